What follows belongs to an exercise in optimizing a design on an open flow for small area and a short achievable clock period; a production flow would make more cautious choices. The RTL was checked by simulation tests, not by an equivalence proof against the original design. The runs stand in the order in which they began. Some may have run side by side, so a run need not build on the results above it, and the first need not be the original design. Some runs may be left out. An edit can pass the tests and still lose a function that they never use. Power figures rest on the tool's default switching activity, not on a simulated workload.

===== flow/config.mk =====
export PLATFORM = sky130hd
export DESIGN_NAME = aluSystem
export DESIGN_NICKNAME = aluSystem
export VERILOG_FILES = /design/flow/design.v
export SDC_FILE = /design/flow/constraint.sdc
export NUM_CORES = 4
export LEC_CHECK = 0
export CAP_MARGIN = 20
export CORE_MARGIN = 2
export CORE_UTILIZATION = 40
export SETUP_SLACK_MARGIN = 0.3
export SLEW_MARGIN = 20

===== flow/constraint.sdc =====
create_clock -name core_clock -period 9.0 [get_ports {clk}]
set_input_delay 1.8000 -clock core_clock [delete_from_list [all_inputs] [get_ports {clk}]]
set_output_delay 1.8000 -clock core_clock [all_outputs]
set_load 0.01 [all_outputs]

===== flow/design.v =====
package datapathPkg;
   typedef logic [8-1:0] dataT;
   typedef logic [8-1:0] addrT;
   typedef logic [16-1:0]   instrT;
   typedef enum logic [1:0] {
      regClear = 2'd0,
      regLoad  = 2'd1,
      regDec   = 2'd2,
      regInc   = 2'd3
   } regFunT;
   typedef logic [3:0] regSelT;
endpackage
package aluPkg;
   typedef enum logic [3:0] {
      opPassA  = 4'd0,
      opPassB  = 4'd1,
      opNotA   = 4'd2,
      opNotB   = 4'd3,
      opAdd    = 4'd4,
      opSub    = 4'd5,
      opCmpSel = 4'd6,
      opAnd    = 4'd7,
      opOr     = 4'd8,
      opNand   = 4'd9,
      opXor    = 4'd10,
      opLsl    = 4'd11,
      opLsr    = 4'd12,
      opAsl    = 4'd13,
      opAsr    = 4'd14,
      opRor    = 4'd15
   } aluOpT;
   typedef logic [4-1:0] flagsT;
   localparam int flagO = 0;
   localparam int flagN = 1;
   localparam int flagC = 2;
   localparam int flagZ = 3;
endpackage
`timescale 1ns/10ps
module regFile (
   input  logic   clk,
   input  logic   arstN,
   input  datapathPkg::dataT   load,
   input  logic [2:0] outASel,
   input  logic [2:0] outBSel,
   input  datapathPkg::regFunT funSel,
   input  datapathPkg::regSelT rSel,
   input  datapathPkg::regSelT tSel,
   output datapathPkg::dataT   aOut,
   output datapathPkg::dataT   bOut
);
   datapathPkg::dataT       regs [8];    
   logic [7:0] en;
   always_comb begin
      for (int i = 0; i < 4; i++) begin
         en[i]     = tSel[3-i];
         en[i + 4] = rSel[3-i];
      end
   end
   always_ff @(posedge clk or negedge arstN) begin
      if (!arstN) begin
         for (int i = 0; i < 8; i++) begin
            regs[i] <= '0;
         end
      end else begin
         for (int i = 0; i < 8; i++) begin
            if (en[i]) begin
               case (funSel)
                  datapathPkg::regClear: regs[i] <= '0;
                  datapathPkg::regLoad:  regs[i] <= load;
                  datapathPkg::regDec:   regs[i] <= regs[i] - datapathPkg::dataT'(1);    
                  datapathPkg::regInc:   regs[i] <= regs[i] + datapathPkg::dataT'(1);
                  default:  regs[i] <= regs[i];
               endcase
            end
         end
      end
   end
   assign aOut = regs[outASel];
   assign bOut = regs[outBSel];
endmodule
`timescale 1ns/10ps
module addrRegFile (
   input  logic       clk,
   input  logic       arstN,
   input  datapathPkg::dataT       load,
   input  logic [1:0] outCSel,
   input  logic [1:0] outDSel,
   input  datapathPkg::regFunT     funSel,
   input  datapathPkg::regSelT     regSel,
   output datapathPkg::dataT       outC,
   output datapathPkg::addrT       outD
);
   datapathPkg::dataT regs [4];    
   always_ff @(posedge clk or negedge arstN) begin
      if (!arstN) begin
         for (int i = 0; i < 4; i++) begin
            regs[i] <= '0;
         end
      end else begin
         for (int i = 0; i < 4; i++) begin
            if (regSel[3-i]) begin    
               case (funSel)
                  datapathPkg::regClear: regs[i] <= '0;
                  datapathPkg::regLoad:  regs[i] <= load;
                  datapathPkg::regDec:   regs[i] <= regs[i] - datapathPkg::dataT'(1);
                  datapathPkg::regInc:   regs[i] <= regs[i] + datapathPkg::dataT'(1);
                  default:  regs[i] <= regs[i];
               endcase
            end
         end
      end
   end
   assign outC = regs[outCSel];
   assign outD = datapathPkg::addrT'(regs[outDSel]);
endmodule
`timescale 1ns/10ps
module instrReg (
   input  logic   clk,
   input  logic   arstN,
   input  datapathPkg::dataT   data,
   input  logic   enable,
   input  logic   lh,
   input  datapathPkg::regFunT funSel,
   output datapathPkg::instrT  irOut
);
   always_ff @(posedge clk or negedge arstN) begin
      if (!arstN) begin
         irOut <= '0;
      end else if (enable) begin
         case (funSel)
            datapathPkg::regClear: irOut <= '0;
            datapathPkg::regLoad: begin
               if (!lh) begin
                  irOut[8-1:0] <= data;
               end else begin
                  irOut[16-1:8] <= data;
               end
            end
            datapathPkg::regDec:  irOut <= irOut - datapathPkg::instrT'(1);    
            datapathPkg::regInc:  irOut <= irOut + datapathPkg::instrT'(1);
            default: irOut <= irOut;
         endcase
      end
   end
endmodule
`timescale 1ns/10ps
module dataMemory (
   input  logic clk,
   input  datapathPkg::addrT address,
   input  datapathPkg::dataT data,
   input  logic wr,
   input  logic cs,
   output datapathPkg::dataT dataOut
);
   datapathPkg::dataT mem [256];
   always_ff @(posedge clk) begin
      if (!cs && wr) begin
         mem[address] <= data;
      end
   end
   assign dataOut = (!cs && !wr) ? mem[address] : '0;    
endmodule
`timescale 1ns/10ps
module alu (
   input  datapathPkg::dataT  a,
   input  datapathPkg::dataT  b,
   input  aluPkg::aluOpT op,
   output aluPkg::flagsT flags,
   output datapathPkg::dataT  result
);
   localparam int msb = 8 - 1;
   logic [8:0] sum;
   logic [8:0] diff;
   logic             subO;
   datapathPkg::dataT             flagSrc;
   assign sum  = {1'b0, a} + {1'b0, b};
   assign diff = {1'b0, a} + {1'b0, ~b} + (8+1)'(1);
   assign subO = (a[msb] ^ b[msb]) & (a[msb] ^ diff[msb]);
   always_comb begin
      result = '0;
      flags  = '0;
      case (op)
         aluPkg::opPassA: result = a;
         aluPkg::opPassB: result = b;
         aluPkg::opNotA:  result = ~a;
         aluPkg::opNotB:  result = ~b;
         aluPkg::opAdd: begin
            result       = sum[msb:0];
            flags[aluPkg::flagC] = sum[8];
            flags[aluPkg::flagO] = (a[msb] & b[msb]) ^ sum[msb];
         end
         aluPkg::opSub: begin
            result       = diff[msb:0];
            flags[aluPkg::flagC] = diff[8];
            flags[aluPkg::flagO] = subO;
         end
         aluPkg::opCmpSel: begin
            flags[aluPkg::flagC] = diff[8];
            flags[aluPkg::flagO] = subO;
            if (!subO && !diff[msb] && diff[msb:0] != '0) begin
               result = a;
            end else if (subO && !a[msb]) begin
               result = a;
            end
         end
         aluPkg::opAnd:  result = a & b;
         aluPkg::opOr:   result = a | b;
         aluPkg::opNand: result = ~(a & b);
         aluPkg::opXor:  result = a ^ b;
         aluPkg::opLsl: begin
            result       = {a[msb-1:0], 1'b0};
            flags[aluPkg::flagC] = a[msb];
         end
         aluPkg::opLsr: begin
            result       = {1'b0, a[msb:1]};
            flags[aluPkg::flagC] = a[0];
         end
         aluPkg::opAsl: begin
            result       = {a[msb-1:0], 1'b0};
            flags[aluPkg::flagO] = a[msb] ^ a[msb-1];    
         end
         aluPkg::opAsr:  result = {a[msb], a[msb:1]};
         aluPkg::opRor: begin
            result       = {a[0], a[msb:1]};
            flags[aluPkg::flagC] = a[0];
         end
         default: result = '0;
      endcase
      flagSrc      = (op == aluPkg::opCmpSel) ? diff[msb:0] : result;
      flags[aluPkg::flagZ] = (flagSrc == '0);
      flags[aluPkg::flagN] = (op == aluPkg::opAsr) ? 1'b0 : flagSrc[msb];
   end
endmodule
`timescale 1ns/10ps
module aluSystem (
   input  logic       clk,
   input  logic       arstN,
   input  logic [1:0] ARF_OutCSel,
   input  logic [1:0] ARF_OutDSel,
   input  datapathPkg::regFunT     IR_Funsel,
   input  datapathPkg::regFunT     ARF_FunSel,
   input  datapathPkg::regFunT     RF_FunSel,
   input  aluPkg::aluOpT      ALU_FunSel,
   input  datapathPkg::regSelT     RF_RSel,
   input  datapathPkg::regSelT     RF_TSel,
   input  datapathPkg::regSelT     ARF_RegSel,
   input  logic       Mem_WR,
   input  logic       Mem_CS,
   input  logic       IR_Enable,
   input  logic       IR_LH,
   input  logic       MuxCSel,
   input  logic [1:0] MuxASel,
   input  logic [1:0] MuxBSel,
   input  logic [2:0] RF_OutASel,
   input  logic [2:0] RF_OutBSel,
   output datapathPkg::dataT       AOut,
   output datapathPkg::dataT       BOut,
   output datapathPkg::dataT       ALUOut,
   output datapathPkg::dataT       ARF_AOut,
   output datapathPkg::dataT       Address,
   output datapathPkg::dataT       MemoryOut,
   output datapathPkg::dataT       MuxAOut,
   output datapathPkg::dataT       MuxBOut,
   output datapathPkg::dataT       MuxCOut,
   output aluPkg::flagsT      ALUOutFlag,
   output datapathPkg::instrT      IROut
);
   always_comb begin
      case (MuxASel)
         2'd0:    MuxAOut = ALUOut;
         2'd1:    MuxAOut = MemoryOut;
         2'd2:    MuxAOut = IROut[8-1:0];
         default: MuxAOut = ARF_AOut;
      endcase
   end
   always_comb begin
      case (MuxBSel)
         2'd0:    MuxBOut = ALUOut;
         2'd1:    MuxBOut = MemoryOut;
         2'd2:    MuxBOut = IROut[8-1:0];
         default: MuxBOut = ARF_AOut;
      endcase
   end
   assign MuxCOut = MuxCSel ? ARF_AOut : AOut;
   regFile uRegFile (
      .clk(clk), .arstN(arstN), .load(MuxAOut),
      .outASel(RF_OutASel), .outBSel(RF_OutBSel), .funSel(RF_FunSel),
      .rSel(RF_RSel), .tSel(RF_TSel), .aOut(AOut), .bOut(BOut)
   );
   addrRegFile uAddrRegFile (
      .clk(clk), .arstN(arstN), .load(MuxBOut),
      .outCSel(ARF_OutCSel), .outDSel(ARF_OutDSel), .funSel(ARF_FunSel),
      .regSel(ARF_RegSel), .outC(ARF_AOut), .outD(Address)
   );
   instrReg uInstrReg (
      .clk(clk), .arstN(arstN), .data(MemoryOut), .enable(IR_Enable),
      .lh(IR_LH), .funSel(IR_Funsel), .irOut(IROut)
   );
   dataMemory uDataMemory (
      .clk(clk), .address(Address), .data(ALUOut),
      .wr(Mem_WR), .cs(Mem_CS), .dataOut(MemoryOut)
   );
   alu uAlu (
      .a(MuxCOut), .b(BOut), .op(ALU_FunSel), .flags(ALUOutFlag), .result(ALUOut)
   );
endmodule

===== flow/run.sh =====
#!/bin/bash
# synth_recipe.tcl (not shown) runs the flow's synth.tcl, then flattens the netlist and writes it again
# the make line also repeats each setting of config.mk as NAME=value (left out here)
make -C /OpenROAD-flow-scripts/flow DESIGN_CONFIG=/design/flow/config.mk WORK_HOME=/design/flow/orfs CLKGATE_MAP_FILE= SYNTH_SCRIPT=/design/flow/synth_recipe.tcl finish

==> results.txt, run 1 <==
Vias 59680; kind of critical path input port to output pin; initial core utilization 40.27%; critical path fanouts, max 10; Netlist cell types 106; GRT Total Usage 25.21%; post-DR vias/cell 5.959; fin. max-slew vios 0; Setup-failing EPs final 0; Register-to-Register Path Depth 19; Synth Warn # 8; Max-Slew Margin vs Limit 21.83%; kind of start point of the critical path input port; width of the chip 490.8 µm; hold slack 0.5425 ns; DRC violations left 0; # rows 178; first-pass GRT wire length 438000 µm; grt total ovfl 0; largest area contributor in the netlist edfxtp_1; Max Cap Viol 0; Hold Crit Depth 1; final hold vios 0; Worst-path clk slew 0.06 ns; pwr/cell area 291.9 nW/µm²; cells after synthesis 6261; cts hold-fix bufs 0; design area 109300 µm²; Crit path max-delay family buffers and inverters; H-tree depth 4; initial antenna violation count 15; Critical Path AT 6.88 ns; Avg Cell Area, Syn 15.14 µm²; number of global-route vias before repair 57290; r2r setup slk 2.70 ns; CTS buffer count 214; number of buffers added on ports 134; die area 240900 µm²; Critical-path top delay cell or4b_4; CTS sink cnt 2160; post-synthesis sequential area ratio 67.83%; die height 490.8 µm; Max stage delay on crit path 0.59 ns; Detail Placement HPWL 208700 µm; measured slew at the worst slew-check pin 1.173 ns; skew final 0.07167 ns; worst reg2reg path endpoint uDataMemory.mem[250][0]; RSZ-0062 raised after global routing true; Hold Crit Class flop to flop; Fmax 0.1152 GHz; min Tclk post-route 8.677 ns; share of layout cells above drive strength 1 16.56%; wire length per cell 31.15 µm; placed cell areas 101800 µm²; Leak Pwr 37.77 nW; RR Startpoint uRegFile.regs[5][1]; period utilization 96.41%; Non-Filler Instances 10020; Peak supply drop 0.1957 mV; DRT antenna net count 0; Placer Congestion 0.9484; Placeable Area 235400 µm²; CTS tree done; Final Net Count 6838; placed insts 9601; worst-path cell chain clkdlybuf4s50_1 > buf_6 > mux2_2 > inv_2 > buf_4 > nor2b_2 > nand2_1 > buf_12 > o22ai_2 > nor4_4 > buf_6 > o211ai_1 > or4b_4 > buf_4 > or3_4 > nand2_1 > clkdlybuf4s50_1; I/O Pins 135; Buf+Inv Stages, Crit Path 8; Synth top area share 64.88%; clk root buf clkbuf_16; Setup crit end kind output pin; deepest clock path buffer count 3; asr flop ratio synth 5.185%; status no timing/DRC/antenna violations; worst path required time 7.20 ns; Main synth FF type edfxtp_1; Post-synth EDFFs 2048; Final Util 46.43%; DRT iter0 DRCs 7495; mapped cell area 94790 µm²; P&R area growth vs syn 15.30%; worst hold endpoint uRegFile.regs[2][7]; first drt pass iteration count 6; final WL 312000 µm; Clock Latency Late Sink 0.89 ns; Net Count, Synth 6416; leading cell type by number of instances after synthesis edfxtp_1; largest net degree at the start of global routing 165; Yosys reg bits 2160; most area-consuming cells after synthesis edfxtp_1 (65%), mux2i_1 (6.8%), mux4_2 (4.4%); Hold Crit Start uRegFile.regs[2][7]; most frequent cells after synthesis edfxtp_1 (2048), mux2i_1 (643), nand2_1 (593)
placed cells by master (no fill, tap or decap), types with 21 or more instances in the layout:
master	Yosys	routed
a32oi_1	22	22
mux4_2	187	185
o21ai_0	64	61
buf_12	6	50
and2_1	32	32
o21bai_1	41	41
bufinv_16	0	21
nand2_1	593	590
a31oi_1	102	98
dfrtp_1	112	112
inv_1	119	115
mux2i_1	643	638
nor2_1	491	485
nor4_1	39	33
nor2b_1	120	115
o22ai_1	66	65
clkbuf_16	0	217
nand4_1	24	24
nand2b_1	30	29
a22oi_1	54	49
clkbuf_1	138	45
a311oi_1	73	72
a311o_1	21	21
clkdlybuf4s50_1	0	114
ha_1	98	94
clkinv_1	3	52
mux2_2	33	30
nand3_1	47	47
xor2_1	22	22
buf_4	48	402
xnor2_1	67	66
o211ai_1	24	24
a21oi_1	147	142
nor3_1	37	34
a211oi_1	136	129
clkinv_2	0	39
edfxtp_1	2048	2048
cell type report:
type	instances	area [µm²]
well taps	3150	3941
multi-input cells	3580	27920
fillers	20290	126100
repair buffers	601	5668
flip-flops and latches	2160	64300
clock inverters	132	1335
clock buffers	261	5574
diodes	5	12.51
inverters	124	514.2
repair inverters	2	27.53
layer usage:
metal  wire (µm)  part of all wire (%)  GRT usage, %  vias up
met1      126100                    40         34.81    30690
met2      140100                    45         38.66     3274
met4       13060                   4.2         9.206       14
li1            -                     -             -    25140
met3       32690                    10         6.194      567
met5          90                 0.029             0        -
state kept, by name, indices dropped and copies added (netlist names):
name	count
uRegFile.regs	64
uAddrRegFile.regs	32
uInstrReg.irOut	16
uDataMemory.mem	2048
worst reg2reg max path, stage by stage (launching register included):
cell       delay (ns)
dfrtp_1          0.49
mux2_2           0.31
a221oi_1         0.37
o21ai_2          0.13
mux2i_4          0.19
buf_4            0.15
ha_1             0.23
o21bai_1         0.33
buf_4            0.19
a2111oi_2        0.06
buf_4            0.14
nor3_4           0.23
nor2_1           0.10
a211oi_2         0.31
a21oi_1          0.11
o211ai_1         0.25
buf_4            0.22
buf_4            0.17
buf_4            0.69
buf_4            1.09
metrics by stage:
stage / worst slack (ns) / setup TNS [ns] / power [mW]
floorplan: -5.373 / -1705.06 / 18.28
global placement: -0.2446 / -0.9280 / 22.68
detailed placement: -0.2361 / -0.8936 / 22.83
CTS: 0.2507 / 0 / 31.71
global route: 0.2043 / 0 / 32.77
finish: 0.3232 / 0 / 31.90
how the worst max path moves through the flow:
stage	depth (start not counted)	start	end
floorplan	17	RF_OutASel[1]	MuxAOut[0]
global placement	23	RF_OutASel[1]	ALUOutFlag[3]
detailed placement	16	ARF_OutDSel[1]	MuxAOut[5]
CTS	16	ARF_OutDSel[0]	MuxAOut[5]
global route	20	RF_OutASel[2]	MuxBOut[7]
finish	17	ARF_OutDSel[1]	MuxAOut[5]
cells by family after synthesis:
group | after synthesis | share of synthesized area, %
compound gates | 976 | 7.489
fa+ha+maj | 113 | 1.600
buf+inv | 521 | 3.229
flops | 2160 | 67.83
xor+xnor | 89 | 0.8223
simple gates | 1537 | 7.347
mux | 865 | 11.68
power by group:
part / switching, mW / internal (mW)
clock network: 3.90 / 5.01
registers: 0.268 / 12.5
logic: 6.90 / 3.28
total: 11.1 / 20.8
timing repair:
action / 4_1_cts / 5_1_grt
setup endpoints to repair: 23 / 22
gates resized for setup: 36 / 59
setup buffers: 7 / 4
pin swaps: 4 / 12
cloned: 3 / 2
==> run 2: changes to the inputs <==
--- a/flow/design.v
+++ b/flow/design.v
@@ -9,6 +9,21 @@
       regInc   = 2'd3
    } regFunT;
    typedef logic [3:0] regSelT;
+   function automatic logic [8-1:0] stepVal(input logic [8-1:0] q,
+                                                  input logic [8-1:0] d,
+                                                  input logic en,
+                                                  input logic [1:0] fun);
+      logic               ld;
+      logic               keep;
+      logic [8-1:0] t;
+      ld   = en & (fun == 2'd1);
+      keep = ~(en & ~fun[1]);
+      t[0] = en & fun[1];
+      for (int i = 1; i < 8; i++) begin
+         t[i] = t[i-1] & (q[i-1] ^ ~fun[0]);
+      end
+      stepVal = ({8{ld}} & d) | ({8{keep}} & (q ^ t));
+   endfunction
 endpackage
 package aluPkg;
    typedef enum logic [3:0] {
@@ -49,6 +64,7 @@
    output datapathPkg::dataT   bOut
 );
    datapathPkg::dataT       regs [8];    
+   datapathPkg::dataT       nxt  [8];
    logic [7:0] en;
    always_comb begin
       for (int i = 0; i < 4; i++) begin
@@ -56,6 +72,11 @@
          en[i + 4] = rSel[3-i];
       end
    end
+   always_comb begin
+      for (int i = 0; i < 8; i++) begin
+         nxt[i] = datapathPkg::stepVal(regs[i], load, en[i], funSel);
+      end
+   end
    always_ff @(posedge clk or negedge arstN) begin
       if (!arstN) begin
          for (int i = 0; i < 8; i++) begin
@@ -63,15 +84,7 @@
          end
       end else begin
          for (int i = 0; i < 8; i++) begin
-            if (en[i]) begin
-               case (funSel)
-                  datapathPkg::regClear: regs[i] <= '0;
-                  datapathPkg::regLoad:  regs[i] <= load;
-                  datapathPkg::regDec:   regs[i] <= regs[i] - datapathPkg::dataT'(1);    
-                  datapathPkg::regInc:   regs[i] <= regs[i] + datapathPkg::dataT'(1);
-                  default:  regs[i] <= regs[i];
-               endcase
-            end
+            regs[i] <= nxt[i];
          end
       end
    end
@@ -91,6 +104,12 @@
    output datapathPkg::addrT       outD
 );
    datapathPkg::dataT regs [4];    
+   datapathPkg::dataT nxt  [4];
+   always_comb begin
+      for (int i = 0; i < 4; i++) begin
+         nxt[i] = datapathPkg::stepVal(regs[i], load, regSel[3-i], funSel);    
+      end
+   end
    always_ff @(posedge clk or negedge arstN) begin
       if (!arstN) begin
          for (int i = 0; i < 4; i++) begin
@@ -98,15 +117,7 @@
          end
       end else begin
          for (int i = 0; i < 4; i++) begin
-            if (regSel[3-i]) begin    
-               case (funSel)
-                  datapathPkg::regClear: regs[i] <= '0;
-                  datapathPkg::regLoad:  regs[i] <= load;
-                  datapathPkg::regDec:   regs[i] <= regs[i] - datapathPkg::dataT'(1);
-                  datapathPkg::regInc:   regs[i] <= regs[i] + datapathPkg::dataT'(1);
-                  default:  regs[i] <= regs[i];
-               endcase
-            end
+            regs[i] <= nxt[i];
          end
       end
    end
@@ -123,23 +134,27 @@
    input  datapathPkg::regFunT funSel,
    output datapathPkg::instrT  irOut
 );
+   logic                ldLo, ldHi, clr;
+   logic [16-1:0]    t;
+   datapathPkg::instrT  nxt;
+   always_comb begin
+      ldLo = enable & (funSel == datapathPkg::regLoad) & ~lh;
+      ldHi = enable & (funSel == datapathPkg::regLoad) &  lh;
+      clr  = enable & (funSel == datapathPkg::regClear);
+      t[0] = enable & funSel[1];
+      for (int i = 1; i < 16; i++) begin
+         t[i] = t[i-1] & (irOut[i-1] ^ ~funSel[0]);
+      end
+      nxt[8-1:0]     = ({8{ldLo}} & data) |
+                             ({8{~(clr | ldLo)}} & (irOut[8-1:0] ^ t[8-1:0]));
+      nxt[16-1:8] = ({8{ldHi}} & data) |
+                             ({8{~(clr | ldHi)}} & (irOut[16-1:8] ^ t[16-1:8]));
+   end
    always_ff @(posedge clk or negedge arstN) begin
       if (!arstN) begin
          irOut <= '0;
-      end else if (enable) begin
-         case (funSel)
-            datapathPkg::regClear: irOut <= '0;
-            datapathPkg::regLoad: begin
-               if (!lh) begin
-                  irOut[8-1:0] <= data;
-               end else begin
-                  irOut[16-1:8] <= data;
-               end
-            end
-            datapathPkg::regDec:  irOut <= irOut - datapathPkg::instrT'(1);    
-            datapathPkg::regInc:  irOut <= irOut + datapathPkg::instrT'(1);
-            default: irOut <= irOut;
-         endcase
+      end else begin
+         irOut <= nxt;
       end
    end
 endmodule
@@ -152,13 +167,39 @@
    input  logic cs,
    output datapathPkg::dataT dataOut
 );
-   datapathPkg::dataT mem [256];
-   always_ff @(posedge clk) begin
-      if (!cs && wr) begin
-         mem[address] <= data;
+   logic [15:0] lo, hi, hiW, hiR;
+   logic        we, re;
+   assign we = !cs &&  wr;
+   assign re = !cs && !wr;
+   always_comb begin
+      for (int k = 0; k < 16; k++) begin
+         lo[k] = (address[3:0] == 4'(k));
+         hi[k] = (address[7:4] == 4'(k));
+      end
+   end
+   assign hiW = hi & {16{we}};
+   assign hiR = hi & {16{re}};
+   logic [256-1:0][8-1:0] mem;
+   for (genvar w = 0; w < 256; w++) begin : g_word
+      always_ff @(posedge clk) begin
+         if (hiW[w / 16] && lo[w % 16]) begin
+            mem[w] <= data;
+         end
+      end
+   end
+   logic [8-1:0] grp [16];
+   always_comb begin
+      for (int g = 0; g < 16; g++) begin
+         grp[g] = '0;
+         for (int j = 0; j < 16; j++) begin
+            grp[g] = grp[g] | (mem[g * 16 + j] & {8{lo[j]}});
+         end
+      end
+      dataOut = '0;
+      for (int g = 0; g < 16; g++) begin
+         dataOut = dataOut | (grp[g] & {8{hiR[g]}});
       end
    end
-   assign dataOut = (!cs && !wr) ? mem[address] : '0;    
 endmodule
 `timescale 1ns/10ps
 module alu (
--- a/flow/config.mk
+++ b/flow/config.mk
@@ -7,6 +7,6 @@
 export LEC_CHECK = 0
 export CAP_MARGIN = 20
 export CORE_MARGIN = 2
-export CORE_UTILIZATION = 40
-export SETUP_SLACK_MARGIN = 0.3
+export CORE_UTILIZATION = 50
+export SETUP_SLACK_MARGIN = 3.0
 export SLEW_MARGIN = 20
==> run 2 against run 1 <==
Critical path depth up 4; clock skew fell by 0.0024 ns; core utilization increased by 16 points; total power increased by 16%; count of clock-buffer cells in the layout rose by 2; sequential cell count is the same; register-to-register slack improved by 0.86 ns; die area decreased by 23%; synthesized cell count shrank 0.85%; sequential share of layout area is 2.0 points lower; final area grew 3.5%; largest power group is now combinational cells.
==> results.txt, run 2 <==
grt total ovfl 0 (unchanged); Final Util 62.51% (was 46.43%); post-DR vias/cell 7.360 (was 5.959); # rows 156 (was 178); Simple-Gate Fraction of Synth Area 7.094% (was 7.347%); kind of start point of the critical path input port (unchanged); Main synth FF type edfxtp_1 (unchanged); Post-synth EDFFs 2048 (unchanged); Net Sw Frac 38.60% (was 34.70%); cts hold-fix bufs 0 (unchanged); CTS sink cnt 2160 (unchanged); Hold Crit Class flop to flop (unchanged); Sw Pwr 14.28 mW (was 11.07 mW); Max-Slew Margin vs Limit 10.54% (was 21.83%); Register-to-Register Path Depth 25 (was 19); Detail Placement HPWL 276400 µm (was 208700 µm); final hold vios 0 (unchanged); Clock Latency Late Sink 0.94 ns (was 0.89 ns); Fin Setup TNS 0 ns (unchanged); adder-cell share of the synthesized area 0.3955% (was 1.600%); worst path required time 7.20 ns (about the same); asr flop ratio synth 5.185% (unchanged); post-synthesis sequential area ratio 70.57% (was 67.83%); first-pass GRT wire length 568400 µm (was 438000 µm); leading cell type by number of instances after synthesis edfxtp_1 (unchanged); sequential power share 35.6% (was 40.1%); pwr/cell area 327.1 nW/µm² (was 291.9 nW/µm²); combinational share of power 39.5% (was 31.9%); Peak supply drop 0.3353 mV (was 0.1957 mV); largest registers uDataMemory.mem x2048, uRegFile.regs x64, uAddrRegFile.regs x32 (unchanged); kind of critical path input port to output pin (unchanged); post-synthesis xor/xnor area fraction 1.202% (was 0.8223%); min Tclk post-route 8.017 ns (was 8.677 ns); clk root buf clkbuf_16 (unchanged); width of the chip 430.9 µm (was 490.8 µm); Critical Path AT 6.22 ns (was 6.88 ns); Setup crit end kind output pin (unchanged); Avg Cell Area, Syn 14.68 µm² (was 15.14 µm²); Synth top area share 67.50% (was 64.88%); most flop-heavy register uDataMemory.mem (unchanged); Netlist cell types 103 (was 106); most frequent cells after synthesis edfxtp_1 (2048), nor2_1 (461), a22oi_1 (407) (was edfxtp_1 (2048), mux2i_1 (643), nand2_1 (593)); final WL 436200 µm (was 312000 µm); post-synthesis compound-gate area fraction 13.58% (was 7.489%); CTS buffer count 218 (was 214); I/O Pins 135 (unchanged); wire length per cell 45.30 µm (was 31.15 µm); commonest non-fill, non-tap cell in the layout edfxtp_1 (unchanged); Fmax 0.1247 GHz (was 0.1152 GHz); skew final 0.06925 ns (was 0.07167 ns); worst hold endpoint uAddrRegFile.regs[0][7] (was uRegFile.regs[2][7]); initial antenna violation count 47 (was 15); most area-consuming cells after synthesis edfxtp_1 (67%), a22oi_1 (3.4%), dfrtp_1 (3.1%) (was edfxtp_1 (65%), mux2i_1 (6.8%), mux4_2 (4.4%)); die area 185700 µm² (was 240900 µm²); critical path fanouts, max 7 (was 10); DRT iter0 DRCs 13620 (was 7495); measured slew at the worst slew-check pin 1.337 ns (was 1.173 ns); Placer Congestion 1.031 (was 0.9484); Net Count, Synth 6277 (was 6416); dpl ws -0.1574 ns (was -0.2361 ns); Hold Crit Start uAddrRegFile.regs[0][7] (was uRegFile.regs[2][7]); status no timing/DRC/antenna violations (unchanged); Leak Pwr 38.16 nW (was 37.77 nW); Clk pwr share 24.8% (was 27.9%); Final Net Count 7103 (was 6838); number of buffers added on ports 134 (unchanged); r2r setup slk 3.56 ns (was 2.70 ns); fin worst setup slack 0.9831 ns (was 0.3232 ns); deepest clock path buffer count 3 (unchanged); first drt pass iteration count 11 (was 6); number of global-route vias before repair 64310 (was 57290); initial core utilization 50.36% (was 40.27%); Vias 70870 (was 59680); Worst-path clk slew 0.06 ns (about the same); Synth Warn # 11 (was 8); Hold Crit Depth 2 (was 1); mux contribution to synthesized area 4.453% (was 11.68%); Max Cap Viol 0 (unchanged); DRT antenna net count 0 (unchanged); period utilization 89.08% (was 96.41%); largest net degree at the start of global routing 190 (was 165); cells after synthesis 6208 (was 6261); total power 37.00 mW (was 31.90 mW); Setup-failing EPs final 0 (unchanged); most frequent cells in the layout edfxtp_1 (2048), buf_4 (632), nor2_1 (417) (was edfxtp_1 (2048), mux2i_1 (638), nand2_1 (590)); CTS tree done (unchanged); Placeable Area 180900 µm² (was 235400 µm²); RR Startpoint uRegFile.regs[3][0] (was uRegFile.regs[5][1]); max FFs per register 2048 (unchanged); DRC violations left 0 (unchanged); share of layout cells above drive strength 1 25.63% (was 16.56%); worst reg2reg path endpoint uDataMemory.mem[1324] (was uDataMemory.mem[250][0]); largest area contributor in the netlist edfxtp_1 (unchanged); P&R area growth vs syn 24.13% (was 15.30%); mapped cell area 91110 µm² (was 94790 µm²); GRT Total Usage 45.60% (was 25.21%); die height 430.9 µm (was 490.8 µm); fin. max-slew vios 0 (unchanged); Yosys reg bits 2160 (unchanged); internal power 22.72 mW (was 20.83 mW); RSZ-0062 raised after global routing true (unchanged); main combinational cell family by area after synthesis compound AO/OA/AOI/OAI gates (was multiplexers); H-tree depth 4 (unchanged)
==> run 2: repair_timing <==
item / 4_1_cts / 5_1_grt
gates cloned: 27 / 18
pin swaps: 111 / 89
resized for setup: 527 / 309
setup buffers: 223 / 51
endpoints found under the setup margin: 2102 / 1374
==> run 2: power by group through the flow <==
stage	sequential [mW]	clock, mW	combinational [mW]
global route	13.2	9.52	14.4
detailed placement	13.4	0	11.2
floorplan	13.5	0	4.90
global placement	13.4	0	11.1
CTS	13.2	9.13	12.7
finish	13.2	9.19	14.6
==> run 2: how the worst max path moves through the flow <==
stage,endpoint,slack (ns),cells after the start,from
finish,MuxAOut[5],0.98,21,ARF_OutDSel[0]
global route,MemoryOut[6],1.08,21,ARF_OutDSel[0]
CTS,MuxAOut[5],1.23,19,ARF_OutDSel[0]
detailed placement,MuxAOut[5],-0.16,18,ARF_OutDSel[0]
global placement,MuxAOut[5],-0.46,16,ARF_OutDSel[0]
floorplan,MuxBOut[6],-1.71,21,RF_OutBSel[2]
==> run 2: cell families after synthesis <==
| group | after synthesis |
|---|---|
| AO/OA/AOI/OAI | 1692 |
| XOR/XNOR | 125 |
| adder cells (fa/ha/maj) | 28 |
| buffers and inverters | 528 |
| flip-flops | 2160 |
| multiplexers | 338 |
| AND/OR/NAND/NOR | 1337 |
==> run 2: layout make-up <==
cell class | count | area [µm²]
Antenna cell | 40 | 100.1
Clock buffer | 263 | 5645
Clock inverter | 142 | 1435
Fill cell | 13600 | 67840
Inverter | 73 | 396.6
Multi-Input combinational cell | 3520 | 26750
Sequential cell | 2160 | 64300
Tap cell | 2370 | 2965
Timing Repair Buffer | 1052 | 11380
Timing Repair inverter | 9 | 127.6
==> run 2: metal layers <==
layer / GRT usage, % / vias to the layer above / routed length, µm
li1: - / 26580 / -
met1: 57.10 / 35480 / 145400
met2: 63.46 / 7048 / 179200
met3: 18.87 / 1728 / 70450
met4: 33.20 / 34 / 40680
met5: 0.4944 / - / 378
==> run 2: worst max-delay path: stages <==
cell and delay [ns]:
buf_8 0.10, buf_8 0.12, mux2i_2 0.15, mux2_4 0.33, buf_12 0.17, buf_6 0.15
clkinv_4 0.14, nor3b_4 0.60, buf_4 0.23, buf_8 0.15, a22o_1 0.15, nand2_1 0.09
a31oi_4 0.64, a2111oi_4 0.11, buf_4 0.19, nand4b_1 0.26, nor4_4 0.05, buf_4 0.18
buf_6 0.12, o221ai_4 0.27, buf_6 0.16
==> run 2: metrics by stage <==
stage / area (µm²) / hold WS (ns) / cells
detailed placement: 99460 / 0.6113 / 8864
floorplan: 91370 / 0.5463 / 6208
CTS: 110900 / 0.6293 / 9519
global route: 113000 / 0.6667 / 9600
global placement: 99270 / 0.6097 / 8857
finish: 113100 / 0.6273 / 9629
==> run 3: changes to the inputs <==
--- a/flow/design.v
+++ b/flow/design.v
@@ -61,7 +61,8 @@
    input  datapathPkg::regSelT rSel,
    input  datapathPkg::regSelT tSel,
    output datapathPkg::dataT   aOut,
-   output datapathPkg::dataT   bOut
+   output datapathPkg::dataT   bOut,
+   output logic [7:0][8-1:0] regsOut    
 );
    datapathPkg::dataT       regs [8];    
    datapathPkg::dataT       nxt  [8];
@@ -88,6 +89,11 @@
          end
       end
    end
+   always_comb begin
+      for (int i = 0; i < 8; i++) begin
+         regsOut[i] = regs[i];
+      end
+   end
    assign aOut = regs[outASel];
    assign bOut = regs[outBSel];
 endmodule
@@ -101,9 +107,15 @@
    input  datapathPkg::regFunT     funSel,
    input  datapathPkg::regSelT     regSel,
    output datapathPkg::dataT       outC,
-   output datapathPkg::addrT       outD
+   output datapathPkg::addrT       outD,
+   output logic [3:0][8-1:0] regsOut    
 );
    datapathPkg::dataT regs [4];    
+   always_comb begin
+      for (int i = 0; i < 4; i++) begin
+         regsOut[i] = regs[i];
+      end
+   end
    datapathPkg::dataT nxt  [4];
    always_comb begin
       for (int i = 0; i < 4; i++) begin
@@ -161,24 +173,13 @@
 `timescale 1ns/10ps
 module dataMemory (
    input  logic clk,
-   input  datapathPkg::addrT address,
+   input  logic [15:0] lo,
+   input  logic [15:0] hiR,
+   input  logic [15:0] hiW,
    input  datapathPkg::dataT data,
-   input  logic wr,
-   input  logic cs,
-   output datapathPkg::dataT dataOut
+   output datapathPkg::dataT dataOut,
+   output logic [15:0][8-1:0] grpOut    
 );
-   logic [15:0] lo, hi, hiW, hiR;
-   logic        we, re;
-   assign we = !cs &&  wr;
-   assign re = !cs && !wr;
-   always_comb begin
-      for (int k = 0; k < 16; k++) begin
-         lo[k] = (address[3:0] == 4'(k));
-         hi[k] = (address[7:4] == 4'(k));
-      end
-   end
-   assign hiW = hi & {16{we}};
-   assign hiR = hi & {16{re}};
    logic [256-1:0][8-1:0] mem;
    for (genvar w = 0; w < 256; w++) begin : g_word
       always_ff @(posedge clk) begin
@@ -195,6 +196,9 @@
             grp[g] = grp[g] | (mem[g * 16 + j] & {8{lo[j]}});
          end
       end
+      for (int g = 0; g < 16; g++) begin
+         grpOut[g] = grp[g];
+      end
       dataOut = '0;
       for (int g = 0; g < 16; g++) begin
          dataOut = dataOut | (grp[g] & {8{hiR[g]}});
@@ -207,69 +211,112 @@
    input  datapathPkg::dataT  b,
    input  aluPkg::aluOpT op,
    output aluPkg::flagsT flags,
-   output datapathPkg::dataT  result
+   output datapathPkg::dataT  result,
+   input  logic [15:0][8-1:0] memGrp,
+   input  logic [15:0]        memHiA,
+   input  logic [15:0]        memHiB,
+   input  datapathPkg::dataT  irLow,
+   input  datapathPkg::dataT  arfC,
+   input  logic [1:0]         muxASel,
+   input  logic [1:0]         muxBSel,
+   output datapathPkg::dataT  muxAOut,
+   output datapathPkg::dataT  muxBOut
 );
    localparam int msb = 8 - 1;
-   logic [8:0] sum;
-   logic [8:0] diff;
-   logic             subO;
-   datapathPkg::dataT             flagSrc;
+   logic [8:0]  sum;
+   logic [8:0]  diff;
+   logic              subO;
+   logic              gt;
+   logic [15:0]       sel;
+   datapathPkg::dataT res [16];
+   logic [15:0]       zv, nv, cv, ov;
+   logic [8-1:0] sumZ;
    assign sum  = {1'b0, a} + {1'b0, b};
    assign diff = {1'b0, a} + {1'b0, ~b} + (8+1)'(1);
    assign subO = (a[msb] ^ b[msb]) & (a[msb] ^ diff[msb]);
+   assign gt = (a[msb] != b[msb]) ? b[msb] : (a[msb-1:0] > b[msb-1:0]);
+   always_comb begin
+      sumZ[0] = a[0] ^ b[0];
+      for (int i = 1; i < 8; i++) begin
+         sumZ[i] = (a[i] ^ b[i]) ^ (a[i-1] | b[i-1]);
+      end
+   end
    always_comb begin
+      for (int k = 0; k < 16; k++) begin
+         sel[k] = (op == 4'(k));
+      end
+      res[aluPkg::opPassA]  = a;
+      res[aluPkg::opPassB]  = b;
+      res[aluPkg::opNotA]   = ~a;
+      res[aluPkg::opNotB]   = ~b;
+      res[aluPkg::opAdd]    = sum[msb:0];
+      res[aluPkg::opSub]    = diff[msb:0];
+      res[aluPkg::opCmpSel] = gt ? a : '0;
+      res[aluPkg::opAnd]    = a & b;
+      res[aluPkg::opOr]     = a | b;
+      res[aluPkg::opNand]   = ~(a & b);
+      res[aluPkg::opXor]    = a ^ b;
+      res[aluPkg::opLsl]    = {a[msb-1:0], 1'b0};
+      res[aluPkg::opLsr]    = {1'b0, a[msb:1]};
+      res[aluPkg::opAsl]    = {a[msb-1:0], 1'b0};
+      res[aluPkg::opAsr]    = {a[msb], a[msb:1]};
+      res[aluPkg::opRor]    = {a[0], a[msb:1]};
+      zv[aluPkg::opPassA]  = (a == '0);
+      zv[aluPkg::opPassB]  = (b == '0);
+      zv[aluPkg::opNotA]   = (a == '1);
+      zv[aluPkg::opNotB]   = (b == '1);
+      zv[aluPkg::opAdd]    = (sumZ == '0);
+      zv[aluPkg::opSub]    = (a == b);
+      zv[aluPkg::opCmpSel] = (a == b);
+      zv[aluPkg::opAnd]    = ((a & b) == '0);
+      zv[aluPkg::opOr]     = ((a | b) == '0);
+      zv[aluPkg::opNand]   = ((a & b) == '1);
+      zv[aluPkg::opXor]    = (a == b);
+      zv[aluPkg::opLsl]    = (a[msb-1:0] == '0);
+      zv[aluPkg::opLsr]    = (a[msb:1] == '0);
+      zv[aluPkg::opAsl]    = (a[msb-1:0] == '0);
+      zv[aluPkg::opAsr]    = (a[msb:1] == '0);
+      zv[aluPkg::opRor]    = (a == '0);
+      for (int k = 0; k < 16; k++) begin
+         nv[k] = res[k][msb];
+      end
+      nv[aluPkg::opCmpSel] = diff[msb];
+      nv[aluPkg::opAsr]    = 1'b0;
+      cv = '0;
+      cv[aluPkg::opAdd]    = sum[8];
+      cv[aluPkg::opSub]    = diff[8];
+      cv[aluPkg::opCmpSel] = diff[8];
+      cv[aluPkg::opLsl]    = a[msb];
+      cv[aluPkg::opLsr]    = a[0];
+      cv[aluPkg::opRor]    = a[0];
+      ov = '0;
+      ov[aluPkg::opAdd]    = (a[msb] & b[msb]) ^ sum[msb];
+      ov[aluPkg::opSub]    = subO;
+      ov[aluPkg::opCmpSel] = subO;
+      ov[aluPkg::opAsl]    = a[msb] ^ a[msb-1];
       result = '0;
-      flags  = '0;
-      case (op)
-         aluPkg::opPassA: result = a;
-         aluPkg::opPassB: result = b;
-         aluPkg::opNotA:  result = ~a;
-         aluPkg::opNotB:  result = ~b;
-         aluPkg::opAdd: begin
-            result       = sum[msb:0];
-            flags[aluPkg::flagC] = sum[8];
-            flags[aluPkg::flagO] = (a[msb] & b[msb]) ^ sum[msb];
-         end
-         aluPkg::opSub: begin
-            result       = diff[msb:0];
-            flags[aluPkg::flagC] = diff[8];
-            flags[aluPkg::flagO] = subO;
-         end
-         aluPkg::opCmpSel: begin
-            flags[aluPkg::flagC] = diff[8];
-            flags[aluPkg::flagO] = subO;
-            if (!subO && !diff[msb] && diff[msb:0] != '0) begin
-               result = a;
-            end else if (subO && !a[msb]) begin
-               result = a;
-            end
-         end
-         aluPkg::opAnd:  result = a & b;
-         aluPkg::opOr:   result = a | b;
-         aluPkg::opNand: result = ~(a & b);
-         aluPkg::opXor:  result = a ^ b;
-         aluPkg::opLsl: begin
-            result       = {a[msb-1:0], 1'b0};
-            flags[aluPkg::flagC] = a[msb];
-         end
-         aluPkg::opLsr: begin
-            result       = {1'b0, a[msb:1]};
-            flags[aluPkg::flagC] = a[0];
-         end
-         aluPkg::opAsl: begin
-            result       = {a[msb-1:0], 1'b0};
-            flags[aluPkg::flagO] = a[msb] ^ a[msb-1];    
-         end
-         aluPkg::opAsr:  result = {a[msb], a[msb:1]};
-         aluPkg::opRor: begin
-            result       = {a[0], a[msb:1]};
-            flags[aluPkg::flagC] = a[0];
-         end
-         default: result = '0;
-      endcase
-      flagSrc      = (op == aluPkg::opCmpSel) ? diff[msb:0] : result;
-      flags[aluPkg::flagZ] = (flagSrc == '0);
-      flags[aluPkg::flagN] = (op == aluPkg::opAsr) ? 1'b0 : flagSrc[msb];
+      for (int k = 0; k < 16; k++) begin
+         result = result | (res[k] & {8{sel[k]}});
+      end
+      muxAOut = '0;
+      muxBOut = '0;
+      for (int k = 0; k < 16; k++) begin
+         muxAOut = muxAOut | (res[k] & {8{sel[k] && muxASel == 2'd0}});
+         muxBOut = muxBOut | (res[k] & {8{sel[k] && muxBSel == 2'd0}});
+      end
+      for (int g = 0; g < 16; g++) begin
+         muxAOut = muxAOut | (memGrp[g] & {8{memHiA[g]}});
+         muxBOut = muxBOut | (memGrp[g] & {8{memHiB[g]}});
+      end
+      muxAOut = muxAOut | (irLow  & {8{muxASel == 2'd2}})
+                        | (arfC   & {8{muxASel == 2'd3}});
+      muxBOut = muxBOut | (irLow  & {8{muxBSel == 2'd2}})
+                        | (arfC   & {8{muxBSel == 2'd3}});
+      flags = '0;
+      flags[aluPkg::flagZ] = |(zv & sel);
+      flags[aluPkg::flagN] = |(nv & sel);
+      flags[aluPkg::flagC] = |(cv & sel);
+      flags[aluPkg::flagO] = |(ov & sel);
    end
 endmodule
 `timescale 1ns/10ps
@@ -306,42 +353,60 @@
    output aluPkg::flagsT      ALUOutFlag,
    output datapathPkg::instrT      IROut
 );
+   assign MuxCOut = MuxCSel ? ARF_AOut : AOut;
+   logic [7:0][8-1:0] rfRegs;
+   datapathPkg::dataT       aluA;
    always_comb begin
-      case (MuxASel)
-         2'd0:    MuxAOut = ALUOut;
-         2'd1:    MuxAOut = MemoryOut;
-         2'd2:    MuxAOut = IROut[8-1:0];
-         default: MuxAOut = ARF_AOut;
-      endcase
-   end
-   always_comb begin
-      case (MuxBSel)
-         2'd0:    MuxBOut = ALUOut;
-         2'd1:    MuxBOut = MemoryOut;
-         2'd2:    MuxBOut = IROut[8-1:0];
-         default: MuxBOut = ARF_AOut;
-      endcase
+      aluA = '0;
+      for (int r = 0; r < 8; r++) begin
+         aluA = aluA | (rfRegs[r] & {8{!MuxCSel && (RF_OutASel == 3'(r))}});
+      end
+      for (int r = 0; r < 4; r++) begin
+         aluA = aluA | (arfRegs[r] & {8{MuxCSel && (ARF_OutCSel == 2'(r))}});
+      end
    end
-   assign MuxCOut = MuxCSel ? ARF_AOut : AOut;
    regFile uRegFile (
       .clk(clk), .arstN(arstN), .load(MuxAOut),
       .outASel(RF_OutASel), .outBSel(RF_OutBSel), .funSel(RF_FunSel),
-      .rSel(RF_RSel), .tSel(RF_TSel), .aOut(AOut), .bOut(BOut)
+      .rSel(RF_RSel), .tSel(RF_TSel), .aOut(AOut), .bOut(BOut), .regsOut(rfRegs)
    );
    addrRegFile uAddrRegFile (
       .clk(clk), .arstN(arstN), .load(MuxBOut),
       .outCSel(ARF_OutCSel), .outDSel(ARF_OutDSel), .funSel(ARF_FunSel),
-      .regSel(ARF_RegSel), .outC(ARF_AOut), .outD(Address)
+      .regSel(ARF_RegSel), .outC(ARF_AOut), .outD(Address), .regsOut(arfRegs)
    );
+   logic [3:0][8-1:0] arfRegs;
+   logic [15:0] memLo, memHiR, memHiW;
+   logic        memRe, memWe;
+   assign memRe = !Mem_CS && !Mem_WR;
+   assign memWe = !Mem_CS &&  Mem_WR;
+   logic [3:0][15:0] loPre, hiPre;
+   always_comb begin
+      for (int r = 0; r < 4; r++) begin
+         for (int k = 0; k < 16; k++) begin
+            loPre[r][k] = (arfRegs[r][3:0] == 4'(k));
+            hiPre[r][k] = (arfRegs[r][7:4] == 4'(k));
+         end
+      end
+      memLo  = loPre[ARF_OutDSel];
+      memHiR = hiPre[ARF_OutDSel] & {16{memRe}};
+      memHiW = hiPre[ARF_OutDSel] & {16{memWe}};
+   end
    instrReg uInstrReg (
       .clk(clk), .arstN(arstN), .data(MemoryOut), .enable(IR_Enable),
       .lh(IR_LH), .funSel(IR_Funsel), .irOut(IROut)
    );
+   logic [15:0][8-1:0] memGrp;
+   logic [15:0]              memHiA, memHiB;
    dataMemory uDataMemory (
-      .clk(clk), .address(Address), .data(ALUOut),
-      .wr(Mem_WR), .cs(Mem_CS), .dataOut(MemoryOut)
+      .clk(clk), .lo(memLo), .hiR(memHiR), .hiW(memHiW), .data(ALUOut),
+      .dataOut(MemoryOut), .grpOut(memGrp)
    );
+   assign memHiA = memHiR & {16{MuxASel == 2'd1}};
+   assign memHiB = memHiR & {16{MuxBSel == 2'd1}};
    alu uAlu (
-      .a(MuxCOut), .b(BOut), .op(ALU_FunSel), .flags(ALUOutFlag), .result(ALUOut)
+      .a(aluA), .b(BOut), .op(ALU_FunSel), .flags(ALUOutFlag), .result(ALUOut),
+      .memGrp(memGrp), .memHiA(memHiA), .memHiB(memHiB), .irLow(IROut[8-1:0]), .arfC(ARF_AOut),
+      .muxASel(MuxASel), .muxBSel(MuxBSel), .muxAOut(MuxAOut), .muxBOut(MuxBOut)
    );
 endmodule
--- a/flow/config.mk
+++ b/flow/config.mk
@@ -8,5 +8,7 @@
 export CAP_MARGIN = 20
 export CORE_MARGIN = 2
 export CORE_UTILIZATION = 50
-export SETUP_SLACK_MARGIN = 3.0
+export PLACE_DENSITY = 0.65
+export SETUP_SLACK_MARGIN = 2.5
 export SLEW_MARGIN = 20
+export TNS_END_PERCENT = 0
==> run 3 against run 2 <==
Combinational power decreased by 57%; count of clock-buffer cells in the layout shrank 10; maximum frequency grew 3.6%; final area down 9.9%; register-to-register slack got worse by 0.93 ns; total power down 25%; hold slack gained 0.0063 ns; core utilization is 4.0 points lower; clock power is 6.1% lower; first-iteration DRC count is 17% lower; critical endpoint is now MuxBOut[1].
==> results.txt, run 3 <==
status no timing/DRC/antenna violations (unchanged); deepest clock path buffer count 3 (unchanged); mapped cell area 87610 µm² (was 91110 µm²); Max Cap Viol 0 (unchanged); period utilization 85.95% (was 89.08%); Placer Congestion 0.9635 (was 1.031); hold slack 0.6336 ns (was 0.6273 ns); DRC violations left 0 (unchanged); r2r setup slk 2.63 ns (was 3.56 ns); Final Net Count 6120 (was 7103); kind of start point of the critical path input port (unchanged); cts hold-fix bufs 0 (unchanged); Setup crit end MuxBOut[1] (was MuxAOut[5]); measured slew at the worst slew-check pin 1.191 ns (was 1.337 ns); CTS sink cnt 2160 (unchanged); RR Startpoint uAddrRegFile.regs[3][1] (was uRegFile.regs[3][0]); pwr/cell area 273.7 nW/µm² (was 327.1 nW/µm²); most area-consuming cells after synthesis edfxtp_1 (70%), a22oi_1 (3.6%), a222oi_1 (3.6%) (was edfxtp_1 (67%), a22oi_1 (3.4%), dfrtp_1 (3.1%)); first drt pass iteration count 10 (was 11); Synth Warn # 12 (was 11); final hold vios 0 (unchanged); leading cell type by number of instances after synthesis edfxtp_1 (unchanged); DRT antenna net count 0 (unchanged); Non-Filler Instances 8545 (was 9629); commonest non-fill, non-tap cell in the layout edfxtp_1 (unchanged); initial core utilization 50.35% (was 50.36%); Critical Path AT 5.94 ns (was 6.22 ns); most frequent cells after synthesis edfxtp_1 (2048), a22oi_1 (424), nor2_1 (407) (was edfxtp_1 (2048), nor2_1 (461), a22oi_1 (407)); Fmax 0.1293 GHz (was 0.1247 GHz); number of buffers added on ports 134 (unchanged); Max-Slew Margin vs Limit 20.28% (was 10.54%); Net Count, Synth 5772 (was 6277); share of layout cells above drive strength 1 16.73% (was 25.63%); initial antenna violation count 15 (was 47); largest area contributor in the netlist edfxtp_1 (unchanged); GRT Total Usage 33.08% (was 45.60%); die height 422.6 µm (was 430.9 µm); most flop-heavy register uDataMemory.mem (unchanged); Yosys reg bits 2160 (unchanged); skew final 0.05682 ns (was 0.06925 ns); Hold Crit Class flop to flop (unchanged); die area 178600 µm² (was 185700 µm²); post-DR vias/cell 6.968 (was 7.360); max FFs per register 2048 (unchanged); Register-to-Register Path Depth 18 (was 25); grt total ovfl 0 (unchanged); CP startpoint ARF_OutDSel[0] (unchanged); clk root buf clkbuf_16 (unchanged); # rows 153 (was 156); final WL 300900 µm (was 436200 µm); Detail Placement HPWL 186200 µm (was 276400 µm); DRT iter0 DRCs 11260 (was 13620); number of global-route vias before repair 55480 (was 64310); Post-synth EDFFs 2048 (unchanged); Clock Latency Late Sink 0.87 ns (was 0.94 ns); Main synth FF type edfxtp_1 (unchanged); fin. max-slew vios 0 (unchanged); most frequent cells in the layout edfxtp_1 (2048), a22oi_1 (422), nor2_1 (383) (was edfxtp_1 (2048), buf_4 (632), nor2_1 (417)); RSZ-0062 raised after global routing true (unchanged); asr flop ratio synth 5.185% (unchanged); largest registers uDataMemory.mem x2048, uRegFile.regs x64, uAddrRegFile.regs x32 (unchanged); Worst-path clk slew 0.06 ns (about the same); Peak supply drop 0.1834 mV (was 0.3353 mV); Vias 59540 (was 70870); cells after synthesis 5701 (was 6208); P&R area growth vs syn 16.26% (was 24.13%); Setup-failing EPs final 0 (unchanged); post-synthesis sequential area ratio 73.39% (was 70.57%); Setup crit end kind output pin (unchanged); CTS tree done (unchanged); first-pass GRT wire length 423700 µm (was 568400 µm); H-tree depth 4 (unchanged); critical path fanouts, max 13 (was 7); kind of critical path input port to output pin (unchanged); CTS buffer count 207 (was 218); Placeable Area 174000 µm² (was 180900 µm²); Netlist cell types 85 (was 103); worst path required time 7.20 ns (about the same); largest net degree at the start of global routing 195 (was 190); Avg Cell Area, Syn 15.37 µm² (was 14.68 µm²); width of the chip 422.6 µm (was 430.9 µm); placed insts 8054 (was 8864); wire length per cell 35.21 µm (was 45.30 µm); min Tclk post-route 7.736 ns (was 8.017 ns); I/O Pins 135 (unchanged); Leak Pwr 33.50 nW (was 38.16 nW); Synth top area share 70.19% (was 67.50%); worst reg2reg path endpoint uDataMemory.mem[931] (was uDataMemory.mem[1324])
==> run 3: changes by cell type in the layout (fill, tap and decap cells not counted), moves of 90 or more <==
cell,before,now
buf_6,106,16
buf_4,632,368
a222oi_1,24,311
o22ai_1,175,25
nand2_1,333,238
mux2i_1,201,32
==> run 3: critical path, stage by stage <==
cell           delay [ns]
buf_8                0.16
and2_4               0.21
buf_4                0.17
o41ai_1              0.13
and2_4               0.26
buf_12               0.18
buf_4                0.23
buf_4                0.20
a222oi_1             0.46
a31oi_2              0.40
nor4_2               0.40
buf_4                0.20
a31oi_1              0.09
a2111o_1             0.54
and2_4               0.20
dlygate4sd2_1        0.27
==> run 3: repair_timing <==
| item | in CTS | in global routing |
|---|---|---|
| cloned | 12 | 1 |
| setup buffers | 82 | 15 |
| pin swaps | 75 | 70 |
| resized for setup | 234 | 81 |
| setup endpoints to repair | 1094 | 288 |
==> run 3: report_power, final <==
part | leakage (nW) | switching (mW) | internal (mW)
clock network | 3.23 | 3.82 | 4.82
registers | 20.0 | 0.573 | 12.3
logic | 10.3 | 4.28 | 2.05
total | 33.5 | 8.67 | 19.2
==> run 3: through the flow <==
step                worst slack, ns  total power [mW]  instance area [µm²]  setup TNS, ns  utilization, %
finish                        1.264             27.88               101900              0           58.54
global route                  1.318             28.54               101900              0           58.53
CTS                           1.386             27.63               101400              0           58.28
detailed placement          0.09998             18.85                93120              0           53.51
global placement             0.1253             18.78                93100              0           53.50
floorplan                    -1.816             16.12                87890        -109.91               -
==> run 3: cell families (layout without fill, tap and decap cells) <==
kind of cell    after synthesis  in the layout  share of synthesized area, %
buf+inv                     521           1033                         2.702
other cells                   0              4                             0
fa+ha+maj                    28             28                        0.4084
xor+xnor                    129            129                         1.290
compound gates             1497           1497                         13.25
simple gates               1282           1285                         7.553
mux                          84             84                         1.401
flops                      2160           2160                         73.39
==> run 3: area by class of cell <==
cell class / count / area [µm²]
Fill cell: 13170 / 72150
Sequential cell: 2160 / 64310
Multi-Input combinational cell: 3023 / 22080
Timing Repair Buffer: 579 / 5602
Clock buffer: 253 / 5394
Tap cell: 2325 / 2909
Clock inverter: 123 / 1249
Inverter: 78 / 306.5
Antenna cell: 4 / 10.01
==> run 3: how the worst min path moves through the flow <==
stage | startpoint | slack, ns | cells past startpoint | endpoint
6_report | uInstrReg.irOut[15] | 0.63 | 3 | uInstrReg.irOut[15]
5_1_grt | uInstrReg.irOut[15] | 0.68 | 3 | uInstrReg.irOut[15]
4_1_cts | uRegFile.regs[2][0] | 0.64 | 1 | uRegFile.regs[2][0]
3_5_place_dp | uInstrReg.irOut[15] | 0.63 | 3 | uInstrReg.irOut[15]
3_3_place_gp | uInstrReg.irOut[15] | 0.60 | 3 | uInstrReg.irOut[15]
2_1_floorplan | uRegFile.regs[2][7] | 0.57 | 3 | uRegFile.regs[2][7]
==> run 3: routing by layer <==
metal | wire (µm) | vias to the layer above | share of wire (%) | track usage [%]
met3 | 40120 | 735 | 13 | 7.725
met2 | 134200 | 4668 | 45 | 49.37
met4 | 13750 | 10 | 4.6 | 12.92
met5 | 100 | - | 0.033 | 0.2151
met1 | 112700 | 30000 | 37 | 47.21
li1 | - | 24130 | - | -
==> run 4: changes to the inputs <==
--- a/flow/config.mk
+++ b/flow/config.mk
@@ -8,6 +8,9 @@
 export CAP_MARGIN = 20
 export CORE_MARGIN = 2
 export CORE_UTILIZATION = 50
+export CTS_BUF_LIST = sky130_fd_sc_hd__clkbuf_16
+export CTS_CLUSTER_DIAMETER = 80
+export CTS_CLUSTER_SIZE = 20
 export PLACE_DENSITY = 0.65
 export SETUP_SLACK_MARGIN = 2.5
 export SLEW_MARGIN = 20
==> run 4 against run 3 <==
Still clean; final area fell by 2.8%; final cell count fell by 2.5%; sequential share of layout area rose by 1.8 points; count of clock-buffer cells in the layout fell by 118; sequential power barely moved; synthesized cell count did not move; maximum frequency rose by 0.80%; die area did not move; clock skew fell by 0.016 ns; sequential cell count did not move; largest cell class unchanged; largest power group unchanged; highest routed layer unchanged.
==> results.txt, run 4 <==
grt total ovfl 0 (unchanged); Netlist cell types 85 (unchanged); Setup-failing EPs final 0 (unchanged); DRT antenna net count 0 (unchanged); number of global-route vias before repair 54820 (was 55480); final hold vios 0 (unchanged); Vias 58730 (was 59540); Clock Latency Late Sink 0.84 ns (was 0.87 ns); total power 25.28 mW (was 27.88 mW); Post-synth EDFFs 2048 (unchanged); period utilization 85.27% (was 85.95%); Net Count, Synth 5772 (unchanged); measured slew at the worst slew-check pin 1.252 ns (was 1.191 ns); most flop-heavy register uDataMemory.mem (unchanged); min Tclk post-route 7.674 ns (was 7.736 ns); I/O Pins 135 (unchanged); post-synthesis compound-gate area fraction 13.25% (unchanged); GRT Total Usage 32.91% (was 33.08%); Avg Cell Area, Syn 15.37 µm² (unchanged); cts hold-fix bufs 0 (unchanged); commonest non-fill, non-tap cell in the layout edfxtp_1 (unchanged); Synth Warn # 12 (unchanged); Main synth FF type edfxtp_1 (unchanged); number of buffers added on ports 134 (unchanged); cell mode on critical path buf_4 (unchanged); initial core utilization 50.35% (unchanged); Final Net Count 6050 (was 6120); kind of start point of the critical path input port (unchanged); post-DR vias/cell 7.047 (was 6.968); Hold Crit Class flop to flop (unchanged); width of the chip 422.6 µm (unchanged); deepest clock path buffer count 3 (unchanged); Fmax 0.1303 GHz (was 0.1293 GHz); leading cell type by number of instances after synthesis edfxtp_1 (unchanged); most frequent cells after synthesis edfxtp_1 (2048), a22oi_1 (424), nor2_1 (407) (unchanged); largest registers uDataMemory.mem x2048, uRegFile.regs x64, uAddrRegFile.regs x32 (unchanged); Register-to-Register Path Depth 17 (was 18); worst path required time 7.20 ns (about the same); first drt pass iteration count 9 (was 10); Setup crit end kind output pin (unchanged); CTS buffer count 130 (was 207); Yosys reg bits 2160 (unchanged); Max Cap Viol 0 (unchanged); Placeable Area 174000 µm² (unchanged); asr flop ratio synth 5.185% (unchanged); final WL 299000 µm (was 300900 µm); main combinational cell family by area after synthesis compound AO/OA/AOI/OAI gates (unchanged); Peak supply drop 0.1842 mV (was 0.1834 mV); skew final 0.04047 ns (was 0.05682 ns); mapped cell area 87610 µm² (unchanged); # rows 153 (unchanged); wire length per cell 35.88 µm (was 35.21 µm); Max stage delay on crit path 0.63 ns (was 0.54 ns); Synth top area share 70.19% (unchanged); cells after synthesis 5701 (unchanged); adder-cell share of the synthesized area 0.4084% (unchanged); share of layout cells above drive strength 1 15.20% (was 16.73%); max FFs per register 2048 (unchanged); CTS tree done (unchanged); die height 422.6 µm (unchanged); Placer Congestion 0.9635 (unchanged); largest area contributor in the netlist edfxtp_1 (unchanged); fin. max-slew vios 0 (unchanged); clk root buf clkbuf_16 (unchanged); dpl ws 0.09998 ns (unchanged); kind of critical path input port to output pin (unchanged); first-pass GRT wire length 421100 µm (was 423700 µm); pwr/cell area 255.4 nW/µm² (was 273.7 nW/µm²); mux contribution to synthesized area 1.401% (unchanged); Leak Pwr 32.10 nW (was 33.50 nW); most area-consuming cells after synthesis edfxtp_1 (70%), a22oi_1 (3.6%), a222oi_1 (3.6%) (unchanged); worst-path cell chain buf_12 > nor2b_4 > buf_6 > a32o_2 > or2_4 > buf_12 > buf_4 > buf_4 > a222oi_1 > and4_1 > a31oi_1 > buf_4 > nor4_1 > and4_4 > buf_8 > inv_4 > nor2_4 > nor3_2 > or2_4 > buf_6 (was buf_8 > and2_4 > buf_4 > o41ai_1 > and2_4 > buf_12 > buf_4 > buf_4 > a222oi_1 > a31oi_2 > nor4_2 > buf_4 > a31oi_1 > a2111o_1 > and2_4 > dlygate4sd2_1); initial antenna violation count 18 (was 15); CTS sink cnt 2160 (unchanged); post-synthesis xor/xnor area fraction 1.290% (unchanged); hold slack 0.6477 ns (was 0.6336 ns); Detail Placement HPWL 186200 µm (unchanged); RSZ-0062 raised after global routing true (unchanged); r2r setup slk 2.75 ns (was 2.63 ns); die area 178600 µm² (unchanged); fin worst setup slack 1.326 ns (was 1.264 ns); Critical-path top delay cell a222oi_1 (was a2111o_1); H-tree depth 4 (unchanged); largest net degree at the start of global routing 195 (unchanged); status no timing/DRC/antenna violations (unchanged); DRT iter0 DRCs 11280 (was 11260); Worst-path clk slew 0.08 ns (was 0.06 ns); critical path fanouts, max 6 (was 13); DRC violations left 0 (unchanged); design area 98990 µm² (was 101900 µm²); Hold Crit Depth 3 (unchanged); Max-Slew Margin vs Limit 16.51% (was 20.28%); most frequent cells in the layout edfxtp_1 (2048), a22oi_1 (423), nor2_1 (383) (was edfxtp_1 (2048), a22oi_1 (422), nor2_1 (383)); post-synthesis sequential area ratio 73.39% (unchanged); P&R area growth vs syn 12.99% (was 16.26%); Simple-Gate Fraction of Synth Area 7.553% (unchanged); placed cell areas 93120 µm² (unchanged); Critical Path AT 5.87 ns (was 5.94 ns)
[run 4: cell counts after synthesis]
No cell type changed its count.
[run 4: cell type report]
| type | instances | area [µm²] |
|---|---|---|
| clock inverter | 25 | 299.0 |
| fill | 13390 | 75020 |
| timing repair buffer | 586 | 5657 |
| sequential | 2160 | 64310 |
| antenna | 3 | 7.507 |
| multi-input combinational | 3023 | 22120 |
| inverter | 78 | 306.5 |
| clock buffer | 135 | 3378 |
| tap | 2325 | 2909 |
[run 4: final timing paths]
kind / to / startpoint
hold / removal: uInstrReg.irOut[15] / uInstrReg.irOut[15]
min in group asynchronous: uRegFile.regs[0][0] / arstN
max in group asynchronous: uAddrRegFile.regs[2][1] / arstN
setup reg to reg: uDataMemory.mem[947] / uAddrRegFile.regs[3][1]
setup / recovery: MuxAOut[0] / ARF_OutDSel[1]
hold reg to reg: uInstrReg.irOut[15] / uInstrReg.irOut[15]
[run 4: routing by layer]
metal	routed length (µm)	track usage (%)	part of all wire (%)
met5	89	0	0.030
met4	13190	13.31	4.4
met3	40100	8.233	13
met2	133700	49.06	45
met1	112000	46.47	37
[run 4: kinds of logic (layout without fill, tap and decap cells)]
| kind of cell | Yosys count | after routing |
|---|---|---|
| adder cells (fa/ha/maj) | 28 | 28 |
| buffers and inverters | 521 | 824 |
| XOR/XNOR | 129 | 129 |
| flip-flops | 2160 | 2160 |
| other | 0 | 3 |
| multiplexers | 84 | 84 |
| AND/OR/NAND/NOR | 1282 | 1285 |
| AO/OA/AOI/OAI | 1497 | 1497 |
[run 4: worst max-delay path, delay by kind of cell]
kind,cells,cell delay (ns)
AND/OR/NAND/NOR,8,1.81
buffers and inverters,9,1.22
AO/OA/AOI/OAI,3,1.02
[run 4: metrics by stage]
stage / setup TNS (ns) / instances / util, %
2_1_floorplan: -109.91 / 5701 / -
5_1_grt: 0 / 8332 / 56.88
3_5_place_dp: 0 / 8054 / 53.51
4_1_cts: 0 / 8322 / 56.67
6_report: 0 / 8335 / 56.89
3_3_place_gp: 0 / 8052 / 53.50
[run 4: power by group]
part | total (mW) | switching, mW | internal (mW)
clock network | 6.04 | 3.26 | 2.78
logic | 6.35 | 4.30 | 2.06
registers | 12.9 | 0.569 | 12.3
[run 4: what timing repair did]
action | 4_1_cts | 5_1_grt
endpoints found under the setup margin | 1094 | 294
setup buffers | 96 | 9
gates cloned | 12 | 1
pin swaps | 83 | 55
gates resized for setup | 253 | 63
==> run 5: changes to the inputs <==
--- a/flow/design.v
+++ b/flow/design.v
@@ -177,8 +177,7 @@
    input  logic [15:0] hiR,
    input  logic [15:0] hiW,
    input  datapathPkg::dataT data,
-   output datapathPkg::dataT dataOut,
-   output logic [15:0][8-1:0] grpOut    
+   output datapathPkg::dataT dataOut
 );
    logic [256-1:0][8-1:0] mem;
    for (genvar w = 0; w < 256; w++) begin : g_word
@@ -196,9 +195,6 @@
             grp[g] = grp[g] | (mem[g * 16 + j] & {8{lo[j]}});
          end
       end
-      for (int g = 0; g < 16; g++) begin
-         grpOut[g] = grp[g];
-      end
       dataOut = '0;
       for (int g = 0; g < 16; g++) begin
          dataOut = dataOut | (grp[g] & {8{hiR[g]}});
@@ -212,9 +208,7 @@
    input  aluPkg::aluOpT op,
    output aluPkg::flagsT flags,
    output datapathPkg::dataT  result,
-   input  logic [15:0][8-1:0] memGrp,
-   input  logic [15:0]        memHiA,
-   input  logic [15:0]        memHiB,
+   input  datapathPkg::dataT  memOut,
    input  datapathPkg::dataT  irLow,
    input  datapathPkg::dataT  arfC,
    input  logic [1:0]         muxASel,
@@ -304,13 +298,11 @@
          muxAOut = muxAOut | (res[k] & {8{sel[k] && muxASel == 2'd0}});
          muxBOut = muxBOut | (res[k] & {8{sel[k] && muxBSel == 2'd0}});
       end
-      for (int g = 0; g < 16; g++) begin
-         muxAOut = muxAOut | (memGrp[g] & {8{memHiA[g]}});
-         muxBOut = muxBOut | (memGrp[g] & {8{memHiB[g]}});
-      end
-      muxAOut = muxAOut | (irLow  & {8{muxASel == 2'd2}})
+      muxAOut = muxAOut | (memOut & {8{muxASel == 2'd1}})
+                        | (irLow  & {8{muxASel == 2'd2}})
                         | (arfC   & {8{muxASel == 2'd3}});
-      muxBOut = muxBOut | (irLow  & {8{muxBSel == 2'd2}})
+      muxBOut = muxBOut | (memOut & {8{muxBSel == 2'd1}})
+                        | (irLow  & {8{muxBSel == 2'd2}})
                         | (arfC   & {8{muxBSel == 2'd3}});
       flags = '0;
       flags[aluPkg::flagZ] = |(zv & sel);
@@ -396,17 +388,13 @@
       .clk(clk), .arstN(arstN), .data(MemoryOut), .enable(IR_Enable),
       .lh(IR_LH), .funSel(IR_Funsel), .irOut(IROut)
    );
-   logic [15:0][8-1:0] memGrp;
-   logic [15:0]              memHiA, memHiB;
    dataMemory uDataMemory (
       .clk(clk), .lo(memLo), .hiR(memHiR), .hiW(memHiW), .data(ALUOut),
-      .dataOut(MemoryOut), .grpOut(memGrp)
+      .dataOut(MemoryOut)
    );
-   assign memHiA = memHiR & {16{MuxASel == 2'd1}};
-   assign memHiB = memHiR & {16{MuxBSel == 2'd1}};
    alu uAlu (
       .a(aluA), .b(BOut), .op(ALU_FunSel), .flags(ALUOutFlag), .result(ALUOut),
-      .memGrp(memGrp), .memHiA(memHiA), .memHiB(memHiB), .irLow(IROut[8-1:0]), .arfC(ARF_AOut),
+      .memOut(MemoryOut), .irLow(IROut[8-1:0]), .arfC(ARF_AOut),
       .muxASel(MuxASel), .muxBSel(MuxBSel), .muxAOut(MuxAOut), .muxBOut(MuxBOut)
    );
 endmodule
==> run 5 against run 4 <==
Wire length is essentially flat; total power grew 2.2%; maximum frequency grew 3.1%; register-to-register slack gained 0.19 ns; area after synthesis grew 0.40%.
==> results.txt, run 5 <==
# fillers 13290 (was 13390); most flop-heavy register uDataMemory.mem (unchanged); Peak supply drop 0.2857 mV (was 0.1842 mV); I/O Pins 135 (unchanged); largest net degree at the start of global routing 224 (was 195); initial core utilization 50.44% (was 50.35%); FF/Latch Area 64320 µm² (was 64310 µm²); # rows 153 (unchanged); CTS sink cnt 2160 (unchanged); grt total ovfl 0 (unchanged); die height 423.4 µm (was 422.6 µm); post-DR vias/cell 6.973 (was 7.047); status no timing/DRC/antenna violations (unchanged); Synth top area share 69.91% (was 70.19%); number of buffers added on ports 134 (unchanged); most area-consuming cells after synthesis edfxtp_1 (70%), a22oi_1 (4.2%), dfrtp_1 (3.2%) (was edfxtp_1 (70%), a22oi_1 (3.6%), a222oi_1 (3.6%)); Worst-path clk slew 0.08 ns (about the same); Placer Congestion 0.9156 (was 0.9635); largest registers uDataMemory.mem x2048, uRegFile.regs x64, uAddrRegFile.regs x32 (unchanged); Max Cap Viol 0 (unchanged); cells after synthesis 5821 (was 5701); cts hold-fix bufs 0 (unchanged); Final Net Count 6223 (was 6050); Detail Placement HPWL 175300 µm (was 186200 µm); Clock Latency Late Sink 0.83 ns (was 0.84 ns); Critical Path AT 5.64 ns (was 5.87 ns); first drt pass iteration count 14 (was 9); period utilization 82.68% (was 85.27%); area of the multi-input gates 22870 µm² (was 22120 µm²); CTS tree done (unchanged); fin. max-slew vios 0 (unchanged); Hold Crit Class flop to flop (unchanged); kind of critical path input port to output pin (unchanged); first-pass GRT wire length 418600 µm (was 421100 µm); RSZ-0062 raised after global routing true (unchanged); initial antenna violation count 19 (was 18); Setup crit end kind output pin (unchanged); Final Util 57.54% (was 56.89%); CTS buffer count 130 (unchanged); Avg Cell Area, Syn 15.11 µm² (was 15.37 µm²); min Tclk post-route 7.442 ns (was 7.674 ns); most frequent cells in the layout edfxtp_1 (2048), a22oi_1 (477), nand2_1 (444) (was edfxtp_1 (2048), a22oi_1 (423), nor2_1 (383)); post-synthesis xor/xnor area fraction 1.155% (was 1.290%); post-synthesis compound-gate area fraction 12.44% (was 13.25%); Netlist cell types 92 (was 85); pwr/cell area 257.3 nW/µm² (was 255.4 nW/µm²); largest area contributor in the netlist edfxtp_1 (unchanged); clk root buf clkbuf_16 (unchanged); mapped cell area 87970 µm² (was 87610 µm²); Vias 59410 (was 58730); kind of start point of the critical path input port (unchanged); P&R area growth vs syn 14.08% (was 12.99%); placed cell areas 92720 µm² (was 93120 µm²); main combinational cell family by area after synthesis compound AO/OA/AOI/OAI gates (unchanged); GRT Total Usage 32.63% (was 32.91%); Non-Filler Instances 8520 (was 8335); post-synthesis sequential area ratio 73.10% (was 73.39%); DRT antenna net count 0 (unchanged); placed insts 8107 (was 8054); max FFs per register 2048 (unchanged); Main synth FF type edfxtp_1 (unchanged); deepest clock path buffer count 3 (unchanged); commonest non-fill, non-tap cell in the layout edfxtp_1 (unchanged); width of the chip 423.4 µm (was 422.6 µm); critical path fanouts, max 17 (was 6); H-tree depth 4 (unchanged); asr flop ratio synth 5.185% (unchanged); Setup-failing EPs final 0 (unchanged); DRC violations left 0 (unchanged); number of global-route vias before repair 55300 (was 54820); final WL 298900 µm (was 299000 µm); skew final 0.04299 ns (was 0.04047 ns); adder-cell share of the synthesized area 0.4153% (was 0.4084%); Max-Slew Margin vs Limit 17.93% (was 16.51%); Net Count, Synth 5892 (was 5772); measured slew at the worst slew-check pin 1.227 ns (was 1.252 ns); DRT iter0 DRCs 12050 (was 11280); Placeable Area 174400 µm² (was 174000 µm²); Post-synth EDFFs 2048 (unchanged); design area 100400 µm² (was 98990 µm²); hold slack 0.6532 ns (was 0.6477 ns); most frequent cells after synthesis edfxtp_1 (2048), a22oi_1 (490), nand2_1 (463) (was edfxtp_1 (2048), a22oi_1 (424), nor2_1 (407)); Simple-Gate Fraction of Synth Area 8.406% (was 7.553%); Synth Warn # 12 (unchanged); Leak Pwr 32.73 nW (was 32.10 nW); final hold vios 0 (unchanged); share of layout cells above drive strength 1 16.45% (was 15.20%); worst path required time 7.20 ns (about the same); mux contribution to synthesized area 1.693% (was 1.401%); Fmax 0.1344 GHz (was 0.1303 GHz); Yosys reg bits 2160 (unchanged); Fin Setup TNS 0 ns (unchanged); die area 179300 µm² (was 178600 µm²); wire length per cell 35.08 µm (was 35.88 µm); leading cell type by number of instances after synthesis edfxtp_1 (unchanged)
[run 5: cell count changes in the layout (fill, tap and decap cells not counted), moves of 33 or more]
cell      delta
a21oi_1     -39
a221oi_1    -49
a222oi_1    -61
a22o_1      -37
a22oi_1     +54
a31oi_1     -37
and4_1      -65
nand2_1    +206
nand4_1    +138
nor2_1      -56
o21ai_1     +33
[run 5: worst paths after layout]
check	cells after the start	endpoint	slack, ns	from
hold reg to reg	2	uInstrReg.irOut[15]	0.65	uInstrReg.irOut[15]
setup reg to reg	18	uDataMemory.mem[460]	2.94	uAddrRegFile.regs[3][1]
max in group asynchronous	2	uRegFile.regs[1][3]	6.60	arstN
min in group asynchronous	1	uAddrRegFile.regs[2][0]	1.03	arstN
hold / removal	2	uInstrReg.irOut[15]	0.65	uInstrReg.irOut[15]
setup / recovery	14	MemoryOut[1]	1.56	ARF_OutDSel[1]
[run 5: final cells by class]
type	count	share of cell area, %
clock inverters	29	0.2942
flip-flops and latches	2160	64.09
inverters	62	0.2593
clock buffers	135	3.366
well taps	2325	2.899
multi-input cells	3181	22.78
repair buffers	617	6.275
diodes	11	0.02743
[run 5: cells by family (layout without fill, tap and decap cells)]
family,count (synthesis),after routing
flip-flops,2160,2160
adder cells (fa/ha/maj),28,28
XOR/XNOR,116,116
AO/OA/AOI/OAI,1423,1423
multiplexers,108,111
AND/OR/NAND/NOR,1487,1503
buffers and inverters,499,843
other,0,11
[run 5: per-layer routing]
layer | routed length (µm) | part of all wire (%) | vias up | track usage [%]
met5 | 100 | 0.033 | - | 0
met4 | 15430 | 5.2 | 16 | 13.72
met3 | 42980 | 14 | 762 | 10.50
met2 | 129900 | 43 | 4514 | 47.45
met1 | 110500 | 37 | 29940 | 45.30
li1 | - | - | 24180 | -
[run 5: report_power, final]
| part | total [mW] | internal [mW] | switching (mW) |
|---|---|---|---|
| Clock | 6.00 | 2.73 | 3.27 |
| Combinational | 6.77 | 2.19 | 4.59 |
| Sequential | 13.1 | 12.5 | 0.557 |
[run 5: worst max-delay path: stages]
cell and delay, ns:
buf_16 0.13, buf_8 0.14, and2_4 0.16, buf_6 0.13
a222oi_1 0.47, buf_4 0.29, and2_2 0.66, a22oi_1 0.27
nand4_1 0.14, o21ai_0 0.23, o2111a_1 0.31, nand4_1 0.12
buf_4 0.21, clkdlybuf4s50_1 0.56
[run 5: repair_timing]
action                     4_1_cts  5_1_grt
gates cloned                    28        1
gates resized for setup        430       92
pin swaps                      110       61
setup endpoints to repair     1427       36
setup buffers                  178       29
[run 5: metrics by stage]
step | total power, mW | setup slack [ns]
2_1_floorplan | 16.50 | -4.794
3_3_place_gp | 18.91 | -0.5083
3_5_place_dp | 19.01 | -0.04081
4_1_cts | 25.47 | 1.724
5_1_grt | 26.46 | 1.614
6_report | 25.83 | 1.558
==> run 6: changes to the inputs <==
--- a/flow/config.mk
+++ b/flow/config.mk
@@ -7,11 +7,11 @@
 export LEC_CHECK = 0
 export CAP_MARGIN = 20
 export CORE_MARGIN = 2
-export CORE_UTILIZATION = 50
+export CORE_UTILIZATION = 55
 export CTS_BUF_LIST = sky130_fd_sc_hd__clkbuf_16
 export CTS_CLUSTER_DIAMETER = 80
 export CTS_CLUSTER_SIZE = 20
-export PLACE_DENSITY = 0.65
+export PLACE_DENSITY = 0.68
 export SETUP_SLACK_MARGIN = 2.5
 export SLEW_MARGIN = 20
 export TNS_END_PERCENT = 0
==> run 6 against run 5 <==
Count of clock-buffer cells in the layout shrank 14; area after synthesis is the same; sequential share of layout area grew 0.33 points; register-to-register slack gained 0.21 ns; core utilization grew 5.4 points; combinational power grew 0.6%; via count grew 0.43%; critical path depth grew 1; critical path type unchanged.
==> results.txt, run 6 <==
Max stage delay on crit path 0.61 ns (was 0.66 ns); Net Count, Synth 5892 (unchanged); design area 99830 µm² (was 100400 µm²); H-tree depth 3 (was 4); Setup-failing EPs final 0 (unchanged); post-DR vias/cell 7.187 (was 6.973); most flop-heavy register uDataMemory.mem (unchanged); # fillers 11370 (was 13290); Detail Placement HPWL 174200 µm (was 175300 µm); width of the chip 403.9 µm (was 423.4 µm); Post-synth EDFFs 2048 (unchanged); fin worst setup slack 1.676 ns (was 1.558 ns); Netlist cell types 92 (unchanged); P&R area growth vs syn 13.48% (was 14.08%); DRT antenna net count 0 (unchanged); die area 163200 µm² (was 179300 µm²); Synth Warn # 12 (unchanged); largest registers uDataMemory.mem x2048, uRegFile.regs x64, uAddrRegFile.regs x32 (unchanged); grt total ovfl 0 (unchanged); status no timing/DRC/antenna violations (unchanged); CTS buffer count 121 (was 130); Main synth FF type edfxtp_1 (unchanged); number of buffers added on ports 134 (unchanged); Avg Cell Area, Syn 15.11 µm² (unchanged); share of layout cells above drive strength 1 16.34% (was 16.45%); hold slack 0.6618 ns (was 0.6532 ns); cells after synthesis 5821 (unchanged); r2r setup slk 3.15 ns (was 2.94 ns); Fin Setup TNS 0 ns (unchanged); most frequent cells after synthesis edfxtp_1 (2048), a22oi_1 (490), nand2_1 (463) (unchanged); kind of critical path input port to output pin (unchanged); wire length per cell 35.61 µm (was 35.08 µm); Vias 59670 (was 59410); worst hold endpoint uRegFile.regs[2][7] (was uInstrReg.irOut[15]); Synth top area share 69.91% (unchanged); Hold Crit Class flop to flop (unchanged); deepest clock path buffer count 3 (unchanged); Critical Path AT 5.52 ns (was 5.64 ns); final hold vios 0 (unchanged); CTS tree done (unchanged); number of global-route vias before repair 54930 (was 55300); clk root buf clkbuf_16 (unchanged); asr flop ratio synth 5.185% (unchanged); placed cell areas 92570 µm² (was 92720 µm²); Critical-path top delay cell o21bai_1 (was and2_2); most frequent cells in the layout edfxtp_1 (2048), a22oi_1 (482), nand2_1 (447) (was edfxtp_1 (2048), a22oi_1 (477), nand2_1 (444)); cell mode on critical path buf_4; min Tclk post-route 7.324 ns (was 7.442 ns); commonest non-fill, non-tap cell in the layout edfxtp_1 (unchanged); worst reg2reg path endpoint uDataMemory.mem[1124] (was uDataMemory.mem[460]); Worst-path clk slew 0.10 ns (was 0.08 ns); CTS sink cnt 2160 (unchanged); Fmax 0.1365 GHz (was 0.1344 GHz); Placeable Area 158600 µm² (was 174400 µm²); initial antenna violation count 23 (was 19); fin. max-slew vios 0 (unchanged); dpl ws -0.1576 ns (was -0.04081 ns); Clock Latency Late Sink 0.82 ns (was 0.83 ns); # rows 146 (was 153); most area-consuming cells after synthesis edfxtp_1 (70%), a22oi_1 (4.2%), dfrtp_1 (3.2%) (unchanged); worst-path cell chain buf_16 > and2b_4 > buf_4 > a222oi_1 > and2_4 > buf_4 > a222oi_1 > nand4_1 > o21bai_1 > o2111a_1 > nand4_1 > buf_4 > nor2_2 > nor2_1 > clkdlybuf4s15_1 (was buf_16 > buf_8 > and2_4 > buf_6 > a222oi_1 > buf_4 > and2_2 > a22oi_1 > nand4_1 > o21ai_0 > o2111a_1 > nand4_1 > buf_4 > clkdlybuf4s50_1); mapped cell area 87970 µm² (unchanged); final WL 295600 µm (was 298900 µm); measured slew at the worst slew-check pin 1.318 ns (was 1.227 ns); leading cell type by number of instances after synthesis edfxtp_1 (unchanged); Register-to-Register Path Depth 15 (was 18); Final Net Count 6241 (was 6223); I/O Pins 135 (unchanged); DRT iter0 DRCs 11700 (was 12050); initial core utilization 55.48% (was 50.44%); Max Cap Viol 0 (unchanged); GRT Total Usage 35.46% (was 32.63%); first drt pass iteration count 14 (unchanged); largest area contributor in the netlist edfxtp_1 (unchanged); skew final 0.05707 ns (was 0.04299 ns); period utilization 81.38% (was 82.68%); first-pass GRT wire length 412800 µm (was 418600 µm); RR Startpoint uAddrRegFile.regs[2][2] (was uAddrRegFile.regs[3][1]); post-synthesis sequential area ratio 73.10% (unchanged); worst path required time 7.20 ns (about the same); critical path fanouts, max 14 (was 17); pwr/cell area 255.3 nW/µm² (was 257.3 nW/µm²); Hold Crit Depth 2 (unchanged); DRC violations left 0 (unchanged); Final Util 62.96% (was 57.54%); max FFs per register 2048 (unchanged); Setup crit end kind output pin (unchanged); die height 403.9 µm (was 423.4 µm); kind of start point of the critical path input port (unchanged); Max-Slew Margin vs Limit 11.83% (was 17.93%); Hold Crit Start uRegFile.regs[2][7] (was uInstrReg.irOut[15]); Leak Pwr 32.68 nW (was 32.73 nW); Peak supply drop 0.3404 mV (was 0.2857 mV); Yosys reg bits 2160 (unchanged); Placer Congestion 0.9331 (was 0.9156); RSZ-0062 raised after global routing true (unchanged); largest net degree at the start of global routing 188 (was 224)
## run 6: worst max-delay path by stage
stage	startpoint	to	cells after the start
floorplan	RF_OutASel[2]	MuxBOut[5]	18
CTS	RF_OutASel[0]	MuxBOut[1]	18
global route	RF_OutASel[2]	MuxAOut[7]	19
detailed placement	RF_OutASel[2]	MuxBOut[1]	20
finish	ARF_OutDSel[0]	MuxAOut[1]	15
global placement	RF_OutASel[2]	MuxBOut[1]	20
## run 6: per-stage QoR
stage               total power [mW]  cells
finish                         25.49   8302
global route                   26.04   8281
CTS                            25.02   8230
detailed placement             18.95   7890
global placement               18.84   7889
floorplan                      16.50   5821
## run 6: final cells by class
type / instances / area [µm²] / area share [%]
multi-input combinational: 3180 / 22820 / 22.86
sequential: 2160 / 64320 / 64.43
antenna: 23 / 57.56 / 0.05765
timing repair buffer: 645 / 6436 / 6.447
tap: 2072 / 2592 / 2.597
clock inverter: 39 / 311.5 / 0.3121
clock buffer: 121 / 3028 / 3.033
inverter: 62 / 266.5 / 0.2670
## run 6: routing by layer
layer	GRT usage [%]	routed length, µm	vias to the layer above	part of all wire [%]
met4	14.96	14610	24	4.9
met3	11.52	43630	800	15
met2	51.53	129000	4725	44
met5	0	249	-	0.084
met1	49.47	108100	29900	37
li1	-	-	24220	-
## run 6: report_power, final
part	switching, mW	leakage, nW	internal [mW]
clock	3.19	1.71	2.44
sequential	0.563	20.0	12.5
combinational	4.59	11.0	2.21
total	8.34	32.7	17.1
## run 6: what timing repair did
item                                    4_1_cts  5_1_grt
endpoints found under the setup margin     1554       36
pin swaps                                   113       57
setup buffers                               157       41
gates cloned                                 23        4
resized for setup                           406       70
hold buffers                                  0        0
## run 6: kinds of logic (layout without fill, tap and decap cells)
kind of cell	Yosys count	count (layout)	synth area share [%]
xor gates and xnor gates	116	116	1.155
muxes	108	110	1.693
adders and majority gates	28	28	0.4153
DFF	2160	2160	73.10
AOI/OAI and AO/OA	1423	1423	12.44
buffers and inverters	499	867	2.791
and+or+nand+nor	1487	1503	8.406
other	0	23	0
## run 6: critical path, delay by kind of cell
| kind | cells | cell delay, ns |
|---|---|---|
| AO/OA/AOI/OAI | 4 | 1.49 |
| AND/OR/NAND/NOR | 6 | 1.25 |
| buffers and inverters | 5 | 0.96 |

-- re-timing with driven ports --
The results above use ideal ports. As a check the final layouts listed here were re-extracted and re-timed, cells and wires unchanged. Step 1: set_driving_cell puts a clkbuf_16 on clk and a buf_2 on each other input, an assumption about the parent block. Step 2 adds t to the input delays and takes it off the output delays; t is the mean of the earliest and latest rising clock arrival at the registers after step 1. Input paths then give back, and output paths get back, about the clock's delay inside the block. Three values: ideal ports, drivers, drivers and shift; two values: the first two.
| run | shift t [ns] | setup WS [ns] | pins driven straight from the clock port |
|---|---|---|---|
| run 1 | 0.943 | 0.323 / 0.241 / 0.241 | 1 |
| run 2 | 0.998 | 0.983 / 0.944 / 0.944 | 1 |
| run 3 | 0.922 | 1.264 / 1.206 / 1.191 | 1 |
| run 4 | 0.899 | 1.326 / 1.256 / 1.256 | 1 |
| run 5 | 0.895 | 1.558 / 1.480 / 1.480 | 1 |
| run 6 | 0.867 | 1.676 / 1.490 / 1.490 | 1 |
After both steps setup and hold are still met in every run listed. For run 6, which loses most, drivers alone change the setup slack by -0.186 ns; drivers and shift together by -0.186 ns.
